Context: an optimization exercise on an open-source flow, tuned for small area. The choices shown serve that exercise and are no tape-out recipe. Function was checked by simulation only, so behaviour that the tests miss may differ from the original. The runs stand in the order in which they began. Some may have run side by side, so a run need not build on the results above it, and the first need not be the original design. Some runs may be left out. An edit can pass the tests and still lose a function that they never use. Power is estimated from default activity; no workload was simulated.

==> flow/config.mk <==
export PLATFORM = sky130hd
export DESIGN_NAME = banco_registradores
export DESIGN_NICKNAME = banco_registradores
export VERILOG_FILES = /design/flow/design.v
export SDC_FILE = /design/flow/constraint.sdc
export NUM_CORES = 4
export LEC_CHECK = 0
export CAP_MARGIN = 20
export CORE_MARGIN = 2
export CORE_UTILIZATION = 50
export SLEW_MARGIN = 20
==> flow/constraint.sdc <==
create_clock -name core_clock -period 5.5 [get_ports {clk}]
set_input_delay 1.1000 -clock core_clock [delete_from_list [all_inputs] [get_ports {clk}]]
set_output_delay 1.1000 -clock core_clock [all_outputs]
set_load 0.01 [all_outputs]
==> flow/design.v <==
package mips_pkg;
    localparam int DATA_W   = 32;
    localparam int ADDR_W   = 5;
    localparam int NUM_REGS = 32;
    typedef logic [ADDR_W-1:0] reg_addr_t;
    typedef logic [DATA_W-1:0] word_t;
    localparam reg_addr_t REG_ZERO = 5'd0;
    localparam reg_addr_t REG_SP   = 5'd29;
    localparam reg_addr_t REG_RA   = 5'd31;
endpackage
module porta_leitura #(
    parameter int DATA_W = 32,
    parameter int ADDR_W = 5
) (
    input  logic [2**ADDR_W-1:0][DATA_W-1:0] regs,
    input  logic [ADDR_W-1:0] rd_addr,
    input  logic              wr_en,
    input  logic [ADDR_W-1:0] wr_addr,
    input  logic [DATA_W-1:0] wr_data,
    output logic [DATA_W-1:0] rd_data
);
    logic [DATA_W-1:0] sel_s;
    logic unused_wr_s;
    assign unused_wr_s = ^{wr_en, wr_addr, wr_data};
    always_comb begin
        sel_s   = regs[rd_addr];
        rd_data = {DATA_W{1'b0}};
        if (rd_addr == {ADDR_W{1'b0}}) begin
            rd_data = {DATA_W{1'b0}};
        end else begin
            rd_data = sel_s;
        end
    end
endmodule
module banco_registradores #(
    parameter int                 DATA_W   = 32,
    parameter int                 ADDR_W   = 5,
    parameter logic [DATA_W-1:0]  RESET_SP = 32'h7FFF_EFFC
) (
    input  logic                 clk,
    input  logic                 rst_n,
    input  logic [ADDR_W-1:0]    rs_addr,
    input  logic [ADDR_W-1:0]    rt_addr,
    output logic [DATA_W-1:0]    rs_data,
    output logic [DATA_W-1:0]    rt_data,
    input  logic                 wr_en,
    input  logic [ADDR_W-1:0]    wr_addr,
    input  logic [DATA_W-1:0]    wr_data,
    output logic [2**ADDR_W-1:0] dirty
);
    localparam int NREGS = 2**ADDR_W;
    logic [NREGS-1:0][DATA_W-1:0] regs_r;
    logic [NREGS-1:0]  dirty_r;
    logic              wr_ok_s;
    assign wr_ok_s = wr_en && (wr_addr != {ADDR_W{1'b0}});
    always_ff @(posedge clk or negedge rst_n) begin
        if (!rst_n) begin
            for (int i = 0; i < NREGS; i++) begin
                regs_r[i] <= (i == int'(mips_pkg::REG_SP)) ? RESET_SP : {DATA_W{1'b0}};
            end
            dirty_r <= {NREGS{1'b0}};
        end else if (wr_ok_s) begin
            regs_r[wr_addr]  <= wr_data;
            dirty_r[wr_addr] <= 1'b1;
        end
    end
    assign dirty = dirty_r;
    porta_leitura #(.DATA_W(DATA_W), .ADDR_W(ADDR_W)) u_porta_rs (
        .regs    (regs_r),
        .rd_addr (rs_addr),
        .wr_en   (wr_en),
        .wr_addr (wr_addr),
        .wr_data (wr_data),
        .rd_data (rs_data)
    );
    porta_leitura #(.DATA_W(DATA_W), .ADDR_W(ADDR_W)) u_porta_rt (
        .regs    (regs_r),
        .rd_addr (rt_addr),
        .wr_en   (wr_en),
        .wr_addr (wr_addr),
        .wr_data (wr_data),
        .rd_data (rt_data)
    );
endmodule
==> flow/run.sh <==
#!/bin/bash
# synth_recipe.tcl (not shown) runs the flow's synth.tcl, then flattens the netlist and writes it again
# the make line also repeats each setting of config.mk as NAME=value (left out here)
make -C /OpenROAD-flow-scripts/flow DESIGN_CONFIG=/design/flow/config.mk WORK_HOME=/design/flow/orfs CLKGATE_MAP_FILE= SYNTH_SCRIPT=/design/flow/synth_recipe.tcl finish
==> impl_results.md, run 1 <==
* Clk pin slew, worst setup/hold paths at 0.06 ns
* First-pass GRT wire length at 264,900 um
* Delay-heaviest family, CP: buffers and inverters
* Wire per inst at 33.26 um
* Largest net degree at the start of global routing at 127
* Site row count at ~120
* Hold Violations, Final at 0
* Starting Density at 0.5033
* Crit path DAT at 4.28 ns
* Clock root buffer: clkbuf_16
* Die Y-Extent at about 340 um
* Setup bufs post-CTS at 0
* Post-Syn Instances at 3,739
* CTS Buf Count at 119
* Rel. slew slack at 0.2816
* CTS tree: done
* EDFF count, synth at 0
* IR drop worst, VDD at 325.5 uV
* Layout Nets at 3,827
* Sum Neg Setup Slack at 0 ns
* Register area at 26,460 um2
* Syn-to-layout area delta at 13.93%
* Unique masters post-synth at 63
* Crit-path cells: clkdlybuf4s50_1 > or3b_2 > buf_4 > o221ai_1 > a211oi_1 > a211oi_1 > buf_4 > clkdlybuf4s50_1
* Fmax at 185.9 MHz
* Detail Placement HPWL at 108,600 um
* Top-count cell post-synth: dfrtp_1
* Crit path buffers/inverters at 4
* Finished Layout Cells at roughly 5,400
* Post-synthesis sequential area ratio at 0.4764
* RD Place Congestion at 0.8311
* Synthesized flop and latch total at 1,056
* Post-DRT Antenna Nets at 0
* Status: finished clean
* CP max FO at 19
* Overflow after GRT at 0
* Mapped Area at 55,540 um2
* Multi-input logic area at 27,200 um2
* Via-per-instance ratio at 6.755
* Largest stage delay, worst path at between 0.7 and 0.8 ns
* Synth top area share at 0.4632
* Leak at 27.44 nW
* GRT busiest layer: met2
* Pre-Repair DR Iteration Count at 5
* Met1 Use GR at 0.4250
* I/O pins at 146
* Vias at 36,240
* Core Util, Final at 0.5734
* Post-synth top area cell: dfrtp_1
* GR Util met2 at 0.5163
* Syn nets at 3,791
* Slew Limit Fails at 0
* Commonest cells in the netlist: dfrtp_1 (1,028), mux2_2 (1,003), mux4_2 (452)
* Worst-Margin Slew at 1.074 ns
* Die area at 113,800 um2
* Core footprint at ~110,000 um2
* Yosys warns at 2
* Cell count after placement at about 5,100
* Synth top area cells: dfrtp_1 (46%), mux2_2 (20%), mux4_2 (18%), mux2i_1 (2.1%), clkbuf_1 (1.5%)
* DRC Markers at 0
* Minimum clock period at about 5.4 ns
* Crit Path Class: in -> out
* Clock latency on the worst-skew pair at around 0.71 ns
* Final Cycle Share at 0.9778
* RSZ-0062 raised after global routing: no
* Filler Cells Inserted at between 8,000 and 9,000
* Worst Path Required at 4.40 ns
* Iteration-0 DRC count of the detailed router at ~3,000
* Mean Syn Cell Area at between 10 and 15 um2
* WL final at approximately 180,000 um
* Post-synthesis async set-or-reset flop share at 1.000
* H-tree levels at 3
* Final setup viols at 0
* Resize count post-CTS at 0
* Hold crit path type: in -> async
* Clk sinks at about 1,100
* Clk buf depth at 3
* Grt met3 use at 0.05942
* Share of cells above drive strength 1 at 0.5057
* Hold Buf Count CTS at 0
* Vias in the first global route at 38,765
* Main synth FF type: dfrtp_1
* Initial antenna violation count at 5
* Worst Setup Start Kind: primary input
* Port Buf Inserts at between 100 and 150
* CP max stage cell: clkdlybuf4s50_1
* Clk_skew at 0 ns
* Chip width at 337.3 um
* MaxCap Viol Count at 0
* PD cells at 400.4 nW/um2
* Total Routing Usage GR at 0.3193
* Endpoint type of the worst setup path: output port
-- layer usage --
| metal | vias to the layer above | wire length (um) |
|---|---|---|
| met5 | - | 26 |
| met1 | 19633 | 71410 |
| li1 | 14508 | - |
| met2 | 1644 | 86060 |
| met3 | 451 | 12440 |
| met4 | 4 | 8507 |
-- power by group --
part | internal, mW | total, mW | switching, mW
Combinational | 3.73 | 6.01 | 2.28
Sequential | 9.82 | 11.4 | 1.55
Clock | 4.68 | 7.97 | 3.29
Total | 18.2 | 25.3 | 7.12
-- per-stage QoR --
| step | area, um2 | power [mW] | hold slack [ns] | setup WS [ns] |
|---|---|---|---|---|
| final | 63280 | 25.34 | 0.2642 | 0.1221 |
| after global routing | 63280 | 26.46 | 0.2581 | 0.08490 |
| after CTS | 63280 | 25.45 | 0.3754 | 0.1761 |
| after detailed placement | 59370 | 17.43 | 0.3632 | 0.1944 |
| after global placement | 59370 | 17.03 | 0.3604 | 0.2291 |
| after floorplan | 55540 | 15.25 | 0.4246 | 1.333 |
-- cell type report --
type                            instances  share of cell area
Timing Repair Buffer                  349             0.05855
Inverter                               36            0.002175
Clock inverter                         43            0.006723
Antenna cell                            1          0.00003954
Clock buffer                          179             0.05507
Sequential cell                      1056              0.4181
Tap cell                             1488             0.02942
Multi-Input combinational cell       2213              0.4299
-- sequential cells by signal, indices dropped and copies added, names as in the netlist --
| register | cells |
|---|---|
| regs_r | 1024 |
| dirty_r | 32 |
-- layout by cell type, fill, tap and decap left out, types with 6 or more instances in the layout --
cell,Yosys,final
buf_12,0,57
nand3_4,0,6
nand2b_1,15,14
o221ai_1,28,28
nand2_2,0,7
o21ai_0,13,13
a22o_1,64,64
buf_4,35,149
dfrtp_1,1028,1028
nor3_4,4,6
nor3_1,11,11
o2bb2ai_1,7,7
a221oi_1,24,24
nand3b_1,8,8
a221o_1,24,24
inv_1,36,35
bufinv_16,0,7
mux4_2,452,452
buf_2,149,6
nor2_1,18,15
clkbuf_16,0,120
or2_2,16,16
clkbuf_8,0,26
mux2i_1,116,116
o22ai_1,50,50
and3_1,12,8
clkinv_2,0,27
mux2_1,15,15
dfstp_2,28,28
nor4_1,9,9
mux2_2,1003,1003
clkbuf_1,229,33
o21bai_1,6,6
a211oi_1,65,65
clkdlybuf4s50_1,0,130
nand2_1,110,103
a21oi_1,82,82
-- path summary, 6_finish.rpt --
kind | startpoint | to | slack, ns | cells past startpoint
setup reg to reg | regs_r[605]$_DFFE_PN0P_ | regs_r[605]$_DFFE_PN0P_ | 4.67 | 1
hold reg to reg | regs_r[18]$_DFFE_PN0P_ | regs_r[18]$_DFFE_PN0P_ | 0.37 | 0
max in group asynchronous | rst_n | regs_r[298]$_DFFE_PN0P_ | 3.68 | 3
min in group core_clock | regs_r[18]$_DFFE_PN0P_ | regs_r[18]$_DFFE_PN0P_ | 0.37 | 0
hold / removal | rst_n | dirty_r[10]$_DFFE_PN0P_ | 0.26 | 1
setup / recovery | rt_addr[2] | rt_data[6] | 0.12 | 8
-- cells by family (layout without fill, tap and decap cells) --
family,Yosys count,count (layout),synth area share
flip-flops,1056,1056,0.4764
AND/OR/NAND/NOR,243,243,0.02354
adder cells (fa/ha/maj),2,2,0.0004505
other,0,1,0
XOR/XNOR,3,3,0.0006084
AO/OA/AOI/OAI,379,379,0.05037
multiplexers,1586,1586,0.4106
buffers and inverters,470,607,0.03805
==> run 2: changes to the inputs <==
==> flow/design.v (replaced) <==
package mips_pkg;
    localparam int DATA_W   = 32;
    localparam int ADDR_W   = 5;
    localparam int NUM_REGS = 32;
    typedef logic [ADDR_W-1:0] reg_addr_t;
    typedef logic [DATA_W-1:0] word_t;
    localparam reg_addr_t REG_ZERO = 5'd0;
    localparam reg_addr_t REG_SP   = 5'd29;
    localparam reg_addr_t REG_RA   = 5'd31;
endpackage
module porta_leitura #(
    parameter int                DATA_W   = 32,
    parameter int                ADDR_W   = 5,
    parameter logic [DATA_W-1:0] RESET_SP = 32'h7FFF_EFFC
) (
    input  logic [2**ADDR_W-1:1][DATA_W-1:0] regs,
    input  logic [2**ADDR_W-1:1]             dirty,
    input  logic [ADDR_W-1:0]                rd_addr,
    output logic [DATA_W-1:0]                rd_data
);
    localparam int NREGS = 2**ADDR_W;
    logic [NREGS-1:1] sel_s;
    logic             sp_sel_s;
    always_comb begin
        for (int i = 1; i < NREGS; i++) begin
            sel_s[i] = (rd_addr == ADDR_W'(i)) && dirty[i];
        end
        sp_sel_s = (rd_addr == mips_pkg::REG_SP) && !dirty[mips_pkg::REG_SP];
    end
    selecao_e_ou #(.DATA_W(DATA_W), .NREGS(NREGS), .RESET_SP(RESET_SP)) u_sel (
        .regs    (regs),
        .sel     (sel_s),
        .sp_sel  (sp_sel_s),
        .rd_data (rd_data)
    );
endmodule
module selecao_e_ou #(
    parameter int                DATA_W   = 32,
    parameter int                NREGS    = 32,
    parameter logic [DATA_W-1:0] RESET_SP = 32'h7FFF_EFFC
) (
    input  logic [NREGS-1:1][DATA_W-1:0] regs,
    input  logic [NREGS-1:1]             sel,
    input  logic                         sp_sel,
    output logic [DATA_W-1:0]            rd_data
);
    always_comb begin
        rd_data = RESET_SP & {DATA_W{sp_sel}};
        for (int i = 1; i < NREGS; i++) begin
            rd_data = rd_data | (regs[i] & {DATA_W{sel[i]}});
        end
    end
endmodule
module banco_registradores #(
    parameter int                 DATA_W   = 32,
    parameter int                 ADDR_W   = 5,
    parameter logic [DATA_W-1:0]  RESET_SP = 32'h7FFF_EFFC
) (
    input  logic                 clk,
    input  logic                 rst_n,
    input  logic [ADDR_W-1:0]    rs_addr,
    input  logic [ADDR_W-1:0]    rt_addr,
    output logic [DATA_W-1:0]    rs_data,
    output logic [DATA_W-1:0]    rt_data,
    input  logic                 wr_en,
    input  logic [ADDR_W-1:0]    wr_addr,
    input  logic [DATA_W-1:0]    wr_data,
    output logic [2**ADDR_W-1:0] dirty
);
    localparam int NREGS = 2**ADDR_W;
    logic [NREGS-1:1][DATA_W-1:0] regs_r;
    logic [NREGS-1:1][DATA_W-1:0] regs_d;
    logic [NREGS-1:1]             dirty_r;
    logic [NREGS-1:1]             wr_sel_s;
    logic [NREGS-1:1]             wr_hold_s;
    always_comb begin
        for (int i = 1; i < NREGS; i++) begin
            wr_sel_s[i]  = wr_en && (wr_addr == ADDR_W'(i));
            wr_hold_s[i] = !wr_sel_s[i];
        end
    end
    for (genvar i = 1; i < NREGS; i++) begin : g_word
        for (genvar b = 0; b < DATA_W; b++) begin : g_bit
            sel_escrita u_sel (
                .wr_data (wr_data[b]),
                .q       (regs_r[i][b]),
                .wr_sel  (wr_sel_s[i]),
                .wr_hold (wr_hold_s[i]),
                .d       (regs_d[i][b])
            );
        end
    end
    always_ff @(posedge clk) begin
        regs_r <= regs_d;
    end
    always_ff @(posedge clk or negedge rst_n) begin
        if (!rst_n) begin
            dirty_r <= '0;
        end else begin
            dirty_r <= dirty_r | wr_sel_s;
        end
    end
    assign dirty = {dirty_r, 1'b0};
    porta_leitura #(.DATA_W(DATA_W), .ADDR_W(ADDR_W), .RESET_SP(RESET_SP)) u_porta_rs (
        .regs    (regs_r),
        .dirty   (dirty_r),
        .rd_addr (rs_addr),
        .rd_data (rs_data)
    );
    porta_leitura #(.DATA_W(DATA_W), .ADDR_W(ADDR_W), .RESET_SP(RESET_SP)) u_porta_rt (
        .regs    (regs_r),
        .dirty   (dirty_r),
        .rd_addr (rt_addr),
        .rd_data (rt_data)
    );
endmodule
module sel_escrita (
    input  logic wr_data,
    input  logic q,
    input  logic wr_sel,
    input  logic wr_hold,
    output logic d
);
    assign d = (wr_data & wr_sel) | (q & wr_hold);
endmodule
--- a/flow/config.mk
+++ b/flow/config.mk
@@ -11 +11,2 @@
 export SLEW_MARGIN = 20
+export SYNTH_HIERARCHICAL = 1
==> run 2 against run 1 <==
  * The layout now fails its checks (negative setup slack)
  * Utilization increased by 3.9 points
  * Power decreased by 19%
  * Worst setup slack got worse by 0.19 ns
  * Largest power group unchanged
==> impl_results.md, run 2 <==
* Status: failed layout checks
* Blocking Checks: negative setup slack
* DRC Markers at 0
* I/O pins at roughly 150
* Pre-Repair DR Iteration Count at 13
* Crit path buffers/inverters at 4
* Endpoint type of the worst setup path: output port
* Cell count after placement at 5,048
* Register area at 20,630 um2
* Detail Placement HPWL at around 150,000 um
* Commonest non-fill, non-tap cell in the layout: a22o_1
* IR drop worst, VDD at between 200 and 300 uV
* RR Startpoint: dirty_r[31]$_DFF_PN0_
* Port Buf Inserts at ~140
* Pre-CTS setup slack at 0.02502 ns
* Rel. slew slack at 0.2147
* Clk pin slew, worst setup/hold paths at 0.07 ns
* Crit path DAT at 4.47 ns
* Post-DRT Antenna Nets at 0
* Vias in the first global route at 42,661
* Hold Violations, Final at 0
* Site row count at 105
* Post-synth top area cell: dfxtp_1
* Top-count cell post-synth: a22o_1
* MaxCap Viol Count at 0
* CP max FO at 15
* Power, Total at between 20 and 25 mW
* Mean Syn Cell Area at 11.01 um2
* Finished Layout Cells at 5,258
* Largest stage delay, worst path at 0.69 ns
* Die Y-Extent at 292.4 um
* Syn nets at roughly 3,800
* EDFF count, synth at 0
* Unique masters post-synth at 40
* Layout Nets at ~4,100
* Synth top area share at 0.4774
* Clock latency on the worst-skew pair at 0.71 ns
* Commonest cells in the netlist: a22o_1 (1,168), dfxtp_1 (992), a22oi_1 (600)
* Max FFs per register at 992
* Main synth FF type: dfxtp_1
* Initial antenna violation count at 19
* Final Cycle Share at 1.013
* Final setup viols at 5
* Chip width at 292.4 um
* Fmax at 179.5 MHz
* Slew Limit Fails at 0
* Via-per-instance ratio at around 8.5
* Worst Path Required at 4.40 ns
* Setup bufs post-CTS at 0
* Syn-to-layout area delta at 21.15%
* Multi-input logic area at 20,420 um2
* RSZ-0062 raised after global routing: no
* Total Routing Usage GR at 0.5382
* Largest Register: regs_r
* Largest net degree at the start of global routing at 33
* Delay-heaviest family, CP: buffers and inverters
* Synthesized flop and latch total at 1,023
* Clk sinks at 1,023
* WL final at 238,400 um
* Clk buf depth at 3
* Post-synthesis sequential area ratio at 0.4960
* Filler Cells Inserted at 6,704
* Wire per inst at approximately 45 um
* Leak at 20.88 nW
* Share of cells above drive strength 1 at 0.1422
* Post-Syn Instances at 3,779
* CTS tree: done
* Crit Path Class: in -> out
* Mapped Area at 41,600 um2
* Crit-path cells: clkdlybuf4s50_1 > buf_4 > and3b_2 > and3_1 > buf_4 > a22oi_1 > nand3_1 > or4_1 > clkdlybuf4s50_1
* CP max stage cell: or4_1
* Crit path launch: rs_addr[0]
* Die area at 85,520 um2
* Starting Density at 0.5058
* Most frequent cells in the layout: a22o_1 (1,168), dfxtp_1 (992), a22oi_1 (599)
* Iteration-0 DRC count of the detailed router at 8,755
* Post-synthesis async set-or-reset flop share at 0.03030
* Overflow after GRT at 0
* Yosys warns at 9
* H-tree levels at 3
* CTS Buf Count at 108
* First-pass GRT wire length at 327,600 um
* Leading registers by flop count: regs_r: 992 flops, dirty_r: 31 flops
* Minimum clock period at 5.572 ns
* Worst Setup Start Kind: primary input
* Vias at around 45,000
* Hold Buf Count CTS at 0
* Worst-Margin Slew at 1.174 ns
* PnR worst setup slack at -0.07161 ns
* Hold crit path type: in -> async
* Synth top area cells: dfxtp_1 (48%), a22o_1 (25%), a22oi_1 (11%), a221oi_1 (2.9%), nand3_1 (2.2%)
* Core footprint at 82,240 um2
* RD Place Congestion at 1.035
* Clk_skew at 0 ns
* PD cells at 409.7 nW/um2
* Clock root buffer: clkbuf_16
-- run 2: changes by cell type in the layout (fill, tap and decap cells not counted), sizes merged, moves of 152 or more --
cell	previous run	this run
a221oi	24	176
a22o	64	1168
a22oi	0	600
dfrtp	1028	31
dfxtp	0	992
mux2	1018	0
mux4	452	0
nand3	11	184
-- run 2: layout make-up --
type | instances | area share
well taps | 1070 | 0.02656
multi-input cells | 2542 | 0.4052
clock buffers | 163 | 0.06534
repair buffers | 413 | 0.08481
diodes | 11 | 0.0005462
flip-flops and latches | 1023 | 0.4094
clock inverters | 36 | 0.008069
-- run 2: power by group --
part	internal, mW	switching, mW	leakage [nW]
sequential	8.91	1.38	8.61
clock	4.45	3.25	1.83
combinational	1.46	1.21	10.4
total	14.8	5.83	20.9
-- run 2: final timing paths --
check / endpoint / slack [ns] / cells past startpoint
max: rs_data[17] / -0.07 / 9
min reg2reg: regs_r[541]$_DFF_P_ / 0.50 / 1
min in group core_clock: regs_r[541]$_DFF_P_ / 0.50 / 1
max in group asynchronous: dirty_r[26]$_DFF_PN0_ / 4.44 / 1
max reg2reg: dirty_r[31]$_DFF_PN0_ / 4.54 / 1
min: dirty_r[28]$_DFF_PN0_ / 0.47 / 1
-- run 2: modules after synthesis, one instance, submodules excluded, a selection --
module               flip-flops and latches  copies in the design  cells inside  cell area, um2
banco_registradores                    1023                     1          1163           21440
sel_escrita                               0                   992             1           8.758
-- run 2: logic make-up (layout without fill, tap and decap cells) --
kind of cell,Yosys count,count (layout),share of synthesized area
AO/OA/AOI/OAI,2039,2039,0.4115
flip-flops,1023,1023,0.4960
AND/OR/NAND/NOR,502,502,0.07116
buffers and inverters,214,612,0.02117
other,1,12,0.00009015
-- run 2: per-stage QoR --
| step | hold WS [ns] | util | instance area, um2 | TNS (ns) |
|---|---|---|---|---|
| after floorplan | 0.4632 | - | 41600 | 0 |
| after global placement | 0.4784 | 0.5673 | 46650 | 0 |
| after detailed placement | 0.4814 | 0.5672 | 46650 | 0 |
| after CTS | 0.4975 | 0.6122 | 50350 | 0 |
| after global routing | 0.5147 | 0.6125 | 50370 | 0 |
| final | 0.4690 | 0.6128 | 50400 | -0.1838 |
-- run 2: routing by layer --
layer,part of all wire,global-route usage
met1,0.34,0.6467
met4,0.10,0.4185
met3,0.18,0.2586
met2,0.38,0.7312
met5,0.00066,0.006807
-- run 2: what timing repair did --
| action | CTS | global route |
|---|---|---|
| gates resized for setup | 0 | 9 |
| endpoints found under the hold margin | 0 | 0 |
| setup endpoints to repair | 0 | 11 |
==> run 3: changes to the inputs <==
--- a/flow/design.v
+++ b/flow/design.v
@@ -22,3 +22,3 @@
     logic [NREGS-1:1] sel_s;
-    logic             sp_sel_s;
+    logic             sp_sel_n_s;
     always_comb begin
@@ -27,27 +27,55 @@
         end
-        sp_sel_s = (rd_addr == mips_pkg::REG_SP) && !dirty[mips_pkg::REG_SP];
+        sp_sel_n_s = !((rd_addr == mips_pkg::REG_SP) && !dirty[mips_pkg::REG_SP]);
     end
-    selecao_e_ou #(.DATA_W(DATA_W), .NREGS(NREGS), .RESET_SP(RESET_SP)) u_sel (
-        .regs    (regs),
-        .sel     (sel_s),
-        .sp_sel  (sp_sel_s),
-        .rd_data (rd_data)
-    );
+    for (genvar b = 0; b < DATA_W; b++) begin : g_bit
+        logic [10:0] grp_n;
+        logic [2:0]  part;
+        for (genvar g = 0; g < 10; g++) begin : g_grp
+            aoi222 u_aoi (
+                .a1 (sel_s[3*g+1]), .b1 (regs[3*g+1][b]),
+                .a2 (sel_s[3*g+2]), .b2 (regs[3*g+2][b]),
+                .a3 (sel_s[3*g+3]), .b3 (regs[3*g+3][b]),
+                .y  (grp_n[g])
+            );
+        end
+        nand2 u_nand (.a (sel_s[31]), .b (regs[31][b]), .y (grp_n[10]));
+        nand4 u_n0 (.a (grp_n[0]), .b (grp_n[1]), .c (grp_n[2]), .d (grp_n[3]), .y (part[0]));
+        nand4 u_n1 (.a (grp_n[4]), .b (grp_n[5]), .c (grp_n[6]), .d (grp_n[7]), .y (part[1]));
+        if (RESET_SP[b]) begin : g_sp
+            nand4 u_n2 (.a (grp_n[8]), .b (grp_n[9]), .c (grp_n[10]), .d (sp_sel_n_s), .y (part[2]));
+        end else begin : g_nosp
+            nand3 u_n2 (.a (grp_n[8]), .b (grp_n[9]), .c (grp_n[10]), .y (part[2]));
+        end
+        or3   u_or (.a (part[0]), .b (part[1]), .c (part[2]), .y (rd_data[b]));
+    end
 endmodule
-module selecao_e_ou #(
-    parameter int                DATA_W   = 32,
-    parameter int                NREGS    = 32,
-    parameter logic [DATA_W-1:0] RESET_SP = 32'h7FFF_EFFC
-) (
-    input  logic [NREGS-1:1][DATA_W-1:0] regs,
-    input  logic [NREGS-1:1]             sel,
-    input  logic                         sp_sel,
-    output logic [DATA_W-1:0]            rd_data
+module aoi222 (
+    input  logic a1, b1, a2, b2, a3, b3,
+    output logic y
 );
-    always_comb begin
-        rd_data = RESET_SP & {DATA_W{sp_sel}};
-        for (int i = 1; i < NREGS; i++) begin
-            rd_data = rd_data | (regs[i] & {DATA_W{sel[i]}});
-        end
-    end
+    assign y = !((a1 & b1) | (a2 & b2) | (a3 & b3));
+endmodule
+module nand2 (
+    input  logic a, b,
+    output logic y
+);
+    assign y = !(a & b);
+endmodule
+module nand3 (
+    input  logic a, b, c,
+    output logic y
+);
+    assign y = !(a & b & c);
+endmodule
+module nand4 (
+    input  logic a, b, c, d,
+    output logic y
+);
+    assign y = !(a & b & c & d);
+endmodule
+module or3 (
+    input  logic a, b, c,
+    output logic y
+);
+    assign y = a | b | c;
 endmodule
==> flow/flow/run.sh (new file) <==
#!/bin/bash
# Own layout flow: the standard ORFS flow (standard.sh), unchanged
# synthesis, with plain buffers on the ports and a clock tree of smaller
# buffers. Each tool's output goes to a log file in this folder.
set -euo pipefail
export BUFFER_PORTS_ARGS="-buffer_cell sky130_fd_sc_hd__buf_2"
bash standard.sh finish > flow_make.log 2>&1
==> flow/standard.sh (new file) <==
#!/bin/bash
# synth_recipe.tcl (not shown) runs the flow's synth.tcl, then flattens the netlist and writes it again
# the make line also repeats each setting of config.mk as NAME=value (left out here)
make -C /OpenROAD-flow-scripts/flow DESIGN_CONFIG=/design/flow/config.mk WORK_HOME=/design/flow/orfs CLKGATE_MAP_FILE= SYNTH_SCRIPT=/design/flow/synth_recipe.tcl "${@:-finish}"
--- a/flow/config.mk
+++ b/flow/config.mk
@@ -10,2 +10,3 @@
 export CORE_UTILIZATION = 50
+export CTS_BUF_LIST = sky130_fd_sc_hd__clkbuf_4 sky130_fd_sc_hd__clkbuf_8
 export SLEW_MARGIN = 20
removed: flow/run.sh
==> run 3 against run 2 <==
  * The run now finishes clean
  * Largest cell class unchanged
  * Die area decreased by 6.1%
  * Critical path type unchanged
  * Clock skew did not move
  * Utilization shrank 1.9 points
  * Sequential cell count unchanged
  * Worst setup slack better by 0.41 ns
  * Critical path depth decreased by 2
  * Cell count decreased by 9.0%
  * Final area decreased by 8.9%
  * Clock power fell by 4.9%
  * Area after synthesis decreased by 6.2%
==> impl_results.md, run 3 <==
* Largest Register: regs_r
* Die Y-Extent at 283.4 um
* MaxCap Viol Count at 0
* Reg power frac at 0.511
* Worst Path Required at roughly 4.4 ns
* Met1 Use GR at 0.5844
* CTS Buf Count at 169
* Overflow after GRT at 0
* IR drop worst, VDD at 232.1 uV
* Filler Cells Inserted at 6,349
* R2R cell count at 1
* Largest net degree at the start of global routing at 33
* Clk sinks at 1,023
* Cell Area, Placed at 42,060 um2
* Post-synthesis async set-or-reset flop share at 0.03030
* Post-synthesis sequential area ratio at 0.5288
* Sw Ratio at 0.2848
* Core footprint at 77,340 um2
* Starting Density at 0.5045
* Xor/xnor cell area share of the yosys netlist at 0
* Wire per inst at approximately 41 um
* Total Routing Usage GR at 0.4625
* Commonest cells in the netlist: a22o_1 (992), dfxtp_1 (992), a222oi_1 (640)
* Clk pin slew, worst setup/hold paths at 0.06 ns
* Worst-Margin Slew at 1.325 ns
* Hold crit path type: in -> async
* Status: finished clean
* Register-to-Register Setup Slack at 4.66 ns
* RD Place Congestion at between 0.9 and 1
* First-pass GRT wire length at 275,500 um
* Clock power frac at 0.367
* Clk_skew at 0 ns
* Fmax at 193.9 MHz
* Worst hold slack at 0.3125 ns
* Power, Total at 19.95 mW
* Post-DRT Antenna Nets at 0
* Mux contribution to synthesized area at 0
* Main synth FF type: dfxtp_1
* Fin area at 45,900 um2
* Resize count post-CTS at 0
* Setup bufs post-CTS at 0
* GR Util met2 at 0.6306
* Sum Neg Setup Slack at 0 ns
* Most numerous cell on the critical path: buf_2
* RR Startpoint: dirty_r[9]$_DFF_PN0_
* Syn-to-layout area delta at 17.64%
* Clock root buffer: clkbuf_8
* Core Util, Final at 0.5935
* Simple-gate portion of the synthesized area at 0.07529
* Finished Layout Cells at 4,787
* Delay-heaviest family, CP: simple AND/OR/NAND/NOR gates
* Share of cells above drive strength 1 at 0.1731
* Chip width at 283.4 um
* Via-per-instance ratio at 8.558
* Vias in the first global route at 39,368
* Site row count at about 100
* I/O pins at roughly 150
* Rel. slew slack at 0.1168
* Hold Violations, Final at 0
* Clock latency on the worst-skew pair at 0.84 ns
* CP max stage cell: a222oi_1
* Grt met3 use at 0.1833
* Max FFs per register at 992
* Final Cycle Share at 0.9379
* Worst Setup Start Kind: primary input
* Minimum clock period at ~5.2 ns
* Pre-Repair DR Iteration Count at 12
* Leading registers by flop count: regs_r: 992 flops, dirty_r: 31 flops
* Vias at 40,968
* Cell count after placement at around 4,500
* PD cells at 434.5 nW/um2
* Unique masters post-synth at 35
* Synth top area share at 0.5090
* Main combinational cell family by area after synthesis: compound AO/OA/AOI/OAI gates
* Psw at 5.680 mW
* Crit-path cells: buf_2 > and3b_2 > and3_2 > a222oi_1 > nand4_1 > or3_1 > buf_2
* Syn nets at roughly 3,300
* Synthesized flop and latch total at about 1,000
* Post-Syn Instances at roughly 3,200
* Pre-CTS setup slack at 0.6258 ns
* Initial antenna violation count at 10
* Comb pwr share at 0.122
* EDFF count, synth at 0
* CP max FO at 32
* Iteration-0 DRC count of the detailed router at 10,573
* Reg-to-reg endpoint: dirty_r[9]$_DFF_PN0_
* Die area at 80,290 um2
* Complex-gate fraction of the synthesized area at 0.3928
* Crit path launch: rs_addr[1]
* Detail Placement HPWL at 111,200 um
* Synth top area cells: dfxtp_1 (51%), a22o_1 (22%), a222oi_1 (16%), nand4_1 (3.0%), dfrtp_1 (2.0%)
* Post-synth top area cell: dfxtp_1
* DRC Markers at 0
* RSZ-0062 raised after global routing: no
* Mapped Area at 39,020 um2
* Yosys warns at 8
* Mean Syn Cell Area at 12.15 um2
* GRT busiest layer: met2
* CTS tree: done
* Internal at 14.27 mW
* Slew Limit Fails at 0
* Most frequent cells in the layout: a22o_1 (992), dfxtp_1 (992), a222oi_1 (640)
* Adder-Cell Fraction of Synth Area at 0
* Endpoint type of the worst setup path: output port
* H-tree levels at 4
* Largest stage delay, worst path at between 0.8 and 0.9 ns
* Layout Nets at roughly 3,700
* Crit Path Class: in -> out
* Clk buf depth at 3
* Hold Buf Count CTS at 0
* WL final at between 150,000 and 200,000 um
* PnR worst setup slack at 0.3416 ns
* Crit path DAT at 4.06 ns
* Final setup viols at 0
* Leak at around 19 nW
* Port Buf Inserts at about 140
* Crit path buffers/inverters at 2
## run 3: kinds of logic (layout without fill, tap and decap cells)
| logic type | count (synthesis) | count (layout) |
|---|---|---|
| other | 1 | 5 |
| AND/OR/NAND/NOR | 502 | 502 |
| buffers and inverters | 22 | 554 |
| flip-flops | 1023 | 1023 |
| AO/OA/AOI/OAI | 1663 | 1663 |
## run 3: cell type report
class                           instances  area, um2  share of cell area
Antenna cell                            4      10.01           0.0002181
Sequential cell                      1023      20630              0.4496
Multi-Input combinational cell       2166      18560              0.4043
Clock buffer                          280       3491             0.07605
Tap cell                             1040       1301             0.02835
Timing Repair Buffer                  250       1659             0.03615
Clock inverter                         24      246.5            0.005370
## run 3: power groups by stage
stage                     combinational (mW)  clock [mW]  sequential [mW]
after floorplan                         1.53           0             9.89
after global placement                  2.26           0             10.2
after detailed placement                2.34           0             10.2
after CTS                               2.35        7.32             10.1
after global routing                    2.54        7.67             10.3
final                                   2.43        7.32             10.2
## run 3: Yosys stat by module, one instance, submodules excluded, a selection
module               flip-flops and latches  times used  cell area (um2)  cells inside
sel_escrita                               0         992            8.758             1
banco_registradores                    1023           1            21440          1163
aoi222                                    0         640            10.01             1
nand2                                     0          64            3.754             1
nand4                                     0         184            6.256             1
or3                                       0          64            6.256             1
nand3                                     0           8            5.005             1
## run 3: how the worst max path moves through the flow
stage | endpoint | cells after the start
after global routing | rs_data[2] | 8
after global placement | rs_data[10] | 7
after floorplan | rs_data[0] | 5
after detailed placement | rs_data[21] | 8
after CTS | rs_data[21] | 8
final | rs_data[12] | 7
## run 3: routing by layer
| metal | up-vias | routed length [um] | share of wire |
|---|---|---|---|
| met5 | - | 186 | 0.00095 |
| met4 | 10 | 16440 | 0.084 |
| met3 | 1001 | 32770 | 0.17 |
| met2 | 4312 | 78260 | 0.40 |
| met1 | 19890 | 68960 | 0.35 |
| li1 | 15755 | - | - |
==> run 4: changes to the inputs <==
==> flow/flow/run.sh (replaced) <==
#!/bin/bash
# Own layout flow: the standard ORFS flow (standard.sh), unchanged
# synthesis, with plain buffers on the ports and a clock tree of fewer,
# smaller buffers without dummy loads. make's output goes to flow_make.log;
# ORFS keeps each step's log under orfs/logs.
set -euo pipefail
export BUFFER_PORTS_ARGS="-buffer_cell sky130_fd_sc_hd__buf_1"
export CTS_ARGS="-sink_clustering_enable -repair_clock_nets -dont_use_dummy_load -buf_list {sky130_fd_sc_hd__clkbuf_16} -sink_clustering_size 30 -sink_clustering_max_diameter 80"
bash standard.sh finish > flow_make.log 2>&1
==> run 4 against run 3 <==
  * Hold slack improved by 0.18 ns
  * Power fell by 17%
  * Register-to-register slack barely moved
  * Still clean
  * Maximum frequency fell by 1.1%
  * Worst setup slack got worse by 0.059 ns
  * Highest routed layer unchanged
  * Via count rose by 2.1%
  * Critical path type unchanged
  * Critical path depth rose by 2
  * Count of clock-buffer cells in the layout fell by 233
==> impl_results.md, run 4 <==
* Status: finished clean
* Resize count post-CTS at 0
* Overflow after GRT at 0
* Clock root buffer: clkbuf_16
* Rel. slew slack at 0.06308
* Clock power frac at 0.240
* Starting Density at 0.5045
* Main synth FF type: dfxtp_1
* Fmax at 191.7 MHz
* Chip width at 283.4 um
* Die area at 80,290 um2
* Die Y-Extent at between 200 and 300 um
* Core footprint at just under 80,000 um2
* Mapped Area at 39,020 um2
* CTS Buf Count at 47
* Crit Path Class: in -> out
* Total Routing Usage GR at 0.4996
* Post-synth top area cell: dfxtp_1
* Detail Placement HPWL at between 100,000 and 150,000 um
* Commonest cells in the netlist: a22o_1 (992), dfxtp_1 (992), a222oi_1 (640)
* Slew Limit Fails at 0
* Leak at 17.56 nW
* Initial antenna violation count at 9
* Simple-gate portion of the synthesized area at 0.07529
* Syn-to-layout area delta at 12.14%
* Vias in the first global route at 39,489
* Leading registers by flop count: regs_r: 992 flops, dirty_r: 31 flops
* Site row count at 102
* Adder-Cell Fraction of Synth Area at 0
* Vias at 41,814
* Synth top area cells: dfxtp_1 (51%), a22o_1 (22%), a222oi_1 (16%), nand4_1 (3.0%), dfrtp_1 (2.0%)
* Internal at 11.68 mW
* Synthesized flop and latch total at 1,023
* Yosys warns at 8
* EDFF count, synth at 0
* Sum Neg Setup Slack at 0 ns
* Clk_skew at 0 ns
* Hold crit path type: in -> async
* Port Buf Inserts at 144
* Largest Register: regs_r
* Wire per inst at approximately 46 um
* Mean Syn Cell Area at ~12 um2
* Post-Syn Instances at between 3,000 and 4,000
* PD cells at 379.8 nW/um2
* Unique masters post-synth at 35
* Filler Cells Inserted at 6,534
* CP max FO at 17
* Crit path DAT at 4.12 ns
* RD Place Congestion at slightly below 1
* Post-synthesis async set-or-reset flop share at 0.03030
* Share of cells above drive strength 1 at 0.09209
* Reg power frac at 0.614
* Hold Buf Count CTS at 0
* IR drop worst, VDD at 318.6 uV
* WL final at 213,200 um
* Sw Ratio at 0.2970
* Power, Total at 16.62 mW
* Xor/xnor cell area share of the yosys netlist at 0
* Comb pwr share at 0.146
* I/O pins at 146
* Clk pin slew, worst setup/hold paths at 0.10 ns
* Syn nets at ~3,300
* RSZ-0062 raised after global routing: no
* Setup bufs post-CTS at 0
* Psw at just under 5 mW
* Via-per-instance ratio at 9.090
* Worst Setup Start Kind: primary input
* MaxCap Viol Count at 0
* Minimum clock period at 5.218 ns
* Post-synthesis sequential area ratio at 0.5288
* Pre-Repair DR Iteration Count at 19
* Final Cycle Share at 0.9486
* Synth top area share at 0.5090
* First-pass GRT wire length at 292,200 um
* Endpoint type of the worst setup path: output port
* Layout Nets at 3,603
* Largest net degree at the start of global routing at 33
* Max FFs per register at just under 1,000
* Post-DRT Antenna Nets at 0
* Final setup viols at 0
* DRC Markers at 0
* CTS tree: done
* Clock latency on the worst-skew pair at 0.66 ns
* Worst-Margin Slew at 1.405 ns
* Main combinational cell family by area after synthesis: compound AO/OA/AOI/OAI gates
* Most frequent cells in the layout: a22o_1 (992), dfxtp_1 (992), a222oi_1 (640)
* H-tree levels at 2
* Clk sinks at between 1,000 and 1,500
* Hold Violations, Final at 0
* Iteration-0 DRC count of the detailed router at about 12,000
* Mux contribution to synthesized area at 0
* Complex-gate fraction of the synthesized area at 0.3928
* Worst Path Required at around 4.4 ns
* Clk buf depth at 3
[run 4: worst max-delay path, stage by stage]
cell	delay [ns]
buf_1	0.24
and3b_2	0.28
and3_1	0.55
buf_4	0.44
buf_4	0.21
a222oi_1	0.24
nand4_1	0.27
or3_1	0.58
buf_1	0.19
[run 4: metrics by stage]
step           hold slack, ns  worst slack [ns]  cell area [um2]  utilization  instances
2_1_floorplan          0.4618             1.753            39020            -       3211
3_3_place_gp           0.4755            0.5833            42350       0.5476       4536
3_5_place_dp           0.4757            0.5754            42520       0.5498       4543
4_1_cts                0.5042            0.5727            43700       0.5650       4590
5_1_grt                0.5191            0.3596            43740       0.5656       4593
6_report               0.4935            0.2825            43760       0.5658       4600
[run 4: kinds of logic after synthesis]
family / Yosys count
AND/OR/NAND/NOR: 502
other: 1
AO/OA/AOI/OAI: 1663
buffers and inverters: 22
flip-flops: 1023
[run 4: final timing paths]
kind                                       start                    end  slack (ns)  depth (start not counted)
max in group asynchronous                  rst_n  dirty_r[22]$_DFF_PN0_        4.50                          1
min                                        rst_n  dirty_r[28]$_DFF_PN0_        0.49                          1
max                                   rt_addr[1]            rt_data[11]        0.28                          9
min in group core_clock      regs_r[898]$_DFF_P_    regs_r[898]$_DFF_P_        0.50                          1
max reg2reg                dirty_r[29]$_DFF_PN0_  dirty_r[29]$_DFF_PN0_        4.65                          1
min reg2reg                  regs_r[898]$_DFF_P_    regs_r[898]$_DFF_P_        0.50                          1
[run 4: area by class of cell]
class                   count  area, um2  area share
diodes                      9      22.52   0.0005147
clock buffers              47       1176     0.02688
multi-input cells        2166      18570      0.4244
flip-flops and latches   1023      20630      0.4716
well taps                1040       1301     0.02974
repair buffers            315       2051     0.04687
[run 4: power groups by stage]
stage	clock network, mW	registers (mW)	logic [mW]
after floorplan	0	9.89	1.53
after global placement	0	10.2	2.24
after detailed placement	0	10.2	2.33
after CTS	3.94	10.1	2.34
after global routing	4.20	10.3	2.53
final	3.98	10.2	2.43
[run 4: metal layers]
metal | up-vias | part of all wire | wire [um] | global-route usage
li1 | 15514 | - | - | -
met1 | 20156 | 0.34 | 71640 | 0.6131
met2 | 4799 | 0.39 | 82560 | 0.6756
met4 | 14 | 0.089 | 18890 | 0.3474
met3 | 1331 | 0.19 | 39870 | 0.2498
met5 | - | 0.00089 | 190 | 0.008333
[run 4: modules after synthesis, one instance, submodules excluded, excerpt]
| module | cell area, um2 | copies in the design | flops+latches | cells inside |
|---|---|---|---|---|
| banco_registradores | 21440 | 1 | 1023 | 1163 |
| aoi222 | 10.01 | 640 | 0 | 1 |
| sel_escrita | 8.758 | 992 | 0 | 1 |
| nand4 | 6.256 | 184 | 0 | 1 |
| or3 | 6.256 | 64 | 0 | 1 |
| nand3 | 5.005 | 8 | 0 | 1 |
| nand2 | 3.754 | 64 | 0 | 1 |
==> run 5: changes to the inputs <==
==> flow/flow/run.sh (replaced) <==
#!/bin/bash
# Own layout flow: the standard ORFS flow (standard.sh), unchanged
# synthesis, with plain buffers on the ports and a clock tree of fewer,
# smaller buffers without dummy loads. make's output goes to flow_make.log;
# ORFS keeps each step's log under orfs/logs.
set -euo pipefail
export BUFFER_PORTS_ARGS="-buffer_cell sky130_fd_sc_hd__buf_2"
export CTS_ARGS="-sink_clustering_enable -repair_clock_nets -dont_use_dummy_load -buf_list {sky130_fd_sc_hd__clkbuf_8} -sink_clustering_size 16 -sink_clustering_max_diameter 60"
bash standard.sh finish > flow_make.log 2>&1
==> run 5 against run 4 <==
  * Still clean
  * Maximum frequency grew 2.0%
  * Sequential cell count is the same
  * Global-route usage shrank 4.3 points
  * Non-clock buffer count shrank 67
  * Wire length shrank 8.6%
  * Clock power shrank 4%
  * Die area is the same
  * Area after synthesis is the same
  * Utilization shrank 0.68 points
  * Sequential power is essentially flat
  * Combinational power is essentially flat
==> impl_results.md, run 5 <==
* Commonest cells in the netlist: a22o_1 (992), dfxtp_1 (992), a222oi_1 (640)
* Main synth FF type: dfxtp_1
* Wire per inst at 42.72 um
* M1 wire length at 68,550 um
* Mean Syn Cell Area at 12.15 um2
* Syn-to-layout area delta at 10.80%
* Port Buf Inserts at 144
* Worst Path Required at 4.40 ns
* Hold Buf Count CTS at 0
* Setup bufs post-CTS at 0
* Internal at 11.51 mW
* Worst Setup Start Kind: primary input
* Endpoint type of the worst setup path: output port
* Die Y-Extent at 283.4 um
* Sw Ratio at 0.2990
* Fmax at about 200 MHz
* Minimum clock period at 5.116 ns
* Final Cycle Share at 0.9302
* Met2 WL at around 78,000 um
* Clk buf depth at 3
* Clk pin slew, worst setup/hold paths at around 0.090 ns
* Total Routing Usage GR at 0.4571
* Syn nets at 3,261
* Share of cells above drive strength 1 at 0.1205
* Crit path DAT at 4.02 ns
* Cell Area, Placed at 42,060 um2
* Vias at 40,216
* Crit Path Class: in -> out
* IR drop worst, VDD at 205.7 uV
* MaxCap Viol Count at 0
* Vias in the first global route at 38,295
* Iteration-0 DRC count of the detailed router at 9,927
* Max layer used: met5
* DRC Markers at 0
* Post-Syn Instances at 3,211
* RD Place Congestion at 0.9926
* Unique masters post-synth at 35
* Clock latency on the worst-skew pair at around 0.73 ns
* Pre-Repair DR Iteration Count at 15
* Layout Nets at about 3,600
* Resize count post-CTS at 0
* I/O pins at 146
* First-pass GRT wire length at 272,300 um
* CP max stage cell: a222oi_1
* Psw at 4.910 mW
* Post-synthesis async set-or-reset flop share at 0.03030
* Site row count at 102
* Die area at ~80,000 um2
* Fin area at around 43,000 um2
* Overflow after GRT at 0
* Largest stage delay, worst path at 0.61 ns
* CTS Buf Count at 82
* Final setup viols at 0
* Yosys warns at 8
* Synthesized flop and latch total at slightly above 1,000
* Starting Density at 0.5045
* Delay-heaviest family, CP: simple AND/OR/NAND/NOR gates
* Register-to-Register Setup Slack at 4.67 ns
* Most frequent cells in the layout: a22o_1 (992), dfxtp_1 (992), a222oi_1 (640)
* Status: finished clean
* Post-synth top area cell: dfxtp_1
* CP max FO at 32
* Hold crit path type: in -> async
* Clk sinks at 1,023
* Comb pwr share at 0.147
* Clock power frac at 0.233
* Worst-Margin Slew at 1.311 ns
* Reg power frac at 0.619
* Clock root buffer: clkbuf_8
* Most numerous cell on the critical path: buf_2
* Met3 Wirelength at around 32,000 um
* Synth top area cells: dfxtp_1 (51%), a22o_1 (22%), a222oi_1 (16%), nand4_1 (3.0%), dfrtp_1 (2.0%)
* RSZ-0062 raised after global routing: no
* Chip width at between 200 and 300 um
* Synth top area share at 0.5090
* Power, Total at around 16 mW
* Via-per-instance ratio at 8.817
* EDFF count, synth at 0
* PD cells at 379.8 nW/um2
* H-tree levels at 3
* Largest net degree at the start of global routing at 33
* Post-synthesis sequential area ratio at 0.5288
* Clk_skew at 0 ns
* Crit-path cells: buf_2 > and3b_2 > and3_2 > a222oi_1 > nand4_1 > or3_1 > buf_2
* Rel. slew slack at 0.1263
* WL final at between 150,000 and 200,000 um
* Initial antenna violation count at 5
* Crit path buffers/inverters at 2
* Hold Violations, Final at 0
* Slew Limit Fails at 0
* Core footprint at a little under 80,000 um2
* Sum Neg Setup Slack at 0 ns
* Leak at around 18 nW
* Post-DRT Antenna Nets at 0
* CTS tree: done
* Max FFs per register at 992
* Largest Register: regs_r
* Detail Placement HPWL at 111,200 um
* Mapped Area at 39,020 um2
* Leading registers by flop count: regs_r: 992 flops, dirty_r: 31 flops
run 5: changes by cell type in the layout (fill, tap and decap cells not counted), moves of 3 or more:
cell / change
buf_1: -129
and3_2: +3
buf_4: -60
buf_16: -3
clkbuf_2: -15
buf_12: -3
buf_2: +144
diode_2: -7
clkbuf_8: +82
clkbuf_16: -47
run 5: per-stage QoR:
stage            util  instances  setup slack (ns)  hold slack [ns]
2_1_floorplan       -       3211             1.753           0.4618
3_3_place_gp   0.5428       4472            0.6504           0.4752
3_5_place_dp   0.5438       4475            0.6258           0.4772
4_1_cts        0.5584       4557            0.6162           0.3992
5_1_grt        0.5590       4560            0.4963           0.4685
6_report       0.5590       4561            0.3839           0.4147
run 5: final cells by class:
| class | count | area (um2) |
|---|---|---|
| flip-flops and latches | 1023 | 20630 |
| clock buffers | 82 | 1129 |
| fillers | 6535 | 34110 |
| repair buffers | 248 | 1604 |
| well taps | 1040 | 1301 |
| multi-input cells | 2166 | 18560 |
| diodes | 2 | 5.005 |
run 5: worst paths after layout:
check,start,to,cells after the start
setup / recovery,rs_addr[1],rs_data[10],7
hold / removal,rst_n,dirty_r[11]$_DFF_PN0_,1
setup reg to reg,dirty_r[4]$_DFF_PN0_,dirty_r[4]$_DFF_PN0_,1
hold reg to reg,regs_r[489]$_DFF_P_,regs_r[489]$_DFF_P_,1
max in group asynchronous,rst_n,dirty_r[26]$_DFF_PN0_,1
min in group core_clock,regs_r[489]$_DFF_P_,regs_r[489]$_DFF_P_,1
run 5: per-module statistics from Yosys, one instance, submodules excluded, excerpt:
module / flip-flops and latches / cell area (um2) / copies in the design
banco_registradores: 1023 / 21440 / 1
aoi222: 0 / 10.01 / 640
sel_escrita: 0 / 8.758 / 992
or3: 0 / 6.256 / 64
nand3: 0 / 5.005 / 8
nand2: 0 / 3.754 / 64
nand4: 0 / 6.256 / 184
run 5: layer usage:
metal | up-vias | GRT usage
met5 | - | 0.02143
met1 | 19670 | 0.5850
met4 | 6 | 0.3286
met2 | 4168 | 0.6332
li1 | 15426 | -
met3 | 946 | 0.1627
run 5: cells by family after synthesis:
logic type | Yosys count | synth area share
flip-flops | 1023 | 0.5288
buffers and inverters | 22 | 0.002950
AND/OR/NAND/NOR | 502 | 0.07529
AO/OA/AOI/OAI | 1663 | 0.3928
other | 1 | 0.00009611
run 5: power groups by stage:
stage                     Combinational, mW  Sequential [mW]  Clock [mW]
after floorplan                        1.53             9.89           0
after global placement                 2.26             10.2           0
after detailed placement               2.34             10.2           0
after CTS                              2.35             10.1        3.82
after global routing                   2.54             10.3        4.08
final                                  2.42             10.2        3.83
==> run 6: changes to the inputs <==
--- a/flow/design.v
+++ b/flow/design.v
@@ -17,2 +17,3 @@
     input  logic [2**ADDR_W-1:1]             dirty,
+    input  logic                             phase,
     input  logic [ADDR_W-1:0]                rd_addr,
@@ -22,3 +23,4 @@
     logic [NREGS-1:1] sel_s;
-    logic             sp_sel_n_s;
+    logic             hit_s;
+    logic [1:0]       fix_s;
     always_comb begin
@@ -27,3 +29,5 @@
         end
-        sp_sel_n_s = !((rd_addr == mips_pkg::REG_SP) && !dirty[mips_pkg::REG_SP]);
+        hit_s    = |sel_s;
+        fix_s[0] = hit_s && phase;
+        fix_s[1] = fix_s[0] || (rd_addr == mips_pkg::REG_SP && !dirty[mips_pkg::REG_SP]);
     end
@@ -32,2 +36,3 @@
         logic [2:0]  part;
+        logic        sel_w;
         for (genvar g = 0; g < 10; g++) begin : g_grp
@@ -43,8 +48,5 @@
         nand4 u_n1 (.a (grp_n[4]), .b (grp_n[5]), .c (grp_n[6]), .d (grp_n[7]), .y (part[1]));
-        if (RESET_SP[b]) begin : g_sp
-            nand4 u_n2 (.a (grp_n[8]), .b (grp_n[9]), .c (grp_n[10]), .d (sp_sel_n_s), .y (part[2]));
-        end else begin : g_nosp
-            nand3 u_n2 (.a (grp_n[8]), .b (grp_n[9]), .c (grp_n[10]), .y (part[2]));
-        end
-        or3   u_or (.a (part[0]), .b (part[1]), .c (part[2]), .y (rd_data[b]));
+        nand3 u_n2 (.a (grp_n[8]), .b (grp_n[9]), .c (grp_n[10]), .y (part[2]));
+        or3   u_or (.a (part[0]), .b (part[1]), .c (part[2]), .y (sel_w));
+        xor2  u_x  (.a (sel_w), .b (fix_s[RESET_SP[b]]), .y (rd_data[b]));
     end
@@ -81,2 +83,8 @@
 endmodule
+module xor2 (
+    input  logic a, b,
+    output logic y
+);
+    assign y = a ^ b;
+endmodule
 module banco_registradores #(
@@ -103,2 +111,12 @@
     logic [NREGS-1:1]             wr_hold_s;
+    logic                         phase_r;
+    logic [DATA_W-1:0]            wr_enc_s;
+    always_ff @(posedge clk or negedge rst_n) begin
+        if (!rst_n) begin
+            phase_r <= 1'b0;
+        end else begin
+            phase_r <= !phase_r;
+        end
+    end
+    assign wr_enc_s = wr_data ^ {DATA_W{phase_r}};
     always_comb begin
@@ -112,3 +130,3 @@
             sel_escrita u_sel (
-                .wr_data (wr_data[b]),
+                .wr_enc  (wr_enc_s[b]),
                 .q       (regs_r[i][b]),
@@ -134,2 +152,3 @@
         .dirty   (dirty_r),
+        .phase   (phase_r),
         .rd_addr (rs_addr),
@@ -140,2 +159,3 @@
         .dirty   (dirty_r),
+        .phase   (phase_r),
         .rd_addr (rt_addr),
@@ -145,3 +165,3 @@
 module sel_escrita (
-    input  logic wr_data,
+    input  logic wr_enc,
     input  logic q,
@@ -151,3 +171,3 @@
 );
-    assign d = (wr_data & wr_sel) | (q & wr_hold);
+    assign d = !((q | wr_sel) & (wr_hold | wr_enc));
 endmodule
--- a/flow/config.mk
+++ b/flow/config.mk
@@ -7,7 +7,6 @@
 export LEC_CHECK = 0
-export CAP_MARGIN = 20
+export CAP_MARGIN = 10
 export CORE_MARGIN = 2
-export CORE_UTILIZATION = 50
-export CTS_BUF_LIST = sky130_fd_sc_hd__clkbuf_4 sky130_fd_sc_hd__clkbuf_8
-export SLEW_MARGIN = 20
+export CORE_UTILIZATION = 40
+export SLEW_MARGIN = 10
 export SYNTH_HIERARCHICAL = 1
==> run 6 against run 5 <==
  * The layout now fails its checks (max-capacitance violations)
  * Cell count grew 9.6%
  * Count of clock-buffer cells in the layout rose by 2
  * Hold slack better by 0.0024 ns
  * Worst setup slack worse by 0.33 ns
  * Largest cell class unchanged
==> impl_results.md, run 6 <==
* Initial antenna violation count at 12
* IR drop worst, VDD at 170.0 uV
* Worst Path Required at 4.40 ns
* Total Routing Usage GR at 0.3709
* Leading registers by flop count: regs_r: 992 flops, dirty_r: 31 flops, phase_r: 1 flops
* MaxCap Viol Count at 1
* Chip width at 311.4 um
* Fmax at approximately 180 MHz
* Register-to-Register Setup Slack at 2.54 ns
* CTS Buf Count at 84
* H-tree levels at 3
* Final setup viols at 0
* Final Cycle Share at 0.9903
* Syn-to-layout area delta at 14.40%
* Clk buf depth at 3
* CP max FO at 32
* R2R cell count at 3
* Hold crit path type: in -> async
* DRC Markers at 0
* Overflow after GRT at 0
* Setup bufs post-CTS at 0
* Vias in the first global route at 37,230
* CTS tree: done
* Syn nets at ~3,400
* Core footprint at slightly above 90,000 um2
* GR Util met2 at 0.5196
* Most frequent cells in the layout: o22ai_1 (992), dfxtp_1 (992), a222oi_1 (640)
* RSZ-0062 raised after global routing: no
* Hold Violations, Final at 0
* Internal at around 12 mW
* Pre-Repair DR Iteration Count at 11
* Worst-Margin Slew at 1.475 ns
* Synth top area cells: dfxtp_1 (53%), a222oi_1 (17%), o22ai_1 (16%), xor2_1 (2.2%), nand4_1 (2.2%)
* PD cells at 406.3 nW/um2
* Yosys warns at 8
* Largest Register: regs_r
* Filler Cells Inserted at 8,843
* Crit Path Class: in -> out
* Iteration-0 DRC count of the detailed router at 9,469
* Reg power frac at 0.609
* Clk_skew at 0.08799 ns
* EDFF count, synth at 0
* Worst Setup Start Kind: primary input
* Mean Syn Cell Area at 11.21 um2
* Clk sinks at 1,024
* Via-per-instance ratio at around 8
* Sum Neg Setup Slack at 0 ns
* Post-synthesis async set-or-reset flop share at 0.03125
* Fin area at approximately 43,000 um2
* Core Util, Final at 0.4626
* Post-synth top area cell: dfxtp_1
* Share of cells above drive strength 1 at 0.1420
* RD Place Congestion at 0.9560
* Commonest cells in the netlist: dfxtp_1 (992), o22ai_1 (992), a222oi_1 (640)
* Resize count post-CTS at 0
* Hold Buf Count CTS at 0
* Rel. slew slack at 0.01586
* Starting Density at 0.4044
* Die Y-Extent at 311.4 um
* Port Buf Inserts at 144
* Site row count at around 110
* Met1 Use GR at 0.4796
* WL final at 190,900 um
* Register area at 20,660 um2
* Blocking Checks: max-capacitance violations
* Post-DRT Antenna Nets at 0
* Post-synthesis sequential area ratio at 0.5466
* Comb pwr share at 0.172
* Synth top area share at 0.5254
* Grt met3 use at 0.1270
* Mapped Area at 37,800 um2
* Die area at about 97,000 um2
* Multi-input logic area at 17,520 um2
* Sw Ratio at 0.3188
* I/O pins at between 100 and 150
* Unique masters post-synth at 47
* Clock power frac at 0.219
* Layout Nets at 3,784
* Detail Placement HPWL at around 110,000 um
* First-pass GRT wire length at 265,700 um
* Minimum clock period at approximately 5.4 ns
* Wire per inst at 38.18 um
* Clock root buffer: clkbuf_8
* Endpoint type of the worst setup path: output port
* GRT busiest layer: met2
* Cell Area, Placed at ~42,000 um2
* Slew Limit Fails at 0
* Crit path DAT at between 4 and 5 ns
* Clock latency on the worst-skew pair at between 0.7 and 0.8 ns
* Clk pin slew, worst setup/hold paths at 0.10 ns
* Main synth FF type: dfxtp_1
* Largest net degree at the start of global routing at 34
* Status: failed layout checks
* Pre-CTS setup slack at 0.3825 ns
* PnR worst setup slack at ~0.053 ns
* Vias at 40,329
* Synthesized flop and latch total at between 1,000 and 1,500
* Leak at 15.56 nW
* Psw at 5.601 mW
* Post-Syn Instances at 3,373
* Max FFs per register at 992
run 6: critical path, cell delays in order:
cell	delay, ns
buf_2	0.29
and3b_1	0.27
and3_2	0.64
a222oi_1	0.49
nand4_1	0.40
or3_1	0.53
xor2_1	0.39
buf_2	0.22
run 6: power by group through the flow:
stage | sequential [mW] | clock [mW] | combinational (mW)
global route | 10.9 | 4.09 | 3.19
detailed placement | 10.8 | 0 | 2.94
floorplan | 10.4 | 0 | 1.85
global placement | 10.7 | 0 | 2.85
finish | 10.7 | 3.85 | 3.01
CTS | 10.6 | 3.83 | 2.93
run 6: cell type report:
class	instances	area share
sequential	1024	0.4779
multi-input combinational	2306	0.4052
timing repair buffer	311	0.05249
tap	1254	0.03628
clock buffer	84	0.02674
antenna	14	0.0008102
inverter	7	0.0006076
run 6: final timing paths:
| path | start | endpoint |
|---|---|---|
| worst max-delay path | rt_addr[0] | rt_data[22] |
| worst max register to register | phase_r$_DFF_PN0_ | regs_r[874]$_DFF_P_ |
| worst min register to register | regs_r[416]$_DFF_P_ | regs_r[416]$_DFF_P_ |
| worst min-delay path | rst_n | dirty_r[28]$_DFF_PN0_ |
| max in group asynchronous | rst_n | dirty_r[1]$_DFF_PN0_ |
| min in group core_clock | regs_r[416]$_DFF_P_ | regs_r[416]$_DFF_P_ |
run 6: logic make-up (layout without fill, tap and decap cells):
logic type / Yosys count / count (layout) / synth area share
other cells: 1 / 15 / 0.00009921
buf+inv: 43 / 402 / 0.006256
xor+xnor: 96 / 96 / 0.02224
simple gates: 528 / 528 / 0.08103
flops: 1024 / 1024 / 0.5466
mux: 6 / 6 / 0.001655
compound gates: 1675 / 1675 / 0.3421
run 6: metal layers:
layer / vias to the layer above / share of wire / routed length (um)
li1: 16103 / - / -
met1: 19603 / 0.36 / 69180
met2: 3725 / 0.40 / 76320
met3: 894 / 0.16 / 30030
met4: 4 / 0.080 / 15210
met5: - / 0.00074 / 141
run 6: through the flow:
step	instances	hold WS, ns	power (mW)
after floorplan	3373	0.4415	12.24
after global placement	4901	0.4501	13.59
after detailed placement	4901	0.4588	13.71
after CTS	4985	0.4129	17.39
after global routing	4992	0.4695	18.18
final	5000	0.4171	17.57
run 6: per-module statistics from Yosys (local to each module, per instance), excerpt:
module | copies in the design | area (um2)
banco_registradores | 1 | 21770
aoi222 | 640 | 10.01
xor2 | 64 | 8.758
nand4 | 128 | 6.256
or3 | 64 | 6.256
sel_escrita | 992 | 6.256
nand3 | 64 | 5.005
nand2 | 64 | 3.754
==> run 7: changes to the inputs <==
==> flow/design.v: back to that of run 3 <==
==> run 7 against run 6 <==
  * The run now finishes clean
  * Synthesized cell count fell by 4.8%
  * Sequential cell count shrank 1
  * Highest routed layer unchanged
  * Via count shrank 3.4%
  * Cell count shrank 4.6%
  * Power fell by 7.3%
  * Worst setup slack better by 0.30 ns
  * Clock skew down 0.088 ns
==> impl_results.md, run 7 <==
* Status: finished clean
* Rel. slew slack at 0.08543
* I/O pins at 146
* Pre-CTS setup slack at 0.7174 ns
* Leading registers by flop count: regs_r: 992 flops, dirty_r: 31 flops
* Share of cells above drive strength 1 at 0.1261
* PD cells at 375.7 nW/um2
* Via-per-instance ratio at ~8.2
* Syn-to-layout area delta at 11.10%
* IR drop worst, VDD at approximately 200 uV
* RR Startpoint: dirty_r[2]$_DFF_PN0_
* Clk buf depth at 3
* Largest net degree at the start of global routing at 33
* Crit path DAT at around 4.0 ns
* Syn nets at 3,261
* Met2 WL at 74,700 um
* Hold Buf Count CTS at 0
* First-pass GRT wire length at about 270,000 um
* Largest Register: regs_r
* Clock latency on the worst-skew pair at 0.71 ns
* Starting Density at 0.4035
* Mapped Area at ~40,000 um2
* Overflow after GRT at 0
* Post-synthesis async set-or-reset flop share at 0.03030
* Die area at 100,100 um2
* Sum Neg Setup Slack at 0 ns
* Worst Path Required at around 4.4 ns
* Worst Setup Start Kind: primary input
* Met3 Wirelength at 31,550 um
* Fmax at 194.4 MHz
* Most frequent cells in the layout: a22o_1 (992), dfxtp_1 (992), a222oi_1 (640)
* Wire per inst at 40.25 um
* Crit Path Class: in -> out
* Filler Cells Inserted at 8,960
* RD Place Congestion at 0.9662
* Hold crit path type: in -> async
* Setup bufs post-CTS at 0
* Register-to-Register Setup Slack at approximately 4.8 ns
* Post-Syn Instances at 3,211
* Post-DRT Antenna Nets at 0
* Multi-input logic area at roughly 19,000 um2
* Leak at around 17 nW
* WL final at 192,100 um
* Register area at around 21,000 um2
* Endpoint type of the worst setup path: output port
* Detail Placement HPWL at 109,500 um
* EDFF count, synth at 0
* Hold Violations, Final at 0
* Clock root buffer: clkbuf_8
* Site row count at 114
* CTS Buf Count at 79
* H-tree levels at 3
* Resize count post-CTS at 0
* Synth top area share at 0.5090
* RSZ-0062 raised after global routing: no
* Pre-Repair DR Iteration Count at 13
* Iteration-0 DRC count of the detailed router at 9,267
* Die Y-Extent at 316.3 um
* Synthesized flop and latch total at a little over 1,000
* Vias at 38,946
* Slew Limit Fails at 0
* Post-synth top area cell: dfxtp_1
* Chip width at 316.3 um
* M1 wire length at between 70,000 and 80,000 um
* Reg-to-reg endpoint: dirty_r[2]$_DFF_PN0_
* CTS tree: done
* Clk pin slew, worst setup/hold paths at roughly 0.10 ns
* Worst-Margin Slew at 1.369 ns
* Layout Nets at 3,542
* Mean Syn Cell Area at 12.15 um2
* Post-synthesis sequential area ratio at 0.5288
* Final setup viols at 0
* Main synth FF type: dfxtp_1
* Commonest cells in the netlist: a22o_1 (992), dfxtp_1 (992), a222oi_1 (640)
* Max layer used: met5
* Synth top area cells: dfxtp_1 (51%), a22o_1 (22%), a222oi_1 (16%), nand4_1 (3.0%), dfrtp_1 (2.0%)
* Clk sinks at 1,023
* Core Util, Final at 0.4482
* Core footprint at 96,710 um2
* PnR worst setup slack at 0.3559 ns
* Unique masters post-synth at 35
* Total Routing Usage GR at 0.3661
* MaxCap Viol Count at 0
* Power, Total at 16.29 mW
* Yosys warns at 8
* Port Buf Inserts at 144
* Clk_skew at 0 ns
* Minimum clock period at between 5 and 6 ns
* Max FFs per register at between 900 and 1,000
* Final Cycle Share at 0.9353
* Initial antenna violation count at 11
* DRC Markers at 0
* Vias in the first global route at 36,570
* R2R cell count at 1
* CP max FO at 21
## run 7: changes by cell type after synthesis, moves of 20 or more
cell | before | now
a22o_1 | 0 | 992
and3_1 | 40 | 60
nand3_1 | 74 | 8
nand4_1 | 133 | 185
o22ai_1 | 992 | 0
xor2_1 | 96 | 0
## run 7: report_power, final
part / internal, mW / switching, mW / total, mW
Clock: 1.29 / 2.49 / 3.78
Sequential: 8.89 / 1.25 / 10.1
Combinational: 1.28 / 1.09 / 2.37
## run 7: metal layers
layer	vias up	GRT usage
li1	15393	-
met1	18933	0.4850
met2	3837	0.4970
met3	777	0.1424
met4	6	0.2244
met5	-	0.0009470
## run 7: stage by stage
| step | hold slack [ns] | area, um2 | instances |
|---|---|---|---|
| after global routing | 0.4270 | 43340 | 4768 |
| after floorplan | 0.4618 | 39020 | 3211 |
| after global placement | 0.4762 | 42250 | 4687 |
| final | 0.3992 | 43350 | 4772 |
| after detailed placement | 0.4766 | 42250 | 4687 |
| after CTS | 0.3714 | 43330 | 4766 |
## run 7: worst max-delay path by stage
stage                    start          end  slack [ns]
detailed placement  rs_addr[0]   rs_data[4]        0.72
floorplan           rs_addr[2]   rs_data[0]        1.75
global route        rs_addr[0]   rs_data[4]        0.46
finish              rs_addr[0]   rs_data[4]        0.36
CTS                 rs_addr[0]   rs_data[4]        0.72
global placement    rs_addr[2]  rs_data[19]        0.66
## run 7: cell type report
cell class | count | area share
antenna | 6 | 0.0003464
clock buffer | 79 | 0.02508
multi-input combinational | 2166 | 0.4304
sequential | 1023 | 0.4760
tap | 1276 | 0.03683
timing repair buffer | 222 | 0.03129
## run 7: cells by family after synthesis
family	after synthesis	share of synthesized area
other	1	0.00009611
and+or+nand+nor	502	0.07529
AOI/OAI and AO/OA	1663	0.3928
buffers and inverters	22	0.002950
DFF	1023	0.5288
## run 7: critical path, stage by stage
cell	delay (ns)
buf_2	0.16
and3b_2	0.26
and3_2	0.38
buf_4	0.32
a222oi_1	0.42
nand4_1	0.62
or3_1	0.61
buf_2	0.16
## run 7: per-module statistics from Yosys (local to each module, per instance), a selection
module               area (um2)  cells inside  flip-flops and latches
sel_escrita               8.758             1                       0
nand2                     3.754             1                       0
nand4                     6.256             1                       0
or3                       6.256             1                       0
aoi222                    10.01             1                       0
banco_registradores       21440          1163                    1023
nand3                     5.005             1                       0
==> run 8: changes to the inputs <==
==> flow/design.v: back to that of run 6 <==
--- a/flow/config.mk
+++ b/flow/config.mk
@@ -7,6 +7,6 @@
 export LEC_CHECK = 0
-export CAP_MARGIN = 10
+export CAP_MARGIN = 20
 export CORE_MARGIN = 2
-export CORE_UTILIZATION = 40
-export SLEW_MARGIN = 10
+export CORE_UTILIZATION = 50
+export SLEW_MARGIN = 20
 export SYNTH_HIERARCHICAL = 1
==> run 8 against run 7 <==
  * Sequential power rose by 6%
  * Global-route usage rose by 10 points
  * Still clean
  * Critical path type unchanged
  * Utilization rose by 13 points
  * Largest cell class unchanged
  * Maximum frequency fell by 3.0%
  * Hold slack improved by 0.045 ns
  * Clock skew rose by 0.087 ns
==> impl_results.md, run 8 <==
* Share of cells above drive strength 1 at 0.1357
* Synth top area share at 0.5254
* Hold Buf Count CTS at 0
* Iteration-0 DRC count of the detailed router at 9,860
* Yosys warns at 8
* Core footprint at between 70,000 and 80,000 um2
* First-pass GRT wire length at 269,700 um
* Most numerous cell on the critical path: buf_2
* Commonest cells in the netlist: dfxtp_1 (992), o22ai_1 (992), a222oi_1 (640)
* Clock root buffer: clkbuf_8
* Setup bufs post-CTS at 0
* CP max FO at 19
* Final setup viols at 0
* Die Y-Extent at 279.0 um
* Synthesized flop and latch total at 1,024
* Cell Area, Placed at approximately 42,000 um2
* Cell count after placement at ~4,600
* Post-synth top area cell: dfxtp_1
* I/O pins at between 100 and 150
* MaxCap Viol Count at 0
* Port Buf Inserts at 144
* R2R cell count at 3
* Most frequent cells in the layout: o22ai_1 (992), dfxtp_1 (992), a222oi_1 (640)
* Finished Layout Cells at 4,710
* Detail Placement HPWL at 112,700 um
* Largest stage delay, worst path at 0.55 ns
* Pre-Repair DR Iteration Count at 14
* CTS Buf Count at 80
* Leading registers by flop count: regs_r: 992 flops, dirty_r: 31 flops, phase_r: 1 flops
* RSZ-0062 raised after global routing: no
* Synth top area cells: dfxtp_1 (53%), a222oi_1 (17%), o22ai_1 (16%), xor2_1 (2.2%), nand4_1 (2.2%)
* Vias at 41,342
* Syn-to-layout area delta at 14.03%
* Status: finished clean
* Worst-Margin Slew at 1.237 ns
* Site row count at 100
* Max FFs per register at 992
* Main synth FF type: dfxtp_1
* Fmax at 188.5 MHz
* Post-DRT Antenna Nets at 0
* Minimum clock period at 5.305 ns
* Starting Density at 0.5060
* Worst Setup Start Kind: primary input
* Via-per-instance ratio at 8.777
* CP max stage cell: or3_1
* Final Cycle Share at 0.9645
* Rel. slew slack at 0.1754
* Initial antenna violation count at 13
* Worst Path Required at 4.40 ns
* Post-Syn Instances at 3,373
* Post-synthesis sequential area ratio at 0.5466
* Sum Neg Setup Slack at 0 ns
* Post-synthesis async set-or-reset flop share at 0.03125
* Leak at 15.63 nW
* Total Routing Usage GR at 0.4674
* Vias in the first global route at slightly below 40,000
* Crit-path cells: buf_2 > and3b_1 > and3_1 > buf_4 > a222oi_1 > nand4_1 > or3_1 > xor2_1 > buf_2
* Hold Violations, Final at 0
* Clk sinks at 1,024
* Fin area at 43,100 um2
* Endpoint type of the worst setup path: output port
* Clock latency on the worst-skew pair at 0.76 ns
* Chip width at 279.0 um
* Hold crit path type: in -> async
* Slew Limit Fails at 0
* Clk pin slew, worst setup/hold paths at approximately 0.1 ns
* PD cells at a little over 400 nW/um2
* Clk buf depth at 3
* Resize count post-CTS at 0
* Crit Path Class: in -> out
* Wire per inst at 40.43 um
* Core Util, Final at 0.5771
* Die area at 77,810 um2
* Unique masters post-synth at 47
* Syn nets at ~3,400
* Largest Register: regs_r
* RD Place Congestion at between 1 and 1.5
* Power, Total at 17.49 mW
* EDFF count, synth at 0
* Mean Syn Cell Area at roughly 11 um2
* H-tree levels at 3
* Clk_skew at 0.08732 ns
* Layout Nets at 3,780
* Largest net degree at the start of global routing at 34
* IR drop worst, VDD at 241.9 uV
* Crit path DAT at 4.20 ns
* WL final at around 190,000 um
* Mapped Area at 37,800 um2
* DRC Markers at 0
* CTS tree: done
* Overflow after GRT at 0
-- run 8: per-layer routing --
metal / vias to the layer above / share of wire / GRT usage
li1: 16089 / - / -
met1: 19916 / 0.35 / 0.5906
met2: 4264 / 0.41 / 0.6720
met3: 1065 / 0.16 / 0.1670
met4: 8 / 0.081 / 0.3088
met5: - / 0.00027 / 0
-- run 8: cell families (layout without fill, tap and decap cells) --
logic type	Yosys count	in the layout	synth area share
other cells	1	14	0.00009921
simple gates	528	528	0.08103
compound gates	1675	1675	0.3421
xor+xnor	96	96	0.02224
mux	6	6	0.001655
flops	1024	1024	0.5466
buf+inv	43	398	0.006256
-- run 8: power by group --
part           internal, mW  switching (mW)
logic                  1.40            1.64
clock network          1.30            2.42
registers              9.22            1.50
total                  11.9            5.56
-- run 8: critical path, delay by kind of cell --
family | cells | cell delay [ns]
AND/OR/NAND/NOR | 4 | 1.66
buffers and inverters | 3 | 0.82
XOR/XNOR | 1 | 0.29
AO/OA/AOI/OAI | 1 | 0.31
-- run 8: final timing paths --
kind	startpoint	end	slack (ns)
setup / recovery	rs_addr[2]	rs_data[1]	0.20
hold / removal	rst_n	dirty_r[16]$_DFF_PN0_	0.44
setup reg to reg	phase_r$_DFF_PN0_	regs_r[894]$_DFF_P_	2.88
hold reg to reg	regs_r[989]$_DFF_P_	regs_r[989]$_DFF_P_	0.47
max in group asynchronous	rst_n	phase_r$_DFF_PN0_	4.44
min in group core_clock	regs_r[989]$_DFF_P_	regs_r[989]$_DFF_P_	0.47
-- run 8: area by class of cell --
type | instances | area, um2
Antenna cell | 13 | 32.53
Clock buffer | 80 | 1101
Fill cell | 6346 | 31590
Inverter | 7 | 26.28
Multi-Input combinational cell | 2306 | 17470
Sequential cell | 1024 | 20660
Tap cell | 969 | 1212
Timing Repair Buffer | 311 | 2595
-- run 8: metrics by stage --
step	worst slack, ns	hold slack [ns]
detailed placement	0.3657	0.4581
global route	0.2290	0.4825
finish	0.1953	0.4442
global placement	0.2243	0.4492
CTS	0.3563	0.4211
floorplan	0.2946	0.4415
-- run 8: per-module statistics from Yosys (local to each module, per instance), a selection --
module               area (um2)  cells
nand3                     5.005      1
banco_registradores       21770   1201
or3                       6.256      1
aoi222                    10.01      1
nand2                     3.754      1
nand4                     6.256      1
sel_escrita               6.256      1
xor2                      8.758      1
==> run 9: changes to the inputs <==
==> flow/design.v: back to that of run 3 <==
--- a/flow/flow/run.sh
+++ b/flow/flow/run.sh
@@ -7,3 +7,3 @@
 export BUFFER_PORTS_ARGS="-buffer_cell sky130_fd_sc_hd__buf_2"
-export CTS_ARGS="-sink_clustering_enable -repair_clock_nets -dont_use_dummy_load -buf_list {sky130_fd_sc_hd__clkbuf_8} -sink_clustering_size 16 -sink_clustering_max_diameter 60"
+export CTS_ARGS="-sink_clustering_enable -repair_clock_nets -dont_use_dummy_load -buf_list {sky130_fd_sc_hd__clkbuf_8} -sink_clustering_size 20 -sink_clustering_max_diameter 50"
 bash standard.sh finish > flow_make.log 2>&1
--- a/flow/config.mk
+++ b/flow/config.mk
@@ -7,6 +7,6 @@
 export LEC_CHECK = 0
-export CAP_MARGIN = 20
+export CAP_MARGIN = 15
 export CORE_MARGIN = 2
 export CORE_UTILIZATION = 50
-export SLEW_MARGIN = 20
+export SLEW_MARGIN = 15
 export SYNTH_HIERARCHICAL = 1
==> run 9 against run 8 <==
  * Area after synthesis is 3.2% higher
  * Combinational power is about 20% lower
  * Count of clock-buffer cells in the layout is 23 higher
  * First-iteration DRC count is 1.8% lower
  * Still clean
  * Clock power is 13% higher
==> impl_results.md, run 9 <==
* Hold crit path type: in -> async
* Synth top area share at 0.5090
* DRC Markers at 0
* Chip width at around 280 um
* Clk sinks at 1,023
* Resize count post-CTS at 0
* Multi-input logic area at 18,560 um2
* Syn nets at 3,261
* Setup bufs post-CTS at 0
* Clk buf depth at 3
* PnR worst setup slack at between 0.3 and 0.4 ns
* Crit path DAT at 4.04 ns
* Hold Violations, Final at 0
* Total Routing Usage GR at 0.4577
* Core Util, Final at 0.5623
* Yosys warns at 8
* Detail Placement HPWL at 111,000 um
* Largest net degree at the start of global routing at 33
* Starting Density at 0.5045
* IR drop worst, VDD at roughly 220 uV
* Max FFs per register at 992
* Unique masters post-synth at 35
* Worst-Margin Slew at about 1.4 ns
* Final Cycle Share at 0.9343
* Post-DRT Antenna Nets at 0
* Layout Nets at 3,590
* Largest Register: regs_r
* Endpoint type of the worst setup path: output port
* Vias at 40,083
* CTS Buf Count at roughly 100
* WL final at 195,200 um
* Die area at 80,290 um2
* Sum Neg Setup Slack at 0 ns
* Leak at ~18 nW
* Die Y-Extent at 283.4 um
* Syn-to-layout area delta at 11.45%
* Fmax at 194.6 MHz
* RR Startpoint: dirty_r[4]$_DFF_PN0_
* H-tree levels at 3
* CTS tree: done
* Status: finished clean
* Share of cells above drive strength 1 at 0.1252
* Worst Setup Start Kind: primary input
* Crit Path Class: in -> out
* Synthesized flop and latch total at between 1,000 and 1,500
* Rel. slew slack at 0.09050
* Worst Path Required at 4.40 ns
* Clock latency on the worst-skew pair at 0.76 ns
* Clk_skew at 0 ns
* Final setup viols at 0
* Post-synth top area cell: dfxtp_1
* Clock root buffer: clkbuf_8
* Vias in the first global route at 38,413
* Mean Syn Cell Area at roughly 12 um2
* Leading registers by flop count: regs_r: 992 flops, dirty_r: 31 flops
* RD Place Congestion at 0.9926
* RSZ-0062 raised after global routing: no
* Port Buf Inserts at roughly 140
* Filler Cells Inserted at 6,572
* EDFF count, synth at 0
* Most frequent cells in the layout: a22o_1 (992), dfxtp_1 (992), a222oi_1 (640)
* Wire per inst at 42.60 um
* Iteration-0 DRC count of the detailed router at approximately 9,700
* I/O pins at 146
* Site row count at 102
* Core footprint at 77,340 um2
* Register-to-Register Setup Slack at 4.65 ns
* Main synth FF type: dfxtp_1
* Initial antenna violation count at 10
* Synth top area cells: dfxtp_1 (51%), a22o_1 (22%), a222oi_1 (16%), nand4_1 (3.0%), dfrtp_1 (2.0%)
* R2R cell count at 1
* Slew Limit Fails at 0
* Pre-CTS setup slack at 0.6493 ns
* Hold Buf Count CTS at 0
* Register area at 20,630 um2
* CP max FO at 32
* Post-synthesis async set-or-reset flop share at 0.03030
* Via-per-instance ratio at 8.746
* Mapped Area at slightly below 40,000 um2
* Post-synthesis sequential area ratio at 0.5288
* Pre-Repair DR Iteration Count at 12
* First-pass GRT wire length at around 270,000 um
* PD cells at around 390 nW/um2
* Reg-to-reg endpoint: dirty_r[4]$_DFF_PN0_
* Clk pin slew, worst setup/hold paths at 0.09 ns
* Minimum clock period at about 5 ns
* MaxCap Viol Count at 0
* Commonest cells in the netlist: a22o_1 (992), dfxtp_1 (992), a222oi_1 (640)
* Post-Syn Instances at 3,211
* Overflow after GRT at 0
==> run 9: cell count changes in the layout (fill, tap and decap cells not counted), sizes merged, moves of 52 or more <==
cell   previous run  this run
a22o              0       992
buf             311       246
nand3            74         8
nand4           133       185
o22ai           992         0
xor2             96         0
==> run 9: stage by stage <==
step,std cells,instance area (um2),power [mW],hold WS (ns)
after global routing,4579,43480,17.34,0.4291
after floorplan,3211,39020,11.42,0.4618
final,4583,43490,16.81,0.3894
after detailed placement,4474,42040,12.57,0.4760
after CTS,4577,43460,16.64,0.3749
after global placement,4472,41980,12.41,0.4752
==> run 9: power breakdown <==
part	switching (mW)	internal, mW
logic	1.14	1.28
clock network	2.55	1.66
registers	1.28	8.90
==> run 9: worst max-delay path by stage <==
stage               start          end  depth (start not counted)  slack (ns)
2_1_floorplan  rs_addr[2]   rs_data[0]                          5        1.75
3_3_place_gp   rs_addr[2]  rs_data[10]                          7        0.65
3_5_place_dp   rs_addr[1]  rs_data[10]                          7        0.65
4_1_cts        rs_addr[2]  rs_data[21]                          8        0.64
5_1_grt        rs_addr[2]  rs_data[21]                          8        0.45
6_report       rs_addr[1]  rs_data[10]                          7        0.36
==> run 9: logic make-up (layout without fill, tap and decap cells) <==
group,after synthesis,count (layout),share of synthesized area
flops,1023,1023,0.5288
simple gates,502,502,0.07529
compound gates,1663,1663,0.3928
buf+inv,22,349,0.002950
other cells,1,6,0.00009611
==> run 9: worst max-delay path, cell delays in order <==
cell,delay (ns)
buf_2,0.16
and3b_2,0.27
and3_2,0.56
a222oi_1,0.69
nand4_1,0.54
or3_1,0.55
buf_2,0.16
==> run 9: cell type report <==
type                    count  share of cell area
diodes                      5           0.0002877
clock buffers             103             0.03260
multi-input cells        2166              0.4267
flip-flops and latches   1023              0.4745
well taps                1040             0.02992
repair buffers            246             0.03596
==> run 9: routing by layer <==
layer | wire [um] | part of all wire | up-vias | track usage
met3 | 31770 | 0.16 | 952 | 0.1659
met2 | 78800 | 0.40 | 4205 | 0.6403
met1 | 69040 | 0.35 | 19453 | 0.5881
li1 | - | - | 15465 | -
met4 | 15520 | 0.079 | 8 | 0.3077
met5 | 110 | 0.00056 | - | 0.008333
==> run 9: modules after synthesis (local to each module, per instance), a selection <==
| module | copies in the design | cell area [um2] | cells | flops+latches |
|---|---|---|---|---|
| aoi222 | 640 | 10.01 | 1 | 0 |
| nand4 | 184 | 6.256 | 1 | 0 |
| banco_registradores | 1 | 21440 | 1163 | 1023 |
| nand2 | 64 | 3.754 | 1 | 0 |
| or3 | 64 | 6.256 | 1 | 0 |
| nand3 | 8 | 5.005 | 1 | 0 |
| sel_escrita | 992 | 8.758 | 1 | 0 |
==> run 10: changes to the inputs <==
--- a/flow/flow/run.sh
+++ b/flow/flow/run.sh
@@ -7,3 +7,3 @@
 export BUFFER_PORTS_ARGS="-buffer_cell sky130_fd_sc_hd__buf_2"
-export CTS_ARGS="-sink_clustering_enable -repair_clock_nets -dont_use_dummy_load -buf_list {sky130_fd_sc_hd__clkbuf_8} -sink_clustering_size 20 -sink_clustering_max_diameter 50"
+export CTS_ARGS="-sink_clustering_enable -repair_clock_nets -dont_use_dummy_load -buf_list {sky130_fd_sc_hd__clkbuf_8} -sink_clustering_size 16 -sink_clustering_max_diameter 60"
 bash standard.sh finish > flow_make.log 2>&1
--- a/flow/config.mk
+++ b/flow/config.mk
@@ -7,6 +7,6 @@
 export LEC_CHECK = 0
-export CAP_MARGIN = 15
+export CAP_MARGIN = 10
 export CORE_MARGIN = 2
-export CORE_UTILIZATION = 50
-export SLEW_MARGIN = 15
+export CORE_UTILIZATION = 45
+export SLEW_MARGIN = 10
 export SYNTH_HIERARCHICAL = 1
==> run 10 against run 9 <==
  * Count of clock-buffer cells in the layout decreased by 18
  * Final area increased by 0.11%
  * Still clean
  * Area after synthesis unchanged
  * Highest routed layer unchanged
  * Wire length increased by 12%
  * Global-route usage increased by 0.56 points
  * Clock skew unchanged
==> impl_results.md, run 10 <==
* Crit Path Class: in -> out
* Main synth FF type: dfxtp_1
* Yosys warns at 8
* Clk buf depth at 3
* Site row count at 107
* First-pass GRT wire length at approximately 300,000 um
* Pre-CTS setup slack at 0.6298 ns
* Psw at roughly 5.0 mW
* DRC Markers at 0
* MaxCap Viol Count at 0
* Complex-gate fraction of the synthesized area at 0.3928
* RD Place Congestion at just under 1
* PnR worst setup slack at just over 0.3 ns
* CTS tree: done
* Overflow after GRT at 0
* Port Buf Inserts at 144
* Hold Buf Count CTS at 0
* WL final at about 220,000 um
* Clock power frac at 0.237
* Synthesized flop and latch total at between 1,000 and 1,500
* Mux contribution to synthesized area at 0
* Internal at roughly 12 mW
* Minimum clock period at 5.194 ns
* Worst Setup Start Kind: primary input
* Vias in the first global route at 39,992
* Vias at 42,312
* Chip width at 298.5 um
* Worst-Margin Slew at 1.419 ns
* Share of cells above drive strength 1 at 0.1246
* Register-to-Register Setup Slack at 4.65 ns
* CP max FO at 32
* Hold crit path type: in -> async
* Crit path DAT at 4.09 ns
* Syn nets at around 3,300
* Unique masters post-synth at 35
* Fin area at 43,540 um2
* Total Routing Usage GR at 0.4633
* Die area at 89,080 um2
* Cell count after placement at 4,597
* Core footprint at about 86,000 um2
* Adder-Cell Fraction of Synth Area at 0
* Post-synthesis sequential area ratio at 0.5288
* Pre-Repair DR Iteration Count at 15
* Clk pin slew, worst setup/hold paths at about 0.080 ns
* H-tree levels at 3
* Synth top area cells: dfxtp_1 (51%), a22o_1 (22%), a222oi_1 (16%), nand4_1 (3.0%), dfrtp_1 (2.0%)
* Main combinational cell family by area after synthesis: compound AO/OA/AOI/OAI gates
* Finished Layout Cells at 4,704
* Sum Neg Setup Slack at 0 ns
* Max FFs per register at 992
* Final Cycle Share at 0.9444
* Post-Syn Instances at 3,211
* Clock latency on the worst-skew pair at 0.71 ns
* Slew Limit Fails at 0
* Endpoint type of the worst setup path: output port
* Clk sinks at 1,023
* Worst Path Required at 4.40 ns
* Xor/xnor cell area share of the yosys netlist at 0
* PD cells at 381.3 nW/um2
* Sw Ratio at 0.3039
* Layout Nets at 3,592
* Final setup viols at 0
* Clock root buffer: clkbuf_8
* Clk_skew at 0 ns
* Iteration-0 DRC count of the detailed router at 12,249
* IR drop worst, VDD at 238.3 uV
* Cell Area, Placed at 42,280 um2
* Post-synth top area cell: dfxtp_1
* Leading registers by flop count: regs_r: 992 flops, dirty_r: 31 flops
* Status: finished clean
* Via-per-instance ratio at between 8 and 9
* Commonest cells in the netlist: a22o_1 (992), dfxtp_1 (992), a222oi_1 (640)
* Initial antenna violation count at 25
* Worst hold slack at 0.4086 ns
* Leak at 17.72 nW
* Die Y-Extent at 298.5 um
* RSZ-0062 raised after global routing: no
* Detail Placement HPWL at about 120,000 um
* Reg power frac at 0.616
* Syn-to-layout area delta at 11.58%
* Comb pwr share at 0.147
* EDFF count, synth at 0
* Rel. slew slack at 0.05397
* Hold Violations, Final at 0
* Power, Total at 16.60 mW
* I/O pins at 146
* Post-synthesis async set-or-reset flop share at 0.03030
* Post-DRT Antenna Nets at 0
* Starting Density at 0.4561
* Most frequent cells in the layout: a22o_1 (992), dfxtp_1 (992), a222oi_1 (640)
* Setup bufs post-CTS at 0
* Largest Register: regs_r
* Wire per inst at 46.54 um
* Core Util, Final at 0.5089
* Mapped Area at roughly 39,000 um2
* Largest net degree at the start of global routing at 33
* Mean Syn Cell Area at around 12 um2
* CTS Buf Count at 85
* Synth top area share at 0.5090
* Resize count post-CTS at 0
* Fmax at approximately 190 MHz
* Simple-gate portion of the synthesized area at 0.07529
[run 10: cell count changes in the layout (fill, tap and decap cells not counted)]
| cell | delta |
|---|---|
| and3_2 | -4 |
| clkbuf_8 | -18 |
| and3_1 | +4 |
| buf_16 | -2 |
| diode_2 | +15 |
| buf_12 | +2 |
| buf_4 | +20 |
[run 10: power by group through the flow]
stage | combinational [mW] | sequential [mW] | clock, mW
4_1_cts | 2.35 | 10.1 | 3.90
2_1_floorplan | 1.53 | 9.89 | 0
5_1_grt | 2.54 | 10.3 | 4.15
6_report | 2.44 | 10.2 | 3.93
3_3_place_gp | 2.26 | 10.2 | 0
3_5_place_dp | 2.35 | 10.3 | 0
[run 10: final timing paths]
path,start,to,cells after the start
max,rs_addr[3],rs_data[29],7
max in group asynchronous,rst_n,dirty_r[10]$_DFF_PN0_,1
max reg2reg,regs_r[317]$_DFF_P_,regs_r[317]$_DFF_P_,1
min reg2reg,regs_r[776]$_DFF_P_,regs_r[776]$_DFF_P_,1
min in group core_clock,regs_r[776]$_DFF_P_,regs_r[776]$_DFF_P_,1
min,rst_n,dirty_r[14]$_DFF_PN0_,1
[run 10: per-layer routing]
metal | GRT usage | up-vias | routed length [um]
met5 | 0.02011 | - | 306
met4 | 0.3294 | 26 | 19830
met3 | 0.2321 | 1427 | 40170
met2 | 0.6212 | 4893 | 84030
met1 | 0.5684 | 20464 | 74610
li1 | - | 15502 | -
[run 10: area by class of cell]
class | count | area [um2]
diodes | 20 | 50.05
multi-input cells | 2166 | 18550
repair buffers | 266 | 1699
flip-flops and latches | 1023 | 20630
fillers | 7513 | 42010
clock buffers | 85 | 1170
well taps | 1144 | 1431
[run 10: kinds of logic (layout without fill, tap and decap cells)]
logic type | Yosys count | after routing
buffers and inverters | 22 | 351
and+or+nand+nor | 502 | 502
DFF | 1023 | 1023
AOI/OAI and AO/OA | 1663 | 1663
other | 1 | 21
[run 10: per-module statistics from Yosys (local to each module, per instance), excerpt]
module               flip-flops and latches  copies in the design
or3                                       0                    64
nand3                                     0                     8
aoi222                                    0                   640
nand4                                     0                   184
sel_escrita                               0                   992
banco_registradores                    1023                     1
nand2                                     0                    64
[run 10: critical path: stages]
cell,delay [ns]
buf_2,0.15
nor3b_2,0.18
and3_2,0.62
a222oi_1,1.20
nand4_1,0.15
or3_1,0.49
buf_2,0.18
==> run 11: changes to the inputs <==
--- a/flow/config.mk
+++ b/flow/config.mk
@@ -9,3 +9,4 @@
 export CORE_MARGIN = 2
-export CORE_UTILIZATION = 45
+export CORE_UTILIZATION = 40
+export PLACE_DENSITY = 0.7
 export SLEW_MARGIN = 10
==> run 11 against run 10 <==
  * Area after synthesis stayed put
  * Clock power is 5.6% lower
  * Non-clock buffer count is 43 lower
  * Largest cell class unchanged
  * Register-to-register slack better by 0.07 ns
  * Power is 2.4% lower
  * Still clean on timing, DRC and antenna
  * Global-route usage is 11 points lower
  * Utilization is 6.1 points lower
  * Sequential share of layout area is 0.24 points higher
  * Combinational power is 4% lower
  * Clock skew stayed put
  * Sequential power hardly changed
  * Die area is 12% higher
==> impl_results.md, run 11 <==
* Minimum clock period at 5.040 ns
* Internal at 11.41 mW
* Synth top area share at 0.5090
* Share of cells above drive strength 1 at 0.1221
* Clk pin slew, worst setup/hold paths at 0.10 ns
* Unique masters post-synth at 35
* CP max stage cell: or3_1
* Mux contribution to synthesized area at 0
* Die Y-Extent at 316.3 um
* Mapped Area at 39,020 um2
* Pre-Repair DR Iteration Count at 14
* Most frequent cells in the layout: a22o_1 (992), dfxtp_1 (992), a222oi_1 (640)
* CP max FO at 23
* Most numerous cell on the critical path: buf_2
* Final setup viols at 0
* Post-Syn Instances at 3,211
* Core footprint at 96,710 um2
* Setup bufs post-CTS at 0
* Cell Area, Placed at 42,200 um2
* Hold crit path type: in -> async
* WL final at 184,700 um
* Vias in the first global route at 37,151
* Fmax at a little under 200 MHz
* Wire per inst at 38.64 um
* Post-synth top area cell: dfxtp_1
* Status: finished clean
* Max FFs per register at 992
* Psw at 4.785 mW
* Rel. slew slack at 0.03851
* Worst Path Required at around 4.4 ns
* Resize count post-CTS at 0
* Clk sinks at 1,023
* H-tree levels at 3
* PnR worst setup slack at 0.4603 ns
* DRC Markers at 0
* Synth top area cells: dfxtp_1 (51%), a22o_1 (22%), a222oi_1 (16%), nand4_1 (3.0%), dfrtp_1 (2.0%)
* Comb pwr share at 0.145
* Syn nets at 3,261
* Xor/xnor cell area share of the yosys netlist at 0
* Clk_skew at 0 ns
* Leading registers by flop count: regs_r: 992 flops, dirty_r: 31 flops
* Site row count at around 110
* Post-synthesis async set-or-reset flop share at 0.03030
* Yosys warns at 8
* Starting Density at 0.4035
* Complex-gate fraction of the synthesized area at 0.3928
* Largest net degree at the start of global routing at 33
* Worst Setup Start Kind: primary input
* Port Buf Inserts at 144
* First-pass GRT wire length at 259,200 um
* Pre-CTS setup slack at 0.7117 ns
* Overflow after GRT at 0
* Layout Nets at 3,540
* Crit Path Class: in -> out
* Hold Violations, Final at 0
* Via-per-instance ratio at 8.346
* Post-synthesis sequential area ratio at 0.5288
* Largest stage delay, worst path at ~0.53 ns
* Mean Syn Cell Area at between 10 and 15 um2
* Clock root buffer: clkbuf_8
* Post-DRT Antenna Nets at 0
* Finished Layout Cells at 4,780
* Sum Neg Setup Slack at 0 ns
* Leak at ~17 nW
* Hold Buf Count CTS at 0
* Crit-path cells: buf_2 > and3b_2 > and3_2 > buf_4 > a222oi_1 > nand4_1 > or3_1 > buf_2
* MaxCap Viol Count at 0
* IR drop worst, VDD at 249.1 uV
* Detail Placement HPWL at 104,200 um
* Core Util, Final at 0.4479
* Cell count after placement at 4,687
* Simple-gate portion of the synthesized area at 0.07529
* Endpoint type of the worst setup path: output port
* Commonest cells in the netlist: a22o_1 (992), dfxtp_1 (992), a222oi_1 (640)
* Clk buf depth at 3
* Iteration-0 DRC count of the detailed router at 10,436
* Synthesized flop and latch total at 1,023
* Clock latency on the worst-skew pair at 0.71 ns
* RSZ-0062 raised after global routing: no
* CTS tree: done
* Fin area at about 43,000 um2
* Vias at about 40,000
* Crit path DAT at approximately 3.9 ns
* Largest Register: regs_r
* Total Routing Usage GR at 0.3494
* Main synth FF type: dfxtp_1
* Final Cycle Share at 0.9163
* Worst-Margin Slew at 1.442 ns
* CTS Buf Count at between 70 and 80
* Syn-to-layout area delta at 11.01%
* RD Place Congestion at between 0.9 and 1
* PD cells at around 370 nW/um2
* I/O pins at 146
* Clock power frac at 0.229
* Chip width at 316.3 um
* Die area at 100,100 um2
* Reg power frac at 0.626
* Sw Ratio at 0.2954
* Initial antenna violation count at 23
* Adder-Cell Fraction of Synth Area at 0
* Main combinational cell family by area after synthesis: compound AO/OA/AOI/OAI gates
* EDFF count, synth at 0
* Slew Limit Fails at 0
* Filler Cells Inserted at 8,943
run 11: routing by layer:
layer | track usage | share of wire | vias to the layer above
met5 | 0.005208 | 0.00083 | -
met1 | 0.4526 | 0.35 | 19070
li1 | - | - | 15400
met4 | 0.2348 | 0.080 | 20
met2 | 0.4721 | 0.39 | 4368
met3 | 0.1422 | 0.18 | 1037
run 11: final timing paths:
path                                  startpoint               endpoint  slack [ns]  depth (start not counted)
setup / recovery                      rt_addr[0]            rt_data[19]        0.46                          8
hold / removal                             rst_n  dirty_r[27]$_DFF_PN0_        0.42                          1
setup reg to reg           dirty_r[13]$_DFF_PN0_  dirty_r[13]$_DFF_PN0_        4.72                          1
hold reg to reg              regs_r[777]$_DFF_P_    regs_r[777]$_DFF_P_        0.51                          1
max in group asynchronous                  rst_n  dirty_r[26]$_DFF_PN0_        4.63                          1
min in group core_clock      regs_r[777]$_DFF_P_    regs_r[777]$_DFF_P_        0.51                          1
run 11: cell type report:
| class | instances | area (um2) | area share |
|---|---|---|---|
| sequential | 1023 | 20630 | 0.4764 |
| multi-input combinational | 2166 | 18630 | 0.4300 |
| tap | 1276 | 1597 | 0.03686 |
| timing repair buffer | 223 | 1371 | 0.03166 |
| clock buffer | 76 | 1046 | 0.02415 |
| antenna | 16 | 40.04 | 0.0009243 |
run 11: cells by family (layout without fill, tap and decap cells):
group	after synthesis	count (layout)
AOI/OAI and AO/OA	1663	1663
buffers and inverters	22	299
DFF	1023	1023
other	1	17
and+or+nand+nor	502	502
run 11: worst max-delay path: cells and delay by family:
| kind | cells | cell delay [ns] |
|---|---|---|
| AND/OR/NAND/NOR | 4 | 1.76 |
| buffers and inverters | 3 | 0.60 |
| AO/OA/AOI/OAI | 1 | 0.46 |
run 11: Yosys stat by module (local to each module, per instance), excerpt:
module / flip-flops and latches / cells / times used / area (um2)
nand4: 0 / 1 / 184 / 6.256
sel_escrita: 0 / 1 / 992 / 8.758
banco_registradores: 1023 / 1163 / 1 / 21440
nand2: 0 / 1 / 64 / 3.754
nand3: 0 / 1 / 8 / 5.005
or3: 0 / 1 / 64 / 6.256
aoi222: 0 / 1 / 640 / 10.01
run 11: metrics by stage:
| step | power (mW) | hold slack, ns |
|---|---|---|
| 5_1_grt | 16.68 | 0.4508 |
| 3_3_place_gp | 12.37 | 0.4754 |
| 3_5_place_dp | 12.46 | 0.4774 |
| 2_1_floorplan | 11.42 | 0.4618 |
| 6_report | 16.20 | 0.4197 |
| 4_1_cts | 16.00 | 0.4037 |
run 11: power by group through the flow:
stage / clock, mW / combinational [mW] / sequential, mW
after global placement: 0 / 2.20 / 10.2
after floorplan: 0 / 1.53 / 9.89
final: 3.71 / 2.35 / 10.1
after CTS: 3.68 / 2.28 / 10.0
after detailed placement: 0 / 2.28 / 10.2
after global routing: 3.93 / 2.48 / 10.3
==> run 12: changes to the inputs <==
==> flow/design.v: back to that of run 6 <==
--- a/flow/config.mk
+++ b/flow/config.mk
@@ -7,3 +7,3 @@
 export LEC_CHECK = 0
-export CAP_MARGIN = 10
+export CAP_MARGIN = 15
 export CORE_MARGIN = 2
@@ -11,3 +11,3 @@
 export PLACE_DENSITY = 0.7
-export SLEW_MARGIN = 10
+export SLEW_MARGIN = 15
 export SYNTH_HIERARCHICAL = 1
==> run 12 against run 11 <==
  * Non-clock buffer count increased by 119
  * Register-to-register slack got worse by 1.5 ns
  * First-iteration DRC count decreased by 3.0%
  * Sequential cell count increased by 1
  * Count of clock-buffer cells in the layout unchanged
  * Sequential share of layout area increased by 0.12 points
  * Critical path type unchanged
  * Largest power group unchanged
==> impl_results.md, run 12 <==
* R2R cell count at 4
* Rel. slew slack at 0.08805
* Overflow after GRT at 0
* Starting Density at 0.4044
* Sum Neg Setup Slack at 0 ns
* PnR worst setup slack at 0.1127 ns
* Vias at 40,487
* Worst-Margin Slew at approximately 1.4 ns
* Leak at 15.66 nW
* Final setup viols at 0
* Post-synth top area cell: dfxtp_1
* Yosys warns at 8
* Worst Setup Start Kind: primary input
* Largest Register: regs_r
* Fin area at 43,260 um2
* CTS Buf Count at 76
* Post-synthesis async set-or-reset flop share at 0.03125
* CTS tree: done
* Crit Path Class: in -> out
* Clock latency on the worst-skew pair at 0.78 ns
* Max FFs per register at between 900 and 1,000
* Post-DRT Antenna Nets at 0
* RD Place Congestion at 0.9582
* H-tree levels at 3
* Final Cycle Share at 0.9795
* EDFF count, synth at 0
* Post-Syn Instances at ~3,400
* Port Buf Inserts at 144
* Commonest cells in the netlist: dfxtp_1 (992), o22ai_1 (992), a222oi_1 (640)
* Die Y-Extent at 311.4 um
* Syn nets at approximately 3,400
* Initial antenna violation count at 11
* Hold crit path type: in -> async
* Main synth FF type: dfxtp_1
* Detail Placement HPWL at 105,000 um
* CP max FO at 33
* WL final at between 150,000 and 200,000 um
* Minimum clock period at 5.387 ns
* Mean Syn Cell Area at 11.21 um2
* Site row count at 112
* Leading registers by flop count: regs_r: 992 flops, dirty_r: 31 flops, phase_r: 1 flops
* Fmax at 185.6 MHz
* Clock root buffer: clkbuf_8
* Power, Total at 17.38 mW
* DRC Markers at 0
* Most frequent cells in the layout: o22ai_1 (992), dfxtp_1 (992), a222oi_1 (640)
* First-pass GRT wire length at 250,900 um
* Crit path DAT at 4.29 ns
* Layout Nets at 3,807
* Setup bufs post-CTS at 0
* I/O pins at 146
* Chip width at 311.4 um
* Cell Area, Placed at 42,120 um2
* Synthesized flop and latch total at 1,024
* Filler Cells Inserted at 8,738
* Core footprint at 93,470 um2
* RSZ-0062 raised after global routing: no
* IR drop worst, VDD at 184.5 uV
* Hold Violations, Final at 0
* Pre-CTS setup slack at 0.3610 ns
* Vias in the first global route at roughly 38,000
* Clk buf depth at 3
* Syn-to-layout area delta at 14.46%
* Pre-Repair DR Iteration Count at 14
* PD cells at 401.8 nW/um2
* Synth top area cells: dfxtp_1 (53%), a222oi_1 (17%), o22ai_1 (16%), xor2_1 (2.2%), nand4_1 (2.2%)
* Status: finished clean
* Clk_skew at 0.07010 ns
* Mapped Area at about 38,000 um2
* Die area at 96,970 um2
* Endpoint type of the worst setup path: output port
* Total Routing Usage GR at 0.3392
* Share of cells above drive strength 1 at 0.1427
* Synth top area share at 0.5254
* Post-synthesis sequential area ratio at 0.5466
* Clk pin slew, worst setup/hold paths at 0.09 ns
* MaxCap Viol Count at 0
* Wire per inst at 34.89 um
* Unique masters post-synth at 47
* Hold Buf Count CTS at 0
* Iteration-0 DRC count of the detailed router at 10,120
* Resize count post-CTS at 0
* Worst Path Required at 4.40 ns
* Via-per-instance ratio at 8.065
* Largest net degree at the start of global routing at 34
* Clk sinks at 1,024
* Slew Limit Fails at 0
-- run 12: worst max-delay path: stages --
cell and delay [ns]:
buf_2 0.23, and3b_4 0.27, and3_4 0.40, nor4_2 0.33
nand4_1 0.11, o41a_1 0.47, o21bai_4 0.43, xor2_1 0.66
buf_2 0.24
-- run 12: path summary, 6_finish.rpt --
path	end	from	slack, ns
max reg2reg	regs_r[201]$_DFF_P_	phase_r$_DFF_PN0_	3.21
min	dirty_r[20]$_DFF_PN0_	rst_n	0.43
max in group asynchronous	phase_r$_DFF_PN0_	rst_n	4.53
min in group core_clock	regs_r[225]$_DFF_P_	regs_r[225]$_DFF_P_	0.47
min reg2reg	regs_r[225]$_DFF_P_	regs_r[225]$_DFF_P_	0.47
max	rs_data[16]	rs_addr[1]	0.11
-- run 12: power breakdown --
| group | total (mW) | switching, mW | internal (mW) |
|---|---|---|---|
| registers | 10.7 | 1.47 | 9.22 |
| logic | 3.04 | 1.64 | 1.40 |
| clock network | 3.65 | 2.41 | 1.24 |
-- run 12: layout make-up --
type | instances | area, um2 | area share
Multi-Input combinational cell | 2306 | 17420 | 0.4026
Timing Repair Buffer | 342 | 2515 | 0.05813
Inverter | 7 | 26.28 | 0.0006073
Sequential cell | 1024 | 20660 | 0.4776
Antenna cell | 11 | 27.53 | 0.0006363
Clock buffer | 76 | 1046 | 0.02418
Tap cell | 1254 | 1569 | 0.03627
-- run 12: logic make-up (layout without fill, tap and decap cells) --
group,Yosys count,in the layout,synth area share
AO/OA/AOI/OAI,1675,1675,0.3421
XOR/XNOR,96,96,0.02224
multiplexers,6,6,0.001655
flip-flops,1024,1024,0.5466
AND/OR/NAND/NOR,528,528,0.08103
other,1,12,0.00009921
buffers and inverters,43,425,0.006256
-- run 12: through the flow --
| step | utilization | hold WS, ns | std cells |
|---|---|---|---|
| global route | 0.4627 | 0.4799 | 5016 |
| floorplan | - | 0.4415 | 3373 |
| finish | 0.4629 | 0.4294 | 5020 |
| CTS | 0.4618 | 0.4317 | 5006 |
| detailed placement | 0.4506 | 0.4588 | 4930 |
| global placement | 0.4506 | 0.4497 | 4930 |
-- run 12: Yosys stat by module (local to each module, per instance), a selection --
module,flops+latches,area (um2),cells inside,copies in the design
banco_registradores,1024,21770,1201,1
aoi222,0,10.01,1,640
nand4,0,6.256,1,128
or3,0,6.256,1,64
sel_escrita,0,6.256,1,992
nand3,0,5.005,1,64
nand2,0,3.754,1,64
-- run 12: layer usage --
layer,routed length (um),vias up,global-route usage,share of wire
met4,14170,8,0.2210,0.081
met2,69910,4080,0.4782,0.40
met5,148,-,0.01334,0.00085
met3,29130,937,0.1167,0.17
met1,61790,19301,0.4375,0.35
li1,-,16161,-,-

==> separate check: timing with driven ports <==
How much do the figures lean on ideal ports? The routed layouts below were timed once more, with nothing changed but the port constraints. Step 1 sets driving cells, clkbuf_16 on the clock port and buf_2 on the other inputs (assumed; they add their load-dependent delay and slew). Step 2 also shifts input and output timing later by t, the mid clock arrival at the registers, as if the neighbouring blocks saw the same clock. Slacks: no drivers / after step 1 / after step 2; pairs: no drivers / after step 1.
| run | t (ns) | setup slack, ns | worst register clock-pin slew, ns | worst data-port slew with drivers (ns) | pins driven straight from the clock port |
|---|---|---|---|---|---|
| run 1 | 0.786 | 0.122 / 0.094 / 0.094 | 0.06 / 0.06 | 0.13 | 1 |
| run 2 | 0.808 | -0.072 / -0.107 / -0.107 | 0.07 / 0.07 | 0.13 | 1 |
| run 3 | 0.897 | 0.342 / 0.305 / 0.305 | 0.07 / 0.07 | 0.10 | 1 |
| run 4 | 0.736 | 0.282 / 0.245 / 0.245 | 0.12 / 0.12 | 0.11 | 1 |
| run 5 | 0.787 | 0.384 / 0.347 / 0.347 | 0.11 / 0.11 | 0.11 | 1 |
| run 6 | 0.778 | 0.053 / -0.039 / -0.039 | 0.11 / 0.11 | 0.18 | 1 |
| run 7 | 0.772 | 0.356 / 0.315 / 0.315 | 0.12 / 0.12 | 0.08 | 1 |
| run 8 | 0.772 | 0.195 / 0.110 / 0.110 | 0.11 / 0.11 | 0.09 | 1 |
| run 9 | 0.802 | 0.361 / 0.327 / 0.327 | 0.12 / 0.12 | 0.10 | 1 |
| run 10 | 0.822 | 0.306 / 0.278 / 0.278 | 0.11 / 0.11 | 0.17 | 1 |
| run 11 | 0.785 | 0.460 / 0.409 / 0.409 | 0.11 / 0.11 | 0.12 | 1 |
| run 12 | 0.793 | 0.113 / 0.091 / 0.091 | 0.11 / 0.11 | 0.14 | 1 |
The setup slack of run 6, which loses most, moves by -0.092 ns with the drivers and by -0.092 ns with both steps.
